From an optimization exercise on the open Yosys and OpenROAD flow, aimed at small area, a short achievable clock period and few clock cycles per item; shortcuts taken in it are not production practice.
Function was checked by simulation only, so behaviour that the tests miss may differ from the original.
The runs stand in the order in which they began. Some may have run side by side, so a run need not build on the results above it, and the first need not be the original design.
Not every run is shown, and edits may drop behaviour that the tests do not exercise.
No activity file was given, so power comes from the tool's default toggle rates.

## flow/run.sh

```bash
#!/bin/bash
# synth_recipe.tcl (not shown) runs the flow's synth.tcl, then flattens the netlist and writes it again
# the make line also repeats each setting of config.mk as NAME=value (left out here)
make -C /OpenROAD-flow-scripts/flow DESIGN_CONFIG=/design/flow/config.mk WORK_HOME=/design/flow/orfs CLKGATE_MAP_FILE= SYNTH_SCRIPT=/design/flow/synth_recipe.tcl finish
```

## flow/config.mk

```make
export PLATFORM = sky130hd
export DESIGN_NAME = qoiEncoder
export DESIGN_NICKNAME = qoiEncoder
export VERILOG_FILES = /design/flow/design.v
export SDC_FILE = /design/flow/constraint.sdc
export NUM_CORES = 4
export LEC_CHECK = 0
export CAP_MARGIN = 20
export CORE_MARGIN = 2
export CORE_UTILIZATION = 35
export SETUP_SLACK_MARGIN = 0.5
export SLEW_MARGIN = 20
```

## flow/constraint.sdc

```tcl
create_clock -name core_clock -period 14.0 [get_ports {clk}]
set_input_delay 2.8000 -clock core_clock [delete_from_list [all_inputs] [get_ports {clk}]]
set_output_delay 2.8000 -clock core_clock [all_outputs]
set_load 0.01 [all_outputs]
```

## flow/design.v

```verilog
package qoiPkg;
	typedef union packed {
		logic [31:0] word;
		struct packed {
			logic [7:0] r;
			logic [7:0] g;
			logic [7:0] b;
			logic [7:0] a;
		} ch;
	} qoiPixel;
	typedef enum logic [2:0] {
		opIndex,
		opDiff,
		opLuma,
		opRgb,
		opRgba
	} qoiOp;
	typedef enum logic [2:0] {
		stIdle,
		stClassify,
		stRunFlush,
		stChunk,
		stEnd,
		stDone
	} qoiState;
	typedef enum logic [1:0] {
		srcChunk,
		srcRun,
		srcEnd
	} qoiSource;
	typedef logic [5:0] qoiIndex;
endpackage
`timescale 1ns/1ns
module runCounter (
	input logic clk,
	input logic reset,
	input logic runInc,
	input logic runClear,
	output logic [5:0] runCount,
	output logic runFull
);
	logic atLimit;
	assign atLimit = (runCount == 6'(62 - 1));
	assign runFull = runInc && atLimit;
	always_ff @(posedge clk, posedge reset) begin
		if (reset) begin
			runCount <= 6'd0;
		end else if (runClear) begin
			runCount <= 6'd0;
		end else if (runInc) begin
			runCount <= runCount + 6'd1;
		end
	end
endmodule
`timescale 1ns/1ns
module pixelHistory (
	input logic clk,
	input logic reset,
	input logic [31:0] pixelData,
	input logic loadPixel,
	input logic commitPixel,
	output qoiPkg::qoiPixel curPixel,
	output qoiPkg::qoiPixel prevPixel,
	output qoiPkg::qoiIndex hashIndex,
	output logic indexHit,
	output logic samePixel
);
	logic [31:0] seenTable [64];
	logic [13:0] hashSum;
	logic tableWrite;
	always_ff @(posedge clk) begin
		if (loadPixel) begin
			curPixel <= pixelData;
		end
	end
	always_ff @(posedge clk, posedge reset) begin
		if (reset) begin
			prevPixel <= 32'h000000FF;
		end else if (commitPixel) begin
			prevPixel <= curPixel;
		end
	end
	assign hashSum = 14'(curPixel.ch.r) * 14'(3)
		+ 14'(curPixel.ch.g) * 14'(5)
		+ 14'(curPixel.ch.b) * 14'(7)
		+ 14'(curPixel.ch.a) * 14'(11);
	assign hashIndex = hashSum[5:0];
	assign indexHit = (seenTable[hashIndex] == curPixel.word);
	assign samePixel = (curPixel.word == prevPixel.word);
	assign tableWrite = commitPixel && !indexHit && !samePixel;
	always_ff @(posedge clk, posedge reset) begin
		if (reset) begin
			for (int i = 0; i < 64; i++) begin
				seenTable[i] <= 32'h0;
			end
		end else if (tableWrite) begin
			seenTable[hashIndex] <= curPixel.word;
		end
	end
endmodule
`timescale 1ns/1ns
module chunkFormatter (
	input qoiPkg::qoiPixel curPixel,
	input qoiPkg::qoiPixel prevPixel,
	input qoiPkg::qoiIndex hashIndex,
	input logic indexHit,
	input logic [2:0] step,
	output qoiPkg::qoiOp op,
	output logic [2:0] chunkLength,
	input logic [5:0] runCount,
	input qoiPkg::qoiSource byteSource,
	output logic [7:0] byteOut
);
	logic signed [8:0] dr, dg, db;
	logic signed [9:0] drg, dbg;
	logic [1:0] drBias, dgBias, dbBias;
	logic [5:0] dgLuma;
	logic [3:0] drgLuma, dbgLuma;
	logic isDiff, isLuma;
	logic [7:0] chunkByte;
	assign dr = $signed({1'b0, curPixel.ch.r}) - $signed({1'b0, prevPixel.ch.r});
	assign dg = $signed({1'b0, curPixel.ch.g}) - $signed({1'b0, prevPixel.ch.g});
	assign db = $signed({1'b0, curPixel.ch.b}) - $signed({1'b0, prevPixel.ch.b});
	assign drg = dr - dg;
	assign dbg = db - dg;
	assign isDiff = dr >= -(2) && dr < 2
		&& dg >= -(2) && dg < 2
		&& db >= -(2) && db < 2;
	assign isLuma = dg >= -(32) && dg < 32
		&& drg >= -(8) && drg < 8
		&& dbg >= -(8) && dbg < 8;
	assign drBias = 2'(dr + 2);
	assign dgBias = 2'(dg + 2);
	assign dbBias = 2'(db + 2);
	assign dgLuma = 6'(dg + 32);
	assign drgLuma = 4'(drg + 8);
	assign dbgLuma = 4'(dbg + 8);
	always_comb begin
		if (indexHit) begin
			op = qoiPkg::opIndex;
		end else if (curPixel.ch.a != prevPixel.ch.a) begin
			op = qoiPkg::opRgba;
		end else if (isDiff) begin
			op = qoiPkg::opDiff;
		end else if (isLuma) begin
			op = qoiPkg::opLuma;
		end else begin
			op = qoiPkg::opRgb;
		end
	end
	always_comb begin
		case (op)
			qoiPkg::opLuma: chunkLength = 3'd2;
			qoiPkg::opRgb: chunkLength = 3'd4;
			qoiPkg::opRgba: chunkLength = 3'd5;
			default: chunkLength = 3'd1;
		endcase
	end
	always_comb begin
		case (op)
			qoiPkg::opIndex: chunkByte = {2'b00, hashIndex};
			qoiPkg::opDiff: chunkByte = {2'b01, drBias, dgBias, dbBias};
			qoiPkg::opLuma: begin
				if (step == 3'd0) begin
					chunkByte = {2'b10, dgLuma};
				end else begin
					chunkByte = {drgLuma, dbgLuma};
				end
			end
			default: begin
				case (step)
					3'd0: chunkByte = (op == qoiPkg::opRgba) ? 8'hFF : 8'hFE;
					3'd1: chunkByte = curPixel.ch.r;
					3'd2: chunkByte = curPixel.ch.g;
					3'd3: chunkByte = curPixel.ch.b;
					default: chunkByte = curPixel.ch.a;
				endcase
			end
		endcase
	end
	always_comb begin
		case (byteSource)
			qoiPkg::srcRun: byteOut = {2'b11, runCount - 6'd1};
			qoiPkg::srcEnd: begin
				byteOut = (step == 3'(8 - 1)) ? 8'h01 : 8'h00;
			end
			default: byteOut = chunkByte;
		endcase
	end
endmodule
`timescale 1ns/1ns
module qoiControl (
	input logic clk,
	input logic reset,
	input logic pixelValid,
	input logic lastPixel,
	input logic runFull,
	input logic [5:0] runCount,
	input logic samePixel,
	input logic [2:0] chunkLength,
	output logic [2:0] step,
	output logic loadPixel,
	output logic commitPixel,
	output logic runInc,
	output logic runClear,
	output qoiPkg::qoiSource byteSource,
	output logic emit,
	output logic busy,
	output logic done
);
	qoiPkg::qoiState state, nextState;
	logic [2:0] nextStep;
	logic lastFlag;
	always_ff @(posedge clk, posedge reset) begin
		if (reset) begin
			state <= qoiPkg::stIdle;
			step <= 3'd0;
			lastFlag <= 1'b0;
		end else begin
			state <= nextState;
			step <= nextStep;
			if (loadPixel) begin
				lastFlag <= lastPixel;
			end
		end
	end
	always_comb begin
		nextState = state;
		nextStep = step;
		loadPixel = 1'b0;
		commitPixel = 1'b0;
		runInc = 1'b0;
		runClear = 1'b0;
		byteSource = qoiPkg::srcChunk;
		emit = 1'b0;
		case (state)
			qoiPkg::stIdle: begin
				if (pixelValid) begin
					loadPixel = 1'b1;
					nextState = qoiPkg::stClassify;
				end
			end
			qoiPkg::stClassify: begin
				nextStep = 3'd0;
				if (samePixel) begin
					runInc = 1'b1;
					commitPixel = 1'b1;
					if (runFull || lastFlag) begin
						nextState = qoiPkg::stRunFlush;
					end else begin
						nextState = qoiPkg::stIdle;
					end
				end else if (runCount != 6'd0) begin
					nextState = qoiPkg::stRunFlush;
				end else begin
					nextState = qoiPkg::stChunk;
				end
			end
			qoiPkg::stRunFlush: begin
				byteSource = qoiPkg::srcRun;
				emit = 1'b1;
				runClear = 1'b1;
				if (!samePixel) begin
					nextState = qoiPkg::stChunk;
				end else if (lastFlag) begin
					nextState = qoiPkg::stEnd;
				end else begin
					nextState = qoiPkg::stIdle;
				end
			end
			qoiPkg::stChunk: begin
				emit = 1'b1;
				if (step == chunkLength - 3'd1) begin
					commitPixel = 1'b1;
					nextStep = 3'd0;
					nextState = lastFlag ? qoiPkg::stEnd : qoiPkg::stIdle;
				end else begin
					nextStep = step + 3'd1;
				end
			end
			qoiPkg::stEnd: begin
				byteSource = qoiPkg::srcEnd;
				emit = 1'b1;
				if (step == 3'(8 - 1)) begin
					nextStep = 3'd0;
					nextState = qoiPkg::stDone;
				end else begin
					nextStep = step + 3'd1;
				end
			end
			qoiPkg::stDone: begin
				nextState = qoiPkg::stDone;
			end
			default: begin
				nextState = qoiPkg::stIdle;
			end
		endcase
	end
	assign busy = (state != qoiPkg::stIdle);
	assign done = (state == qoiPkg::stDone);
endmodule
`timescale 1ns/1ns
module qoiEncoder (
	input logic clk,
	input logic reset,
	input logic pixelValid,
	input logic [31:0] pixelData,
	input logic lastPixel,
	output logic busy,
	output logic byteValid,
	output logic [7:0] byteData,
	output logic done
);
	logic loadPixel, commitPixel;
	logic runInc, runClear, runFull;
	logic [5:0] runCount;
	logic emit;
	logic [7:0] byteOut;
	qoiPkg::qoiSource byteSource;
	qoiPkg::qoiPixel curPixel;
	qoiPkg::qoiPixel prevPixel;
	qoiPkg::qoiIndex hashIndex;
	logic indexHit;
	logic samePixel;
	qoiPkg::qoiOp op;
	logic [2:0] chunkLength;
	logic [2:0] step;
	qoiControl control (
		.clk(clk),
		.reset(reset),
		.pixelValid(pixelValid),
		.lastPixel(lastPixel),
		.runFull(runFull),
		.runCount(runCount),
		.samePixel(samePixel),
		.chunkLength(chunkLength),
		.step(step),
		.loadPixel(loadPixel),
		.commitPixel(commitPixel),
		.runInc(runInc),
		.runClear(runClear),
		.byteSource(byteSource),
		.emit(emit),
		.busy(busy),
		.done(done)
	);
	runCounter runs (
		.clk(clk),
		.reset(reset),
		.runInc(runInc),
		.runClear(runClear),
		.runCount(runCount),
		.runFull(runFull)
	);
	pixelHistory history (
		.clk(clk),
		.reset(reset),
		.pixelData(pixelData),
		.loadPixel(loadPixel),
		.commitPixel(commitPixel),
		.curPixel(curPixel),
		.prevPixel(prevPixel),
		.hashIndex(hashIndex),
		.indexHit(indexHit),
		.samePixel(samePixel)
	);
	chunkFormatter formatter (
		.curPixel(curPixel),
		.prevPixel(prevPixel),
		.hashIndex(hashIndex),
		.indexHit(indexHit),
		.step(step),
		.op(op),
		.chunkLength(chunkLength),
		.runCount(runCount),
		.byteSource(byteSource),
		.byteOut(byteOut)
	);
	always_ff @(posedge clk, posedge reset) begin
		if (reset) begin
			byteValid <= 1'b0;
		end else begin
			byteValid <= emit;
		end
	end
	always_ff @(posedge clk) begin
		byteData <= byteOut;
	end
endmodule
```

==> reports/metrics.yaml, run 1 <==
timing:
  relSlewSlack: 0.09231
  post-route-period-util: 0.9642
  drv_slew: 0
  fin_worst_skew_ps: 49.19
  fmax_mhz: 74.08
  fin_crit_ps: 13500
  finalHoldViolCount: 0
  fin_setup_tns_ps: 0
  tightest_slew_ps: 1362
  rsz0062_at_grt: "no"
  setup_viol: 0
grt:
  grt_max_degree: 185
  grt_overflow_total: 0
  grt_pass1_vias: 73713
  grt_pass1_wl_um: 610000
  antenna_found_initial: 35
  grt_usage: 0.3017
logic_synthesis:
  avgSynthCellArea_sq_um: 12.82
  seq_area_frac_synth: 0.5364
  synth_cell_types: 93
  synthesis.area_sq_mm: 0.09980
  synth-seq-cells: 2134
  synth-main-ff-cell: "dfrtp_1"
  synth_cells: 7785
  syn-num-nets: 7922
  async_flop_share: 0.9813
  synth_edf_count: 32
  yosys_warnings: 6
cells_and_area:
  finalNetCount: 7862
  drive_above_1_share: 0.2225
  fill_cells: 26340
  final_common_cell: "dfrtp_1"
  final_cell_mix: "2086 x dfrtp_1, 1287 x mux2_1, 779 x mux2_2"
  syn2layout_area_growth_pct: 15.40
clocking:
  clk_latency_ps: 930
  cts_resized: 0
  holdBufCountCts: 0
  cts_max_level: 4
  post_cts_buffers: 0
  clkTransAtPathRegs_ps: 70
  cts_made_buffers: 223
  tritoncts: "built"
  clock_tree.buffer_depth: 3
  root_buffer: "clkbuf_16"
  clock-sinks: 2134
worst_setup_path:
  critical_path_required_ps: 14770
  slowest_delay_ps: 950
  cp-start-kind: "register"
  slowest_stage: "a21oi_1"
  critPathCaptureType: "register"
  crit_family: "adder cells"
  critical_path_class: "register to register"
  critPathMaxFanout: 34
  critical_path.startpoint: "history.curPixel[10]"
  reg2reg_from: "history.curPixel[10]"
  critPathBufInv: 10
  cp_common_cell: "fa_1"
  crit_arrival_ps: 14270
run:
  max-cap-violations: 0
floorplanning:
  die_w_um: 538.0
  design.core.area_sq_mm: 0.2845
  die_y_um: 538.0
  dieArea_sq_mm: 0.2894
  num_io_pins: 47
  start_util: 0.3508
  rows: 196
routing:
  drt-initial-drc-count: 10918
  dr.pass1.iters: 9
  via_per_inst: 6.447
  drt-wirelength-per-cell_um: 37.89
  ant_nets: 0
  drt-total-wl_um: 443300
  drcViolationCount: 0
  vias: 75427
hold_path:
  hold_path.class: "register to register"
  hp-start: "history.seenTable[11][29]"
place:
  routabilityCongestion: 0.9513
  dp_hpwl_um: 277400
  io_buffers: 46
outcome:
  status: "no timing/DRC/antenna violations"
## per-stage QoR
step / hold slack [ps] / utilization / cell area, sq um / std cells / setup slack [ps]
final: 481.4 / 0.4049 / 115200 / 11700 / 501.7
after global placement: 460.3 / 0.3768 / 107200 / 11259 / 940.3
after detailed placement: 466.7 / 0.3769 / 107200 / 11260 / 1349
after CTS: 480.8 / 0.4045 / 115100 / 11674 / 1282
after global routing: 492.5 / 0.4047 / 115100 / 11678 / 540.8
after floorplan: 449.0 / - / 99800 / 7785 / -17870
## cell type report
class                   count  area, sq um  area share
well taps                3762         4707     0.04087
multi-input cells        4780        43360      0.3764
clock buffers             337         6680     0.05800
flip-flops and latches   2134        53530      0.4648
inverters                 122        461.7    0.004009
diodes                     24        60.06   0.0005215
repair buffers            464         5215     0.04528
clock inverters            77         1160     0.01007
## synthesized netlist by cell type (28+ instances only)
master | number | area [sq um]
mux2_2 | 779 | 8772
nor3_1 | 56 | 280.3
a21oi_1 | 166 | 830.8
a22oi_1 | 470 | 3528
mux2i_1 | 142 | 1421
and3_1 | 38 | 237.7
xnor2_1 | 56 | 490.5
clkbuf_1 | 425 | 1595
nor2_1 | 172 | 645.6
fa_1 | 28 | 560.5
a221o_1 | 31 | 310.3
a221oi_1 | 77 | 674.4
buf_2 | 192 | 960.9
o21ai_0 | 143 | 715.7
dfrtp_1 | 2086 | 52200
o2111ai_1 | 28 | 245.2
nor2_2 | 43 | 269.0
edfxtp_1 | 32 | 960.9
nand3_1 | 126 | 630.6
a222oi_1 | 65 | 650.6
a22o_1 | 107 | 937.2
ha_1 | 73 | 913.4
buf_1 | 58 | 217.7
mux2_1 | 1287 | 14490
nand2_1 | 300 | 1126
inv_1 | 121 | 454.2
o22ai_1 | 41 | 256.5
buf_4 | 69 | 518.0
o211ai_1 | 39 | 292.8
nand4_1 | 76 | 475.5
## registers in the layout, summed over array words and instances (netlist names)
signal,cells
control.lastFlag,1
history.seenTable,2048
byteValid,1
history.curPixel,32
byteData,8
control.step,3
runs.runCount,6
control.state,3
history.prevPixel,32
## cells by family after synthesis
kind of cell,count (synthesis),synth area share
and+or+nand+nor,983,0.04952
DFF,2134,0.5364
AOI/OAI and AO/OA,1387,0.1031
xor gates and xnor gates,84,0.008024
buffers and inverters,871,0.03821
adders and majority gates,101,0.01477
muxes,2225,0.2499
## routing by layer
metal / GRT usage / routed length, um
met1: 0.3803 / 165400
met2: 0.4350 / 183600
met3: 0.09805 / 55740
met4: 0.2151 / 38500
met5: 0 / 85
## path summary, 6_finish.rpt
check / to / slack, ps / cells past startpoint
setup / recovery: history.seenTable[51][3] / 500 / 36
hold reg to reg: history.seenTable[11][29] / 480 / 1
setup reg to reg: history.seenTable[51][3] / 500 / 36
max in group asynchronous: history.seenTable[15][19] / 8260 / 5
min in group asynchronous: history.seenTable[48][14] / 2400 / 2
hold / removal: history.seenTable[11][29] / 480 / 1
Testbench counts, summed over its fixed seeds: cycles 84,766, pixels 22,418.
Power of run 1 is left out: the tool's default activity adds up to more than one toggle a clock period on the data nets, which glitch-free logic cannot reach.
==> run 2, diff against run 1 <==
==> flow/design.v (replaced) <==
package qoiPkg;
	typedef enum logic [1:0] {
		clsDiff,
		clsLuma,
		clsRgb,
		clsRgba
	} qoiClass;
	typedef logic [5:0] qoiIndex;
endpackage
`timescale 1ns/1ns
module pixelHistory (
	input logic clk,
	input logic reset,
	input logic [5:0] index,
	input logic [31:0] pixel,
	input logic zeroPixel,
	input logic write,
	output logic hit
);
	logic [25:0] seenTable [64];
	logic [64-1:0] seenValid;
	logic [25:0] key;
	assign key = {pixel[31:8], pixel[7:6]};
	always_ff @(posedge clk) begin
		if (write) begin
			seenTable[index] <= key;
		end
	end
	always_ff @(posedge clk, posedge reset) begin
		if (reset) begin
			seenValid <= '0;
		end else if (write) begin
			seenValid[index] <= 1'b1;
		end
	end
	assign hit = seenValid[index] ? (seenTable[index] == key) : zeroPixel;
endmodule
`timescale 1ns/1ns
module qoiEncoder (
	input logic clk,
	input logic reset,
	input logic pixelValid,
	input logic [31:0] pixelData,
	input logic lastPixel,
	output logic busy,
	output logic byteValid,
	output logic [7:0] byteData,
	output logic done
);
	logic v1, last1;
	logic [31:0] px1;
	logic v2, last2, same2, zero2;
	logic [31:0] px2;
	logic [5:0] h2;
	qoiPkg::qoiClass cls2;
	logic [15:0] enc2;
	logic [5:0] runCount;
	logic gotLast;
	logic eRunP;
	logic [5:0] eRunV;
	logic eTag, eTagA;
	logic [2:0] eN;
	logic [31:0] eD;
	logic eEnd;
	logic [2:0] eEndCnt;
	logic [5:0] h1;
	logic same1, zero1;
	logic signed [8:0] dr, dg, db;
	logic signed [9:0] drg, dbg;
	logic isDiff, isLuma;
	qoiPkg::qoiClass cls1;
	logic [15:0] enc1;
	assign h1 = 6'(px1[29:24] * 6'd3 + px1[21:16] * 6'd5
		+ px1[13:8] * 6'd7 + px1[5:0] * 6'd11);
	assign same1 = (px1 == px2);
	assign zero1 = (px1 == 32'h0);
	assign dr = $signed({1'b0, px1[31:24]}) - $signed({1'b0, px2[31:24]});
	assign dg = $signed({1'b0, px1[23:16]}) - $signed({1'b0, px2[23:16]});
	assign db = $signed({1'b0, px1[15:8]}) - $signed({1'b0, px2[15:8]});
	assign drg = dr - dg;
	assign dbg = db - dg;
	assign isDiff = dr >= -(2) && dr < 2
		&& dg >= -(2) && dg < 2
		&& db >= -(2) && db < 2;
	assign isLuma = dg >= -(32) && dg < 32
		&& drg >= -(8) && drg < 8
		&& dbg >= -(8) && dbg < 8;
	always_comb begin
		if (px1[7:0] != px2[7:0]) begin
			cls1 = qoiPkg::clsRgba;
		end else if (isDiff) begin
			cls1 = qoiPkg::clsDiff;
		end else if (isLuma) begin
			cls1 = qoiPkg::clsLuma;
		end else begin
			cls1 = qoiPkg::clsRgb;
		end
	end
	always_comb begin
		if (isDiff) begin
			enc1 = {2'b01, 2'(dr + 2), 2'(dg + 2),
				2'(db + 2), 8'h00};
		end else begin
			enc1 = {2'b10, 6'(dg + 32),
				4'(drg + 8), 4'(dbg + 8)};
		end
	end
	logic hit;
	logic runFull, quiet2, eFree, cons, emitG, adv1, acc, tableWrite;
	assign runFull = (runCount == 6'(62 - 1));
	assign quiet2 = same2 && !runFull && !last2;
	assign eFree = !eEnd && ((3'(eRunP) + 3'(eTag) + eN) <= 3'd1);
	assign cons = v2 && (quiet2 || eFree);
	assign emitG = cons && !quiet2;
	assign adv1 = v1 && (!v2 || cons);
	assign acc = pixelValid && !busy;
	assign tableWrite = cons && !same2;
	pixelHistory history (
		.clk(clk),
		.reset(reset),
		.index(h2),
		.pixel(px2),
		.zeroPixel(zero2),
		.write(tableWrite),
		.hit(hit)
	);
	logic v1N, v2N, same2N, last2N, gotLastN;
	logic [5:0] runCountN;
	logic eRunPN, eTagN, eEndN;
	logic [2:0] eNN;
	logic [2:0] eEndCntN;
	logic eOut, eOutLast;
	logic [7:0] byteN;
	logic eFreeN, consN, adv1N, busyN;
	assign v1N = acc || (v1 && !adv1);
	assign v2N = adv1 || (v2 && !cons);
	assign same2N = adv1 ? same1 : same2;
	assign last2N = adv1 ? last1 : last2;
	assign gotLastN = gotLast || (acc && lastPixel);
	always_comb begin
		runCountN = runCount;
		if (cons) begin
			if (quiet2) begin
				runCountN = runCount + 6'd1;
			end else begin
				runCountN = 6'd0;
			end
		end
	end
	always_comb begin
		eRunPN = eRunP;
		eTagN = eTag;
		eNN = eN;
		eEndN = eEnd;
		eEndCntN = eEndCnt;
		eOut = 1'b1;
		eOutLast = 1'b0;
		byteN = 8'h00;
		if (eRunP) begin
			byteN = {2'b11, eRunV};
			eRunPN = 1'b0;
		end else if (eTag) begin
			byteN = eTagA ? 8'hFF : 8'hFE;
			eTagN = 1'b0;
		end else if (eN != 3'd0) begin
			byteN = eD[31:24];
			eNN = eN - 3'd1;
		end else if (eEnd) begin
			byteN = (eEndCnt == 3'(8 - 1)) ? 8'h01 : 8'h00;
			eEndCntN = eEndCnt + 3'd1;
			if (eEndCnt == 3'(8 - 1)) begin
				eEndN = 1'b0;
				eOutLast = 1'b1;
			end
		end else begin
			eOut = 1'b0;
		end
		if (emitG) begin
			eRunPN = same2 || (runCount != 6'd0);
			eEndN = last2;
			eEndCntN = 3'd0;
			if (same2) begin
				eTagN = 1'b0;
				eNN = 3'd0;
			end else if (hit) begin
				eTagN = 1'b0;
				eNN = 3'd1;
			end else begin
				case (cls2)
					qoiPkg::clsDiff: begin eTagN = 1'b0; eNN = 3'd1; end
					qoiPkg::clsLuma: begin eTagN = 1'b0; eNN = 3'd2; end
					qoiPkg::clsRgb: begin eTagN = 1'b1; eNN = 3'd3; end
					default: begin eTagN = 1'b1; eNN = 3'd4; end
				endcase
			end
		end
	end
	assign eFreeN = !eEndN && ((3'(eRunPN) + 3'(eTagN) + eNN) <= 3'd1);
	assign consN = v2N && ((same2N && !(runCountN == 6'(62 - 1)) && !last2N) || eFreeN);
	assign adv1N = v1N && (!v2N || consN);
	assign busyN = gotLastN || (v1N && !adv1N);
	always_ff @(posedge clk, posedge reset) begin
		if (reset) begin
			v1 <= 1'b0;
			v2 <= 1'b0;
			px2 <= 32'h000000FF;
			runCount <= 6'd0;
			gotLast <= 1'b0;
			busy <= 1'b0;
			eRunP <= 1'b0;
			eTag <= 1'b0;
			eN <= 3'd0;
			eEnd <= 1'b0;
			byteValid <= 1'b0;
			done <= 1'b0;
		end else begin
			v1 <= v1N;
			v2 <= v2N;
			if (adv1) begin
				px2 <= px1;
			end
			runCount <= runCountN;
			gotLast <= gotLastN;
			busy <= busyN;
			eRunP <= eRunPN;
			eTag <= eTagN;
			eN <= eNN;
			eEnd <= eEndN;
			byteValid <= eOut;
			if (eOutLast) begin
				done <= 1'b1;
			end
		end
	end
	always_ff @(posedge clk) begin
		if (acc) begin
			px1 <= pixelData;
			last1 <= lastPixel;
		end
		if (adv1) begin
			h2 <= h1;
			same2 <= same1;
			zero2 <= zero1;
			last2 <= last1;
			cls2 <= cls1;
			enc2 <= enc1;
		end
		eEndCnt <= eEndCntN;
		if (emitG) begin
			eRunV <= same2 ? runCount : runCount - 6'd1;
			eTagA <= (cls2 == qoiPkg::clsRgba);
			if (hit) begin
				eD[31:24] <= {2'b00, h2};
			end else if (cls2 == qoiPkg::clsDiff || cls2 == qoiPkg::clsLuma) begin
				eD[31:16] <= enc2;
			end else begin
				eD[31:16] <= px2[31:16];
			end
			eD[15:0] <= px2[15:0];
		end else if (!eRunP && !eTag && eN != 3'd0) begin
			eD <= {eD[23:0], 8'h00};
		end
		byteData <= byteN;
	end
endmodule
==> reports/metrics.yaml, run 2 <==
floorplanning:
  die_w_um: 473.1
  dieArea_sq_mm: 0.2238
  die_y_um: 473.1
  design.core.area_sq_mm: 0.2193
  start_util: 0.3512
  num_io_pins: 47
  rows: 172
cells_and_area:
  largest_reg_flops: 1664
  final_common_cell: "edfxtp_1"
  syn2layout_area_growth_pct: 13.55
  final_area_sq_mm: 0.08745
  fin_cells: 7224
  top_regs: "history.seenTable: 1664 flops, history.seenValid: 64 flops"
  regMostFlops: "history.seenTable"
  finalNetCount: 4348
  drive_above_1_share: 0.2217
  final_cell_mix: "1761 x edfxtp_1, 406 x mux4_2, 192 x clkbuf_16"
grt:
  grt_overflow_total: 0
  grt_usage: 0.1960
  grt_use_met3: 0.04754
  grt_max_degree: 100
  grt_pass1_wl_um: 310900
  grt.busiest_layer: "met2"
  globalRouteMet2Util: 0.3038
  grtUsageMet1: 0.2749
  antenna_found_initial: 16
  grt_pass1_vias: 40616
hold_path:
  hold_path.class: "register to register"
  hp-start: "history.seenValid[16]"
  hold_depth: 2
  hold_end: "history.seenValid[16]"
routing:
  vias: 41012
  via_per_inst: 5.677
  drt-wirelength-per-cell_um: 30.68
  drt-total-wl_um: 221600
  dr.pass1.iters: 6
  drt-initial-drc-count: 5879
  ant_nets: 0
  drcViolationCount: 0
logic_synthesis:
  synth-main-ff-cell: "edfxtp_1"
  syn-num-nets: 4161
  avgSynthCellArea_sq_um: 19.20
  synth_most_common_cell: "edfxtp_1"
  yosys-top-cells-count: "1761 x edfxtp_1, 406 x mux4_2, 177 x nor2_1"
  synthTopCellsByArea: "edfxtp_1 69%, mux4_2 12%, dfrtp_1 3.4%"
  synth-seq-cells: 1894
  synth_cells: 4012
  yosys_warnings: 2
  synth_edf_count: 1761
  seq_area_frac_synth: 0.7287
  yosysTopAreaCell: "edfxtp_1"
  synth_top_area_share: 0.6866
  synthesis.area_sq_mm: 0.07702
  async_flop_share: 0.06019
  synth_cell_types: 79
timing:
  post-route-period-util: 0.5396
  fmax_mhz: 132.4
  relSlewSlack: 0.2020
  setup_viol: 0
  fin_worst_skew_ps: 31.67
  fin_crit_ps: 7555
  rsz0062_at_grt: "no"
  fin_setup_tns_ps: 0
  tightest_slew_ps: 1184
  drv_slew: 0
  finalHoldViolCount: 0
worst_setup_path:
  slowest_stage: "o41ai_1"
  worst_r2r_endpoint: "busy"
  reg2reg_slack_ps: 6440
  r2r_cells: 18
  cp-start-kind: "register"
  path_cells: "buf_4, buf_4, mux4_2, nand2_1, a21oi_1, o41ai_1, nand3_1, a211oi_1, nand4_1, or4_4, nand2_2, nor2_2, a32o_1, fa_1, ha_1, or4_1, mux2i_1, nor2_1"
  critPathBufInv: 2
  critPathMaxFanout: 59
  slowest_delay_ps: 980
  crit_arrival_ps: 8250
  crit_family: "simple AND/OR/NAND/NOR gates"
  critical_path_class: "register to register"
  cp_num_cells: 18
  critical_path_required_ps: 14690
  cp_common_cell: "buf_4"
  critPathCaptureType: "register"
clocking:
  cts_made_buffers: 187
  clkTransAtPathRegs_ps: 60
  cts_resized: 0
  clk_latency_ps: 830
  clock-sinks: 1894
  holdBufCountCts: 0
  tritoncts: "built"
  cts_max_level: 4
  clock_tree.buffer_depth: 3
  root_buffer: "clkbuf_16"
  post_cts_buffers: 0
place:
  io_buffers: 46
  placedCellCount: 6881
  dp_hpwl_um: 131500
  routabilityCongestion: 0.8954
  dpl_cell_area_sq_mm: 0.08145
outcome:
  status: "no timing/DRC/antenna violations"
run:
  max-cap-violations: 0
power_and_ir_drop:
  p_leak_nw: 28.30
  max-vdd-ir-drop_mv: 0.2482
  powerDensity_mw_per_mm2: 219.0
  fin_total_pwr_mw: 19.15
## run 2: cell count changes after synthesis, moves of 126 or more
cell / previous run / this run
mux2_2: 779 / 37
edfxtp_1: 32 / 1761
a22oi_1: 470 / 32
mux4_2: 0 / 406
nand2_1: 300 / 174
dfrtp_1: 2086 / 106
buf_2: 192 / 47
clkbuf_1: 425 / 54
mux2_1: 1287 / 0
## run 2: kinds of logic (layout without fill, tap and decap cells)
family / Yosys count / in the layout / synth area share
flops: 1894 / 1894 / 0.7287
simple gates: 593 / 593 / 0.03678
mux: 568 / 568 / 0.1414
compound gates: 459 / 459 / 0.03975
buf+inv: 295 / 635 / 0.02179
fa+ha+maj: 113 / 113 / 0.02128
xor+xnor: 90 / 90 / 0.01023
other cells: 0 / 1 / 0
## run 2: area by class of cell
cell class,count,area (sq um)
sequential,1894,56170
fill,19460,131800
antenna,1,2.502
clock inverter,94,918.4
clock buffer,248,5075
multi-input combinational,1823,19670
timing repair buffer,189,1624
inverter,104,392.9
tap,2871,3592
## run 2: worst max path at each step
stage                        start   end  slack, ps
after detailed placement  register  busy       6390
after global placement    register  busy       6430
after CTS                 register  busy       6370
after floorplan              reset  busy       8200
after global routing      register  busy       6120
final                     register  busy       6440
## run 2: worst min-delay path, stage by stage, from the launching register on
cell and delay [ps]:
dfrtp_1 320, inv_1 50, o21ai_0 60
## run 2: metrics by stage
| step | hold WS (ps) | worst slack (ps) | util |
|---|---|---|---|
| global route | 487.3 | 6123 | 0.3988 |
| finish | 460.2 | 6445 | 0.3988 |
| detailed placement | 447.3 | 6392 | 0.3714 |
| CTS | 462.1 | 6369 | 0.3988 |
| floorplan | 416.5 | 8198 | - |
| global placement | 440.8 | 6434 | 0.3712 |
## run 2: per-layer routing
metal,share of wire,vias up
met5,0.00014,-
met3,0.11,340
li1,-,16599
met1,0.40,21895
met4,0.029,4
met2,0.46,2174
## run 2: where the power goes
part           switching, mW  total, mW  leakage [nW]  internal, mW
registers              0.314       7.55          17.6          7.24
clock network           2.15       4.95          2.91          2.81
logic                   4.42       6.65          7.79          2.22
total                   6.88       19.2          28.3          12.3
Testbench counts for the RTL of run 2, summed over its fixed seeds: cycles 49,355, pixels 22,418.
==> run 3, diff against run 2 <==
--- a/flow/design.v
+++ b/flow/design.v
@@ -11,29 +11,30 @@
 module pixelHistory (
 	input logic clk,
 	input logic reset,
-	input logic [5:0] index,
-	input logic [31:0] pixel,
-	input logic zeroPixel,
+	input logic [5:0] readIndex,
+	input logic [31:0] readPixel,
+	input logic readZero,
+	output logic readHit,
 	input logic write,
-	output logic hit
+	input logic [5:0] writeIndex,
+	input logic [31:0] writePixel
 );
 	logic [25:0] seenTable [64];
 	logic [64-1:0] seenValid;
-	logic [25:0] key;
-	assign key = {pixel[31:8], pixel[7:6]};
 	always_ff @(posedge clk) begin
 		if (write) begin
-			seenTable[index] <= key;
+			seenTable[writeIndex] <= {writePixel[31:8], writePixel[7:6]};
 		end
 	end
 	always_ff @(posedge clk, posedge reset) begin
 		if (reset) begin
 			seenValid <= '0;
 		end else if (write) begin
-			seenValid[index] <= 1'b1;
-		end
-	end
-	assign hit = seenValid[index] ? (seenTable[index] == key) : zeroPixel;
+			seenValid[writeIndex] <= 1'b1;
+		end
+	end
+	assign readHit = seenValid[readIndex] ? (seenTable[readIndex] == {readPixel[31:8], readPixel[7:6]})
+		: readZero;
 endmodule
 `timescale 1ns/1ns
 module qoiEncoder (
@@ -49,7 +50,8 @@
 );
 	logic v1, last1;
 	logic [31:0] px1;
-	logic v2, last2, same2, zero2;
+	logic [5:0] h1;
+	logic v2, last2, same2, hit2;
 	logic [31:0] px2;
 	logic [5:0] h2;
 	qoiPkg::qoiClass cls2;
@@ -63,15 +65,15 @@
 	logic [31:0] eD;
 	logic eEnd;
 	logic [2:0] eEndCnt;
-	logic [5:0] h1;
-	logic same1, zero1;
+	logic [5:0] hIn;
+	logic same1, zero1, hit1, hitRaw;
 	logic signed [8:0] dr, dg, db;
 	logic signed [9:0] drg, dbg;
 	logic isDiff, isLuma;
 	qoiPkg::qoiClass cls1;
 	logic [15:0] enc1;
-	assign h1 = 6'(px1[29:24] * 6'd3 + px1[21:16] * 6'd5
-		+ px1[13:8] * 6'd7 + px1[5:0] * 6'd11);
+	assign hIn = 6'(pixelData[29:24] * 6'd3 + pixelData[21:16] * 6'd5
+		+ pixelData[13:8] * 6'd7 + pixelData[5:0] * 6'd11);
 	assign same1 = (px1 == px2);
 	assign zero1 = (px1 == 32'h0);
 	assign dr = $signed({1'b0, px1[31:24]}) - $signed({1'b0, px2[31:24]});
@@ -105,7 +107,6 @@
 				4'(drg + 8), 4'(dbg + 8)};
 		end
 	end
-	logic hit;
 	logic runFull, quiet2, eFree, cons, emitG, adv1, acc, tableWrite;
 	assign runFull = (runCount == 6'(62 - 1));
 	assign quiet2 = same2 && !runFull && !last2;
@@ -118,12 +119,15 @@
 	pixelHistory history (
 		.clk(clk),
 		.reset(reset),
-		.index(h2),
-		.pixel(px2),
-		.zeroPixel(zero2),
+		.readIndex(h1),
+		.readPixel(px1),
+		.readZero(zero1),
+		.readHit(hitRaw),
 		.write(tableWrite),
-		.hit(hit)
+		.writeIndex(h2),
+		.writePixel(px2)
 	);
+	assign hit1 = hitRaw && !(tableWrite && h1 == h2);
 	logic v1N, v2N, same2N, last2N, gotLastN;
 	logic [5:0] runCountN;
 	logic eRunPN, eTagN, eEndN;
@@ -182,7 +186,7 @@
 			if (same2) begin
 				eTagN = 1'b0;
 				eNN = 3'd0;
-			end else if (hit) begin
+			end else if (hit2) begin
 				eTagN = 1'b0;
 				eNN = 3'd1;
 			end else begin
@@ -235,12 +239,13 @@
 	always_ff @(posedge clk) begin
 		if (acc) begin
 			px1 <= pixelData;
+			h1 <= hIn;
 			last1 <= lastPixel;
 		end
 		if (adv1) begin
 			h2 <= h1;
 			same2 <= same1;
-			zero2 <= zero1;
+			hit2 <= hit1;
 			last2 <= last1;
 			cls2 <= cls1;
 			enc2 <= enc1;
@@ -249,7 +254,7 @@
 		if (emitG) begin
 			eRunV <= same2 ? runCount : runCount - 6'd1;
 			eTagA <= (cls2 == qoiPkg::clsRgba);
-			if (hit) begin
+			if (hit2) begin
 				eD[31:24] <= {2'b00, h2};
 			end else if (cls2 == qoiPkg::clsDiff || cls2 == qoiPkg::clsLuma) begin
 				eD[31:16] <= enc2;
==> reports/metrics.yaml, run 3 <==
outcome:
  status: "no timing/DRC/antenna violations"
worst_setup_path:
  critical_path_required_ps: 14760
  slowest_stage: "clkdlybuf4s50_1"
  critPathMaxFanout: 4
  crit_arrival_ps: 7200
  slowest_delay_ps: 590
  path_cells: "clkdlybuf4s50_1, inv_1, fa_1, inv_1, fa_1, inv_1, fa_1, fa_1, inv_1, fa_1, ha_1, a21oi_1, xnor2_1, xnor2_1, xnor2_1, nand2_1, nand2_1"
  cp_common_cell: "fa_1"
  critPathCaptureType: "register"
  cp-start-kind: "input pin"
  crit_family: "adder cells"
  critPathBufInv: 5
  critical_path_class: "input pin to register"
clocking:
  clock_tree.buffer_depth: 3
  cts_made_buffers: 192
  tritoncts: "built"
  cts_max_level: 4
  post_cts_buffers: 0
  cts_resized: 0
  clk_latency_ps: 880
  root_buffer: "clkbuf_16"
  holdBufCountCts: 0
  clock-sinks: 1900
  clkTransAtPathRegs_ps: 60
cells_and_area:
  final_common_cell: "edfxtp_1"
  fill_cells: 19410
  finalNetCount: 4386
  drive_above_1_share: 0.2218
  post-route-util: 0.4021
  largest_reg_flops: 1664
  syn2layout_area_growth_pct: 14.29
  final_cell_mix: "1767 x edfxtp_1, 399 x mux4_2, 193 x clkbuf_16"
  top_regs: "history.seenTable: 1664 flops, history.seenValid: 64 flops"
  regMostFlops: "history.seenTable"
power_and_ir_drop:
  max-vdd-ir-drop_mv: 0.1340
  intPower_mw: 11.82
  swShare: 0.3349
  powerDensity_mw_per_mm2: 201.3
  power_frac_comb: 0.289
  p_leak_nw: 28.76
  clkPwrFrac: 0.287
  power_frac_seq: 0.424
  switchingPower_mw: 5.951
logic_synthesis:
  synth_most_common_cell: "edfxtp_1"
  yosys_warnings: 2
  synth_cells: 4054
  seq_area_frac_synth: 0.7290
  synth_edf_count: 1767
  yosys-top-cells-count: "1767 x edfxtp_1, 399 x mux4_2, 171 x nor2_1"
  synth_top_area_share: 0.6870
  synth-seq-cells: 1900
  synthTopCellsByArea: "edfxtp_1 69%, mux4_2 12%, dfrtp_1 3.4%"
  yosysTopAreaCell: "edfxtp_1"
  avgSynthCellArea_sq_um: 19.05
  synth_cell_types: 76
  synth-main-ff-cell: "edfxtp_1"
  async_flop_share: 0.06000
  syn-num-nets: 4200
  synthesis.area_sq_mm: 0.07723
run:
  max-cap-violations: 0
grt:
  antenna_found_initial: 8
  grt_usage: 0.1908
  grt_pass1_vias: 40443
  grt_pass1_wl_um: 305700
  grt_overflow_total: 0
  grt_max_degree: 101
timing:
  fin_setup_tns_ps: 0
  finalHoldViolCount: 0
  setup_slack_ps: 7551
  post-route-period-util: 0.4606
  fin_crit_ps: 6449
  rsz0062_at_grt: "no"
  fin_worst_skew_ps: 52.66
  drv_slew: 0
  fmax_mhz: 155.1
  relSlewSlack: 0.2255
  tightest_slew_ps: 1159
  hold_ws_ps: 460.9
  setup_viol: 0
routing:
  drt-total-wl_um: 215800
  drt-wirelength-per-cell_um: 29.67
  dr.pass1.iters: 11
  drcViolationCount: 0
  via_per_inst: 5.620
  drt-initial-drc-count: 5560
  vias: 40879
  ant_nets: 0
floorplanning:
  dieArea_sq_mm: 0.2244
  die_y_um: 473.7
  rows: 172
  num_io_pins: 47
  die_w_um: 473.7
  start_util: 0.3518
  design.core.area_sq_mm: 0.2195
place:
  routabilityCongestion: 0.8800
  io_buffers: 46
  pre_cts_slack_ps: 6709
  dp_hpwl_um: 128000
hold_path:
  hold_path.class: "register to register"
## run 3: power groups by stage
stage / clock [mW] / sequential (mW) / combinational (mW)
global placement: 0 / 7.64 / 5.00
global route: 5.39 / 7.56 / 5.46
floorplan: 0 / 7.78 / 2.89
detailed placement: 0 / 7.64 / 5.08
CTS: 5.18 / 7.53 / 5.09
finish: 5.10 / 7.53 / 5.13
## run 3: worst paths after layout
check	end	depth (start not counted)	slack (ps)	startpoint
max	register	17	7550	pixelData[11]
min	history.seenValid[48]	1	460	history.seenValid[48]
max reg2reg	hit2	12	8280	register
min reg2reg	history.seenValid[48]	1	460	history.seenValid[48]
max in group asynchronous	history.seenValid[6]	3	10290	reset
min in group asynchronous	byteValid	2	2390	reset
## run 3: cells by family after synthesis
| kind of cell | after synthesis | share of synthesized area |
|---|---|---|
| muxes | 568 | 0.1409 |
| DFF | 1900 | 0.7290 |
| buffers and inverters | 303 | 0.01912 |
| and+or+nand+nor | 571 | 0.03465 |
| xor gates and xnor gates | 116 | 0.01316 |
| adders and majority gates | 110 | 0.02074 |
| AOI/OAI and AO/OA | 486 | 0.04238 |
## run 3: area by class of cell
class	instances	area, sq um	share of cell area
antenna	3	7.507	0.00008505
clock buffer	234	5074	0.05748
clock inverter	120	1191	0.01349
inverter	111	419.2	0.004749
multi-input combinational	1851	19970	0.2263
sequential	1900	56360	0.6385
tap	2871	3592	0.04070
timing repair buffer	184	1654	0.01874
## run 3: stage by stage
stage	power [mW]	std cells	cell area (sq um)
after global routing	18.41	7271	88260
after CTS	17.80	7264	88100
after floorplan	10.67	4054	77230
after detailed placement	12.72	6910	81830
final	17.77	7274	88270
after global placement	12.64	6909	81800
## run 3: layer usage
metal  vias up  track usage  wire length, um
li1      16743            -                -
met1     21877       0.2693            89320
met2      1908       0.2990           100700
met3       351      0.03304            18060
met4         0      0.06466             7671
met5         -            0                0
Testbench counts for the RTL of run 3, summed over its fixed seeds: cycles 49,355, pixels 22,418.
==> run 4, diff against run 3 <==
--- a/flow/design.v
+++ b/flow/design.v
@@ -50,6 +50,8 @@
 );
 	logic v1, last1;
 	logic [31:0] px1;
+	logic [5:0] h1s;
+	logic [5:1] h1c;
 	logic [5:0] h1;
 	logic v2, last2, same2, hit2;
 	logic [31:0] px2;
@@ -65,15 +67,31 @@
 	logic [31:0] eD;
 	logic eEnd;
 	logic [2:0] eEndCnt;
-	logic [5:0] hIn;
 	logic same1, zero1, hit1, hitRaw;
 	logic signed [8:0] dr, dg, db;
 	logic signed [9:0] drg, dbg;
 	logic isDiff, isLuma;
 	qoiPkg::qoiClass cls1;
 	logic [15:0] enc1;
-	assign hIn = 6'(pixelData[29:24] * 6'd3 + pixelData[21:16] * 6'd5
-		+ pixelData[13:8] * 6'd7 + pixelData[5:0] * 6'd11);
+	function automatic logic [11:0] csa(input logic [5:0] x, input logic [5:0] y, input logic [5:0] z);
+		logic [5:0] cy;
+		cy = (x & y) | (x & z) | (y & z);
+		csa = {x ^ y ^ z, cy[4:0], 1'b0};
+	endfunction
+	logic [5:0] hr, hg, hb, ha;
+	logic [11:0] l1a, l1b, l1c, l2a, l2b, l3a, l4a;
+	assign hr = pixelData[29:24];
+	assign hg = pixelData[21:16];
+	assign hb = pixelData[13:8];
+	assign ha = pixelData[5:0];
+	assign l1a = csa(hr, {hr[4:0], 1'b0}, hg);
+	assign l1b = csa({hg[3:0], 2'b0}, {hb[2:0], 3'b0}, ~hb);
+	assign l1c = csa(ha, {ha[4:0], 1'b0}, {ha[2:0], 3'b0});
+	assign l2a = csa(l1a[11:6], l1a[5:0], l1b[11:6]);
+	assign l2b = csa(l1b[5:0], l1c[11:6], l1c[5:0]);
+	assign l3a = csa(l2a[11:6], l2a[5:0], l2b[11:6]);
+	assign l4a = csa(l3a[11:6], l3a[5:0], l2b[5:0]);
+	assign h1 = 6'(h1s + {h1c, 1'b1});
 	assign same1 = (px1 == px2);
 	assign zero1 = (px1 == 32'h0);
 	assign dr = $signed({1'b0, px1[31:24]}) - $signed({1'b0, px2[31:24]});
@@ -239,7 +257,8 @@
 	always_ff @(posedge clk) begin
 		if (acc) begin
 			px1 <= pixelData;
-			h1 <= hIn;
+			h1s <= l4a[11:6];
+			h1c <= l4a[5:1];
 			last1 <= lastPixel;
 		end
 		if (adv1) begin
==> flow/flow/run.sh (new file) <==
#!/bin/bash
# The standard layout (standard.sh), with repair_timing aiming for a setup
# slack of SETUP_MARGIN ns at the design's clock period, so the layout is
# sized for a shorter period than the clock constraint asks for. The SDC,
# clock period and every other setting are the standard flow's.
set -euo pipefail
SETUP_MARGIN=${SETUP_MARGIN:-9.5}
sed "s|CLKGATE_MAP_FILE= |CLKGATE_MAP_FILE= SETUP_SLACK_MARGIN=${SETUP_MARGIN} |" standard.sh > standard_margin.sh
grep -q "SETUP_SLACK_MARGIN=${SETUP_MARGIN}" standard_margin.sh
bash standard_margin.sh > standard_flow.log 2>&1
==> flow/standard.sh (new file) <==
#!/bin/bash
# synth_recipe.tcl (not shown) runs the flow's synth.tcl, then flattens the netlist and writes it again
# the make line also repeats each setting of config.mk as NAME=value (left out here)
make -C /OpenROAD-flow-scripts/flow DESIGN_CONFIG=/design/flow/config.mk WORK_HOME=/design/flow/orfs CLKGATE_MAP_FILE= SYNTH_SCRIPT=/design/flow/synth_recipe.tcl "${@:-finish}"
--- a/flow/config.mk
+++ b/flow/config.mk
@@ -7,6 +7,5 @@
 export LEC_CHECK = 0
 export CAP_MARGIN = 20
 export CORE_MARGIN = 2
-export CORE_UTILIZATION = 35
-export SETUP_SLACK_MARGIN = 0.5
+export CORE_UTILIZATION = 65
 export SLEW_MARGIN = 20
removed: flow/run.sh
==> reports/metrics.yaml, run 4 <==
power_and_ir_drop:
  intPower_mw: 11.58
  fin_total_pwr_mw: 17.21
  power_frac_comb: 0.285
  switchingPower_mw: 5.635
  powerDensity_mw_per_mm2: 197.0
  swShare: 0.3273
  max-vdd-ir-drop_mv: 0.1719
  p_leak_nw: 29.34
  clkPwrFrac: 0.285
  power_frac_seq: 0.430
logic_synthesis:
  avgSynthCellArea_sq_um: 19.44
  synth_most_common_cell: "edfxtp_1"
  synth_cells: 3995
  synth_fa_ha_area_frac: 0.01856
  synth_comb_area_leader: "multiplexers"
  synth_edf_count: 1771
  yosysTopAreaCell: "edfxtp_1"
  yosys_warnings: 2
  synth_compound_area_frac: 0.03719
  async_flop_share: 0.06006
  synthesis.area_sq_mm: 0.07768
  seq_area_frac_synth: 0.7248
  synth-main-ff-cell: "edfxtp_1"
  syn-num-nets: 4130
  synth_cell_types: 85
  yosys-top-cells-count: "1771 x edfxtp_1, 414 x mux4_2, 186 x mux2i_1"
  synth-xor-area-share: 0.009101
  synthMuxAreaShare: 0.1589
  synth-seq-cells: 1898
  synth_top_area_share: 0.6846
  synthTopCellsByArea: "edfxtp_1 68%, mux4_2 12%, dfrtp_1 3.4%"
  synthSimpleGateAreaFrac: 0.03039
cells_and_area:
  finalNetCount: 4355
  largest_reg_flops: 1664
  fill_cells: 6755
  final_common_cell: "edfxtp_1"
  syn2layout_area_growth_pct: 12.50
  post-route-util: 0.7391
  final_cell_mix: "1771 x edfxtp_1, 414 x mux4_2, 197 x clkbuf_16"
  top_regs: "history.seenTable: 1664 flops, history.seenValid: 64 flops"
  regMostFlops: "history.seenTable"
  drive_above_1_share: 0.2550
clocking:
  clock-sinks: 1898
  clk_latency_ps: 830
  cts_made_buffers: 184
  clkTransAtPathRegs_ps: 60
  cts_max_level: 4
  root_buffer: "clkbuf_16"
  tritoncts: "built"
  clock_tree.buffer_depth: 3
worst_setup_path:
  critical_path_required_ps: 14620
  slowest_delay_ps: 800
  cp-start-kind: "register"
  slowest_stage: "a222oi_1"
  critical_path_class: "register to register"
  critPathCaptureType: "register"
  path_cells: "ha_1, and3_1, o21ai_1, buf_6, nand2_8, inv_6, buf_12, a21oi_1, a222oi_1, o211ai_1, o41a_1, nor3_1, nand4_1, o41ai_2"
  r2r_cells: 14
  critPathMaxFanout: 30
  crit_arrival_ps: 5360
timing:
  rsz0062_at_grt: "yes"
  post-route-period-util: 0.3384
  finalHoldViolCount: 0
  setup_slack_ps: 9262
  setup_viol: 0
  drv_slew: 0
  fin_crit_ps: 4738
  fin_setup_tns_ps: 0
  fin_worst_skew_ps: 32.35
  relSlewSlack: 0.1664
  tightest_slew_ps: 1250
  fmax_mhz: 211.1
floorplanning:
  design.core.area_sq_mm: 0.1182
  start_util: 0.6570
  die_y_um: 349.7
  dieArea_sq_mm: 0.1223
  num_io_pins: 47
  rows: 126
  die_w_um: 349.7
routing:
  drt-wirelength-per-cell_um: 35.91
  drcViolationCount: 0
  drt-total-wl_um: 212200
  via_per_inst: 7.025
  wl_met3_um: 23310
  vias: 41517
  drt-initial-drc-count: 6186
  ant_nets: 0
  highest_layer: "met4"
  dr.pass1.iters: 6
  m1WireLength_um: 77980
  met2WireLength_um: 100700
place:
  routabilityCongestion: 0.9382
  dp_hpwl_um: 119500
  io_buffers: 46
  pre_cts_slack_ps: 7269
grt:
  grt_max_degree: 82
  grt_usage: 0.3490
  grt_pass1_vias: 40737
  antenna_found_initial: 7
  grt_pass1_wl_um: 296000
  grt_overflow_total: 0
outcome:
  status: "no timing/DRC/antenna violations"
hold_path:
  hold_depth: 2
  hold_path.class: "register to register"
run:
  max-cap-violations: 0
-- run 4: cell count changes after synthesis, sizes merged, moves of 19 or more --
cell and delta:
nand2 -25, nor2 -28, mux2 +22, a22oi -19, mux2i +61, xnor2 -28, mux4 +25
-- run 4: kinds of logic after synthesis --
kind of cell    count (synthesis)
xor+xnor                       79
flops                        1898
simple gates                  498
buf+inv                       307
compound gates                438
fa+ha+maj                      99
mux                           676
-- run 4: worst max-delay path: cells and delay by family, from the launching register on --
| kind | cells | cell delay, ps |
|---|---|---|
| AOI/OAI and AO/OA | 6 | 1910 |
| adders and majority gates | 1 | 430 |
| DFF | 1 | 370 |
| buffers and inverters | 3 | 800 |
| and+or+nand+nor | 4 | 930 |
-- run 4: stage by stage --
| stage | instances | hold slack (ps) | instance area (sq um) |
|---|---|---|---|
| floorplan | 3995 | 416.5 | 77720 |
| global placement | 5525 | 437.4 | 80250 |
| detailed placement | 5525 | 438.3 | 80250 |
| CTS | 5880 | 453.5 | 86740 |
| global route | 5910 | 482.8 | 87390 |
| finish | 5910 | 452.8 | 87390 |
-- run 4: area by class of cell --
| cell class | instances | area (sq um) | area share |
|---|---|---|---|
| inverter | 113 | 449.2 | 0.005140 |
| sequential | 1898 | 56340 | 0.6447 |
| timing repair buffer | 233 | 2474 | 0.02831 |
| antenna | 1 | 2.502 | 0.00002863 |
| clock inverter | 116 | 1089 | 0.01246 |
| tap | 1536 | 1922 | 0.02199 |
| clock buffer | 223 | 4886 | 0.05591 |
| multi-input combinational | 1790 | 20230 | 0.2315 |
-- run 4: final timing paths --
check	from	endpoint	slack (ps)
worst max-delay path	h1s[2]	hit2	9260
worst min-delay path	eRunV[1]	byteData[1]	450
worst max register to register	h1s[2]	hit2	9260
worst min register to register	eRunV[1]	byteData[1]	450
max in group asynchronous	reset	eRunP	10000
min in group asynchronous	reset	history.seenValid[31]	2570
-- run 4: timing repair --
item,in CTS,in global routing
cloned,5,10
setup endpoints to repair,52,218
setup buffers,11,18
resized for setup,159,94
hold buffers,0,0
endpoints found under the hold margin,0,0
pin swaps,6,22
-- run 4: power by group through the flow --
stage	Clock [mW]	Combinational [mW]	Sequential (mW)
after floorplan	0	2.43	7.76
final	4.91	4.90	7.41
after detailed placement	0	4.48	7.52
after CTS	4.94	4.60	7.40
after global routing	5.16	5.15	7.42
after global placement	0	4.36	7.50
-- run 4: routing by layer --
metal	vias up	global-route usage
met5	-	0
met4	0	0.1459
met3	466	0.07676
met2	2614	0.5375
met1	21779	0.4942
li1	16658	-
Testbench counts for the RTL of run 4, summed over its fixed seeds: cycles 49,355, pixels 22,418.
==> run 5, diff against run 4 <==
--- a/flow/design.v
+++ b/flow/design.v
@@ -12,9 +12,8 @@
 	input logic clk,
 	input logic reset,
 	input logic [5:0] readIndex,
-	input logic [31:0] readPixel,
-	input logic readZero,
-	output logic readHit,
+	output logic readValid,
+	output logic [25:0] readKey,
 	input logic write,
 	input logic [5:0] writeIndex,
 	input logic [31:0] writePixel
@@ -33,8 +32,17 @@
 			seenValid[writeIndex] <= 1'b1;
 		end
 	end
-	assign readHit = seenValid[readIndex] ? (seenTable[readIndex] == {readPixel[31:8], readPixel[7:6]})
-		: readZero;
+	logic [64-1:0] rowSel;
+	logic [26:0] readWord;
+	always_comb begin
+		readWord = '0;
+		for (int i = 0; i < 64; i++) begin
+			rowSel[i] = (readIndex[5:3] == 3'(i / 8)) && (readIndex[2:0] == 3'(i % 8));
+			readWord = readWord | ({27{rowSel[i]}} & {seenValid[i], seenTable[i]});
+		end
+	end
+	assign readValid = readWord[26];
+	assign readKey = readWord[25:0];
 endmodule
 `timescale 1ns/1ns
 module qoiEncoder (
@@ -50,10 +58,12 @@
 );
 	logic v1, last1;
 	logic [31:0] px1;
-	logic [5:0] h1s;
-	logic [5:1] h1c;
+	logic [5:0] h1a;
+	logic [5:1] h1b, h1c;
 	logic [5:0] h1;
 	logic v2, last2, same2, hit2;
+	logic rdValid2, fwd2;
+	logic [25:0] rdKey2;
 	logic [31:0] px2;
 	logic [5:0] h2;
 	qoiPkg::qoiClass cls2;
@@ -67,7 +77,9 @@
 	logic [31:0] eD;
 	logic eEnd;
 	logic [2:0] eEndCnt;
-	logic same1, zero1, hit1, hitRaw;
+	logic same1, rdValid1;
+	logic [25:0] rdKey1;
+	logic [11:0] l4a;
 	logic signed [8:0] dr, dg, db;
 	logic signed [9:0] drg, dbg;
 	logic isDiff, isLuma;
@@ -79,7 +91,7 @@
 		csa = {x ^ y ^ z, cy[4:0], 1'b0};
 	endfunction
 	logic [5:0] hr, hg, hb, ha;
-	logic [11:0] l1a, l1b, l1c, l2a, l2b, l3a, l4a;
+	logic [11:0] l1a, l1b, l1c, l2a, l2b, l3a;
 	assign hr = pixelData[29:24];
 	assign hg = pixelData[21:16];
 	assign hb = pixelData[13:8];
@@ -90,10 +102,9 @@
 	assign l2a = csa(l1a[11:6], l1a[5:0], l1b[11:6]);
 	assign l2b = csa(l1b[5:0], l1c[11:6], l1c[5:0]);
 	assign l3a = csa(l2a[11:6], l2a[5:0], l2b[11:6]);
-	assign l4a = csa(l3a[11:6], l3a[5:0], l2b[5:0]);
-	assign h1 = 6'(h1s + {h1c, 1'b1});
+	assign l4a = csa(h1a, {h1b, 1'b1}, {h1c, 1'b0});
+	assign h1 = 6'(l4a[11:6] + l4a[5:0]);
 	assign same1 = (px1 == px2);
-	assign zero1 = (px1 == 32'h0);
 	assign dr = $signed({1'b0, px1[31:24]}) - $signed({1'b0, px2[31:24]});
 	assign dg = $signed({1'b0, px1[23:16]}) - $signed({1'b0, px2[23:16]});
 	assign db = $signed({1'b0, px1[15:8]}) - $signed({1'b0, px2[15:8]});
@@ -138,14 +149,13 @@
 		.clk(clk),
 		.reset(reset),
 		.readIndex(h1),
-		.readPixel(px1),
-		.readZero(zero1),
-		.readHit(hitRaw),
+		.readValid(rdValid1),
+		.readKey(rdKey1),
 		.write(tableWrite),
 		.writeIndex(h2),
 		.writePixel(px2)
 	);
-	assign hit1 = hitRaw && !(tableWrite && h1 == h2);
+	assign hit2 = !fwd2 && (rdValid2 ? (rdKey2 == {px2[31:8], px2[7:6]}) : (px2 == 32'h0));
 	logic v1N, v2N, same2N, last2N, gotLastN;
 	logic [5:0] runCountN;
 	logic eRunPN, eTagN, eEndN;
@@ -257,14 +267,17 @@
 	always_ff @(posedge clk) begin
 		if (acc) begin
 			px1 <= pixelData;
-			h1s <= l4a[11:6];
-			h1c <= l4a[5:1];
+			h1a <= l3a[11:6];
+			h1b <= l3a[5:1];
+			h1c <= l2b[5:1];
 			last1 <= lastPixel;
 		end
 		if (adv1) begin
 			h2 <= h1;
 			same2 <= same1;
-			hit2 <= hit1;
+			rdValid2 <= rdValid1;
+			rdKey2 <= rdKey1;
+			fwd2 <= tableWrite && h1 == h2;
 			last2 <= last1;
 			cls2 <= cls1;
 			enc2 <= enc1;
--- a/flow/flow/run.sh
+++ b/flow/flow/run.sh
@@ -4,7 +4,7 @@
 # sized for a shorter period than the clock constraint asks for. The SDC,
 # clock period and every other setting are the standard flow's.
 set -euo pipefail
-SETUP_MARGIN=${SETUP_MARGIN:-9.5}
+SETUP_MARGIN=${SETUP_MARGIN:-10}
 sed "s|CLKGATE_MAP_FILE= |CLKGATE_MAP_FILE= SETUP_SLACK_MARGIN=${SETUP_MARGIN} |" standard.sh > standard_margin.sh
 grep -q "SETUP_SLACK_MARGIN=${SETUP_MARGIN}" standard_margin.sh
 bash standard_margin.sh > standard_flow.log 2>&1
--- a/flow/config.mk
+++ b/flow/config.mk
@@ -8,4 +8,7 @@
 export CAP_MARGIN = 20
 export CORE_MARGIN = 2
 export CORE_UTILIZATION = 65
+export CTS_BUF_LIST = sky130_fd_sc_hd__clkbuf_16
+export CTS_CLUSTER_DIAMETER = 70
+export CTS_CLUSTER_SIZE = 22
 export SLEW_MARGIN = 20
==> reports/metrics.yaml, run 5 <==
logic_synthesis:
  avgSynthCellArea_sq_um: 16.42
  syn-num-nets: 4643
  synth_top_area_share: 0.7321
  async_flop_share: 0.05910
  synthTopCellsByArea: "edfxtp_1 73%, a22oi_1 7.7%, dfrtp_1 3.6%"
  synthesis.area_sq_mm: 0.07391
  yosys-top-cells-count: "1802 x edfxtp_1, 763 x a22oi_1, 370 x nand2_1"
  yosys_warnings: 2
  synth-main-ff-cell: "edfxtp_1"
  yosysTopAreaCell: "edfxtp_1"
  synth_most_common_cell: "edfxtp_1"
  synth_cell_types: 74
  synth_cells: 4502
  synth-seq-cells: 1929
  synth_edf_count: 1802
  seq_area_frac_synth: 0.7743
routing:
  vias: 51888
  drcViolationCount: 0
  drt-wirelength-per-cell_um: 47.68
  ant_nets: 0
  dr.pass1.iters: 9
  via_per_inst: 8.081
  drt-total-wl_um: 306200
  drt-initial-drc-count: 12048
worst_setup_path:
  slowest_stage: "or4_1"
  critPathBufInv: 4
  crit_family: "simple AND/OR/NAND/NOR gates"
  critPathCaptureType: "register"
  critical_path_required_ps: 14520
  slowest_delay_ps: 630
  path_cells: "ha_4, ha_4, fa_2, a21o_1, a21oi_4, xor2_4, buf_12, buf_16, clkinv_16, buf_12, nor3_2, a22oi_2, nand4_1, or4_1, or4_1"
  cp-start-kind: "register"
  crit_arrival_ps: 4850
  critPathMaxFanout: 11
  critical_path_class: "register to register"
timing:
  drv_slew: 0
  rsz0062_at_grt: "yes"
  fmax_mhz: 230.6
  fin_worst_skew_ps: 35.10
  fin_crit_ps: 4337
  setup_viol: 0
  relSlewSlack: 0.2135
  setup_slack_ps: 9663
  finalHoldViolCount: 0
  hold_ws_ps: 468.5
  tightest_slew_ps: 1176
  post-route-period-util: 0.3098
  fin_setup_tns_ps: 0
cells_and_area:
  regMostFlops: "history.seenTable"
  multi_input_area_sq_mm: 0.01792
  fin_cells: 6421
  finalNetCount: 4989
  seq_area_sq_mm: 0.05727
  final_area_sq_mm: 0.08540
  largest_reg_flops: 1664
  final_cell_mix: "1802 x edfxtp_1, 726 x a22oi_1, 352 x nand2_1"
  syn2layout_area_growth_pct: 15.53
  drive_above_1_share: 0.1902
  post-route-util: 0.7580
  final_common_cell: "edfxtp_1"
  fill_cells: 6509
  top_regs: "history.seenTable: 1664 flops, history.seenValid: 64 flops"
clocking:
  cts_max_level: 3
  cts_made_buffers: 106
  tritoncts: "built"
  root_buffer: "clkbuf_16"
  clock_tree.buffer_depth: 3
  clock-sinks: 1929
  clkTransAtPathRegs_ps: 90
  clk_latency_ps: 780
grt:
  grt_usage: 0.5126
  grt_max_degree: 81
  grt_pass1_wl_um: 393800
  grt_pass1_vias: 45902
  grt_overflow_total: 0
  antenna_found_initial: 13
power_and_ir_drop:
  powerDensity_mw_per_mm2: 206.5
  p_leak_nw: 29.34
  max-vdd-ir-drop_mv: 0.1995
  fin_total_pwr_mw: 17.63
floorplanning:
  die_w_um: 341.2
  design.core.area_sq_mm: 0.1127
  rows: 123
  start_util: 0.6561
  dieArea_sq_mm: 0.1164
  num_io_pins: 47
  die_y_um: 341.2
place:
  dpl_cell_area_sq_mm: 0.07801
  io_buffers: 46
  placedCellCount: 6055
  pre_cts_slack_ps: 8479
  routabilityCongestion: 0.9391
  dp_hpwl_um: 157700
hold_path:
  hold_path.class: "register to register"
run:
  max-cap-violations: 0
outcome:
  status: "no timing/DRC/antenna violations"
[run 5: cell types whose count changed after synthesis, sizes merged, moves of 57 or more]
cell    change
a22oi     +735
nor3       +72
a22o       +84
o21bai     -57
buf       -115
nand4      +81
nor4       +94
mux2i     -162
clkbuf    +107
nand2     +228
mux4      -434
[run 5: routing by layer]
metal	share of wire	up-vias	track usage
met2	0.39	6261	0.6810
met1	0.31	25101	0.6766
met3	0.20	1735	0.2382
met5	0.0012	-	0.002451
met4	0.099	16	0.3441
li1	-	18775	-
[run 5: worst paths after layout]
kind / depth (start not counted) / start / slack [ps] / end
max: 15 / h1b[1] / 9660 / rdKey2[9]
min: 1 / history.seenValid[12] / 470 / history.seenValid[12]
max reg2reg: 15 / h1b[1] / 9660 / rdKey2[9]
min reg2reg: 1 / history.seenValid[12] / 470 / history.seenValid[12]
max in group asynchronous: 3 / reset / 10490 / px2[28]
min in group asynchronous: 2 / reset / 2390 / history.seenValid[49]
[run 5: power breakdown]
part | switching, mW | internal (mW)
sequential | 0.319 | 7.45
combinational | 4.24 | 2.21
clock | 1.89 | 1.53
total | 6.45 | 11.2
[run 5: cells by family (layout without fill, tap and decap cells)]
group           count (synthesis)  after routing  synth area share
mux                            36             36          0.005078
xor+xnor                       96             96           0.01148
simple gates                  952            954           0.06307
other cells                     0             25                 0
flops                        1929           1929            0.7743
buf+inv                       269            661           0.01386
fa+ha+maj                     106            106           0.02075
compound gates               1114           1114            0.1114
[run 5: layout make-up]
cell class	count	share of cell area
repair buffers	419	0.05427
clock inverters	45	0.005304
inverters	83	0.004117
diodes	25	0.0007326
repair inverters	3	0.0005421
multi-input cells	2306	0.2098
well taps	1500	0.02198
clock buffers	111	0.03253
flip-flops and latches	1929	0.6707
[run 5: timing repair]
action                      CTS  global route
setup endpoints to repair  1836           926
gates cloned                 11            13
hold buffers                  0             0
setup buffers                85            75
resized for setup           344           269
pin swaps                    74            65
Testbench counts for the RTL of run 5, summed over its fixed seeds: cycles 49,355, pixels 22,418.
==> run 6, diff against run 5 <==
--- a/flow/config.mk
+++ b/flow/config.mk
@@ -9,6 +9,6 @@
 export CORE_MARGIN = 2
 export CORE_UTILIZATION = 65
 export CTS_BUF_LIST = sky130_fd_sc_hd__clkbuf_16
-export CTS_CLUSTER_DIAMETER = 70
-export CTS_CLUSTER_SIZE = 22
+export CTS_CLUSTER_DIAMETER = 80
+export CTS_CLUSTER_SIZE = 30
 export SLEW_MARGIN = 20
==> reports/metrics.yaml, run 6 <==
outcome:
  status: "no timing/DRC/antenna violations"
timing:
  rsz0062_at_grt: "yes"
  post-route-period-util: 0.3103
  fin_setup_tns_ps: 0
  tightest_slew_ps: 1266
  fin_crit_ps: 4345
  setup_viol: 0
  relSlewSlack: 0.1534
  finalHoldViolCount: 0
  fmax_mhz: 230.2
  fin_worst_skew_ps: 41.76
  setup_slack_ps: 9655
  drv_slew: 0
routing:
  drt-initial-drc-count: 11958
  dr.pass1.iters: 10
  drcViolationCount: 0
  vias: 51593
  drt-total-wl_um: 305600
  drt-wirelength-per-cell_um: 48.05
  via_per_inst: 8.111
  ant_nets: 0
grt:
  grt_pass1_vias: 45850
  antenna_found_initial: 16
  grt_max_degree: 81
  grt_pass1_wl_um: 395300
  grt_usage: 0.5154
  grt_overflow_total: 0
clocking:
  clk_latency_ps: 750
  cts_made_buffers: 78
  root_buffer: "clkbuf_16"
  clkTransAtPathRegs_ps: 120
  clock_tree.buffer_depth: 3
  clock-sinks: 1929
  tritoncts: "built"
  cts_max_level: 3
floorplanning:
  num_io_pins: 47
  design.core.area_sq_mm: 0.1127
  die_y_um: 341.2
  rows: 123
  dieArea_sq_mm: 0.1164
  start_util: 0.6561
  die_w_um: 341.2
hold_path:
  hp-start: "history.seenValid[44]"
  hold_path.class: "register to register"
cells_and_area:
  post-route-util: 0.7503
  largest_reg_flops: 1664
  final_cell_mix: "1802 x edfxtp_1, 730 x a22oi_1, 352 x nand2_1"
  drive_above_1_share: 0.1812
  top_regs: "history.seenTable: 1664 flops, history.seenValid: 64 flops"
  finalNetCount: 4957
  regMostFlops: "history.seenTable"
  final_common_cell: "edfxtp_1"
  syn2layout_area_growth_pct: 14.35
worst_setup_path:
  reg2reg_from: "px1[17]"
  cp_common_cell: "o21ai_2"
  reg2reg_slack_ps: 9660
  critical_path_class: "register to register"
  crit_family: "compound AO/OA/AOI/OAI gates"
  slowest_delay_ps: 540
  critPathBufInv: 1
  slowest_stage: "edfxtp_1"
  critPathCaptureType: "register"
  critical_path.startpoint: "px1[17]"
  path_cells: "ha_4, nor2b_4, o211a_1, or4b_1, o311a_4, ha_1, o21a_1, o21ai_2, a22oi_2, xor2_2, nor4bb_4, buf_4, a221oi_4, a2111o_1, o21ai_2"
  crit_arrival_ps: 4890
  critPathMaxFanout: 5
  cp-start-kind: "register"
  critical_path_required_ps: 14550
logic_synthesis:
  synth-xor-area-share: 0.01148
  synth_fa_ha_area_frac: 0.02075
  synthTopCellsByArea: "edfxtp_1 73%, a22oi_1 7.7%, dfrtp_1 3.6%"
  seq_area_frac_synth: 0.7743
  synthSimpleGateAreaFrac: 0.06307
  synth_cells: 4502
  synthesis.area_sq_mm: 0.07391
  synth_most_common_cell: "edfxtp_1"
  async_flop_share: 0.05910
  synth_cell_types: 74
  synth-main-ff-cell: "edfxtp_1"
  syn-num-nets: 4643
  yosys_warnings: 2
  yosysTopAreaCell: "edfxtp_1"
  synth_compound_area_frac: 0.1114
  synth_top_area_share: 0.7321
  synth-seq-cells: 1929
  synthMuxAreaShare: 0.005078
  synth_comb_area_leader: "compound AO/OA/AOI/OAI gates"
  yosys-top-cells-count: "1802 x edfxtp_1, 763 x a22oi_1, 370 x nand2_1"
  avgSynthCellArea_sq_um: 16.42
  synth_edf_count: 1802
power_and_ir_drop:
  clkPwrFrac: 0.169
  swShare: 0.3695
  powerDensity_mw_per_mm2: 201.7
  switchingPower_mw: 6.299
  power_frac_comb: 0.376
  power_frac_seq: 0.456
  max-vdd-ir-drop_mv: 0.1971
  p_leak_nw: 28.95
  intPower_mw: 10.75
place:
  dp_hpwl_um: 157700
  io_buffers: 46
  pre_cts_slack_ps: 8479
  routabilityCongestion: 0.9391
run:
  max-cap-violations: 0
## run 6: cell counts after synthesis
No cell type changed its count.
## run 6: cells by family after synthesis
group,Yosys count
xor+xnor,96
compound gates,1114
mux,36
fa+ha+maj,106
flops,1929
buf+inv,269
simple gates,952
## run 6: metrics by stage
stage	hold WS, ps	instances	total power, mW	cell area [sq um]
floorplan	416.5	4502	10.67	74070
finish	477.2	6361	17.05	84520
global placement	429.7	6055	12.54	78010
detailed placement	446.6	6055	12.63	78010
CTS	474.2	6256	16.12	82600
global route	491.6	6345	17.32	84480
## run 6: final timing paths
check / end / depth (start not counted)
worst max-delay path: cls2[0] / 15
worst min-delay path: history.seenValid[44] / 1
worst max register to register: cls2[0] / 15
worst min register to register: history.seenValid[44] / 1
max in group asynchronous: px2[28] / 3
min in group asynchronous: history.seenValid[21] / 2
## run 6: layout make-up
cell class / instances / area (sq um)
well taps: 1500 / 1877
fillers: 6614 / 28130
repair inverters: 3 / 42.54
clock buffers: 81 / 2027
flip-flops and latches: 1929 / 57270
multi-input cells: 2305 / 17860
inverters: 83 / 351.6
diodes: 16 / 40.04
clock inverters: 28 / 276.5
repair buffers: 416 / 4767
## run 6: per-layer routing
layer | part of all wire | global-route usage | vias to the layer above
met5 | 0.0013 | 0.01675 | -
met4 | 0.099 | 0.3652 | 21
met3 | 0.20 | 0.2461 | 1733
met2 | 0.39 | 0.6811 | 6177
met1 | 0.31 | 0.6692 | 25001
li1 | - | - | 18661
## run 6: repair_timing
| item | in CTS | in global routing |
|---|---|---|
| setup buffers | 80 | 78 |
| gates resized for setup | 399 | 246 |
| hold buffers | 0 | 0 |
| pin swaps | 74 | 73 |
| setup endpoints to repair | 1826 | 943 |
| gates cloned | 12 | 10 |
## run 6: power groups by stage
| stage | sequential [mW] | clock (mW) | combinational [mW] |
|---|---|---|---|
| after global placement | 7.91 | 0 | 4.63 |
| after floorplan | 8.05 | 0 | 2.62 |
| final | 7.77 | 2.87 | 6.40 |
| after detailed placement | 7.91 | 0 | 4.72 |
| after global routing | 7.77 | 3.01 | 6.54 |
| after CTS | 7.75 | 2.83 | 5.54 |
==> run 7, diff against run 6 <==
--- a/flow/config.mk
+++ b/flow/config.mk
@@ -9,6 +9,7 @@
 export CORE_MARGIN = 2
 export CORE_UTILIZATION = 65
 export CTS_BUF_LIST = sky130_fd_sc_hd__clkbuf_16
-export CTS_CLUSTER_DIAMETER = 80
-export CTS_CLUSTER_SIZE = 30
+export CTS_CLUSTER_DIAMETER = 70
+export CTS_CLUSTER_SIZE = 22
 export SLEW_MARGIN = 20
+export TNS_END_PERCENT = 5
==> reports/metrics.yaml, run 7 <==
outcome:
  status: "no timing/DRC/antenna violations"
hold_path:
  hold_end: "byteData[6]"
  hold_depth: 2
  hold_path.class: "register to register"
  hp-start: "eD[30]"
routing:
  dr.pass1.iters: 9
  drt-initial-drc-count: 11697
  ant_nets: 0
  vias: 50934
  drt-total-wl_um: 295700
  drt-wirelength-per-cell_um: 46.69
  via_per_inst: 8.043
  drcViolationCount: 0
cells_and_area:
  final_cell_mix: "1802 x edfxtp_1, 759 x a22oi_1, 361 x nand2_1"
  largest_reg_flops: 1664
  fill_cells: 6831
  top_regs: "history.seenTable: 1664 flops, history.seenValid: 64 flops"
  regMostFlops: "history.seenTable"
  drive_above_1_share: 0.1565
  final_common_cell: "edfxtp_1"
  finalNetCount: 4899
  syn2layout_area_growth_pct: 13.22
logic_synthesis:
  avgSynthCellArea_sq_um: 16.42
  yosys_warnings: 2
  synth_top_area_share: 0.7321
  seq_area_frac_synth: 0.7743
  async_flop_share: 0.05910
  synth-seq-cells: 1929
  synth_cell_types: 74
  synth-main-ff-cell: "edfxtp_1"
  yosysTopAreaCell: "edfxtp_1"
  synth_cells: 4502
  synth_edf_count: 1802
  synthTopCellsByArea: "edfxtp_1 73%, a22oi_1 7.7%, dfrtp_1 3.6%"
  synth_most_common_cell: "edfxtp_1"
  synthesis.area_sq_mm: 0.07391
  yosys-top-cells-count: "1802 x edfxtp_1, 763 x a22oi_1, 370 x nand2_1"
  syn-num-nets: 4643
power_and_ir_drop:
  intPower_mw: 11.03
  power_frac_seq: 0.450
  p_leak_nw: 28.69
  power_frac_comb: 0.347
  powerDensity_mw_per_mm2: 206.5
  clkPwrFrac: 0.203
  max-vdd-ir-drop_mv: 0.2069
  switchingPower_mw: 6.248
  swShare: 0.3616
place:
  pre_cts_slack_ps: 8247
  dp_hpwl_um: 151900
  io_buffers: 46
  routabilityCongestion: 0.9126
worst_setup_path:
  critPathCaptureType: "register"
  critical_path_required_ps: 14610
  critPathMaxFanout: 65
  critical_path_class: "register to register"
  crit_arrival_ps: 5200
  worst_r2r_endpoint: "busy"
  reg2reg_slack_ps: 9410
  reg2reg_from: "px2[11]"
  r2r_cells: 13
  cp-start-kind: "register"
floorplanning:
  die_w_um: 341.2
  rows: 123
  num_io_pins: 47
  die_y_um: 341.2
  start_util: 0.6561
  design.core.area_sq_mm: 0.1127
  dieArea_sq_mm: 0.1164
timing:
  fin_setup_tns_ps: 0
  post-route-period-util: 0.3279
  fin_crit_ps: 4590
  fmax_mhz: 217.9
  relSlewSlack: 0.2183
  finalHoldViolCount: 0
  fin_worst_skew_ps: 43.01
  setup_viol: 0
  setup_slack_ps: 9410
  tightest_slew_ps: 1169
  rsz0062_at_grt: "yes"
  drv_slew: 0
clocking:
  root_buffer: "clkbuf_16"
  clkTransAtPathRegs_ps: 80
  clk_latency_ps: 760
  cts_made_buffers: 110
  clock-sinks: 1929
  cts_max_level: 3
  clock_tree.buffer_depth: 3
  tritoncts: "built"
grt:
  grt_overflow_total: 0
  grt_max_degree: 82
  grt_pass1_wl_um: 389000
  antenna_found_initial: 8
  grt_pass1_vias: 45851
  grt_usage: 0.5054
run:
  max-cap-violations: 0
==> run 7: final cells by class <==
cell class / count / area [sq um] / area share
clock buffers: 113 / 2828 / 0.03379
repair inverters: 3 / 36.28 / 0.0004336
inverters: 83 / 334.1 / 0.003992
multi-input cells: 2306 / 17470 / 0.2087
repair buffers: 325 / 3267 / 0.03904
well taps: 1500 / 1877 / 0.02243
diodes: 22 / 55.05 / 0.0006579
clock inverters: 52 / 551.8 / 0.006593
flip-flops and latches: 1929 / 57270 / 0.6844
==> run 7: worst max-delay path, cell delays in order, from the launching register on <==
cell and delay, ps:
dfrtp_2 410, buf_4 560, xnor2_1 210, nand4_1 370, nor4_4 680, nand4_1 580, a21oi_4 400, nor3_1 100
a32oi_1 300, fa_1 230, inv_1 50, ha_1 270, nor3_1 180, a21oi_1 90
==> run 7: worst max-delay path by stage <==
stage          slack [ps]        end     startpoint  depth (start not counted)
2_1_floorplan        9470     h1a[3]  pixelData[19]                          3
3_3_place_gp         8380  rdKey2[9]         h1a[1]                         14
3_5_place_dp         8250  rdKey2[9]         h1a[1]                         14
4_1_cts              9760       busy           busy                          1
5_1_grt              9530    cls2[0]        px1[24]                         18
6_report             9410       busy        px2[11]                         13
==> run 7: kinds of logic after synthesis <==
group                      Yosys count  share of synthesized area
xor gates and xnor gates            96                    0.01148
DFF                               1929                     0.7743
AOI/OAI and AO/OA                 1114                     0.1114
adders and majority gates          106                    0.02075
buffers and inverters              269                    0.01386
muxes                               36                   0.005078
and+or+nand+nor                    952                    0.06307
==> run 7: per-layer routing <==
metal	wire [um]	GRT usage	share of wire
met5	345	0.01307	0.0012
met4	27560	0.3472	0.093
met3	58270	0.2306	0.20
met2	117900	0.6809	0.40
met1	91620	0.6567	0.31
==> run 7: metrics by stage <==
stage                     hold WS, ps  area [sq um]  std cells  power, mW  utilization
final                           456.0         83690       6333      17.28       0.7429
after global routing            482.0         83630       6312      17.61       0.7424
after detailed placement        437.1         77840       6047      12.54       0.6910
after floorplan                 416.5         73940       4502      10.61            -
after global placement          439.4         77830       6046      12.45       0.6908
after CTS                       462.3         83180       6292      16.67       0.7384
==> run 7: repair_timing <==
item	4_1_cts	5_1_grt
hold buffers	0	0
setup buffers	68	17
gates resized for setup	278	90
endpoints found under the setup margin	1805	1316
pin swaps	62	33
cloned	12	2
==> run 7: power by group through the flow <==
stage	combinational (mW)	sequential, mW	clock (mW)
after detailed placement	4.65	7.89	0
after global placement	4.56	7.89	0
final	5.99	7.77	3.51
after global routing	6.16	7.78	3.66
after floorplan	2.55	8.06	0
after CTS	5.47	7.74	3.46
==> run 8, diff against run 7 <==
--- a/flow/design.v
+++ b/flow/design.v
@@ -12,8 +12,8 @@
 	input logic clk,
 	input logic reset,
 	input logic [5:0] readIndex,
-	output logic readValid,
-	output logic [25:0] readKey,
+	output logic [26:0] readWordLo,
+	output logic [26:0] readWordHi,
 	input logic write,
 	input logic [5:0] writeIndex,
 	input logic [31:0] writePixel
@@ -33,16 +33,18 @@
 		end
 	end
 	logic [64-1:0] rowSel;
-	logic [26:0] readWord;
 	always_comb begin
-		readWord = '0;
+		readWordLo = '0;
+		readWordHi = '0;
 		for (int i = 0; i < 64; i++) begin
 			rowSel[i] = (readIndex[5:3] == 3'(i / 8)) && (readIndex[2:0] == 3'(i % 8));
-			readWord = readWord | ({27{rowSel[i]}} & {seenValid[i], seenTable[i]});
+			if (i < 64 / 2) begin
+				readWordLo = readWordLo | ({27{rowSel[i]}} & {seenValid[i], seenTable[i]});
+			end else begin
+				readWordHi = readWordHi | ({27{rowSel[i]}} & {seenValid[i], seenTable[i]});
+			end
 		end
 	end
-	assign readValid = readWord[26];
-	assign readKey = readWord[25:0];
 endmodule
 `timescale 1ns/1ns
 module qoiEncoder (
@@ -61,10 +63,12 @@
 	logic [5:0] h1a;
 	logic [5:1] h1b, h1c;
 	logic [5:0] h1;
+	logic signed [8:0] rg1, bg1;
 	logic v2, last2, same2, hit2;
-	logic rdValid2, fwd2;
-	logic [25:0] rdKey2;
+	logic fwd2;
+	logic [26:0] rdLo2, rdHi2, rd2;
 	logic [31:0] px2;
+	logic signed [8:0] rg2, bg2;
 	logic [5:0] h2;
 	qoiPkg::qoiClass cls2;
 	logic [15:0] enc2;
@@ -77,8 +81,8 @@
 	logic [31:0] eD;
 	logic eEnd;
 	logic [2:0] eEndCnt;
-	logic same1, rdValid1;
-	logic [25:0] rdKey1;
+	logic same1;
+	logic [26:0] rdLo1, rdHi1;
 	logic [11:0] l4a;
 	logic signed [8:0] dr, dg, db;
 	logic signed [9:0] drg, dbg;
@@ -108,8 +112,8 @@
 	assign dr = $signed({1'b0, px1[31:24]}) - $signed({1'b0, px2[31:24]});
 	assign dg = $signed({1'b0, px1[23:16]}) - $signed({1'b0, px2[23:16]});
 	assign db = $signed({1'b0, px1[15:8]}) - $signed({1'b0, px2[15:8]});
-	assign drg = dr - dg;
-	assign dbg = db - dg;
+	assign drg = 10'(rg1) - 10'(rg2);
+	assign dbg = 10'(bg1) - 10'(bg2);
 	assign isDiff = dr >= -(2) && dr < 2
 		&& dg >= -(2) && dg < 2
 		&& db >= -(2) && db < 2;
@@ -149,13 +153,14 @@
 		.clk(clk),
 		.reset(reset),
 		.readIndex(h1),
-		.readValid(rdValid1),
-		.readKey(rdKey1),
+		.readWordLo(rdLo1),
+		.readWordHi(rdHi1),
 		.write(tableWrite),
 		.writeIndex(h2),
 		.writePixel(px2)
 	);
-	assign hit2 = !fwd2 && (rdValid2 ? (rdKey2 == {px2[31:8], px2[7:6]}) : (px2 == 32'h0));
+	assign rd2 = rdLo2 | rdHi2;
+	assign hit2 = !fwd2 && (rd2[26] ? (rd2[25:0] == {px2[31:8], px2[7:6]}) : (px2 == 32'h0));
 	logic v1N, v2N, same2N, last2N, gotLastN;
 	logic [5:0] runCountN;
 	logic eRunPN, eTagN, eEndN;
@@ -236,6 +241,8 @@
 			v1 <= 1'b0;
 			v2 <= 1'b0;
 			px2 <= 32'h000000FF;
+			rg2 <= 9'sd0;
+			bg2 <= 9'sd0;
 			runCount <= 6'd0;
 			gotLast <= 1'b0;
 			busy <= 1'b0;
@@ -250,6 +257,8 @@
 			v2 <= v2N;
 			if (adv1) begin
 				px2 <= px1;
+				rg2 <= rg1;
+				bg2 <= bg1;
 			end
 			runCount <= runCountN;
 			gotLast <= gotLastN;
@@ -267,6 +276,8 @@
 	always_ff @(posedge clk) begin
 		if (acc) begin
 			px1 <= pixelData;
+			rg1 <= $signed({1'b0, pixelData[31:24]}) - $signed({1'b0, pixelData[23:16]});
+			bg1 <= $signed({1'b0, pixelData[15:8]}) - $signed({1'b0, pixelData[23:16]});
 			h1a <= l3a[11:6];
 			h1b <= l3a[5:1];
 			h1c <= l2b[5:1];
@@ -275,8 +286,8 @@
 		if (adv1) begin
 			h2 <= h1;
 			same2 <= same1;
-			rdValid2 <= rdValid1;
-			rdKey2 <= rdKey1;
+			rdLo2 <= rdLo1;
+			rdHi2 <= rdHi1;
 			fwd2 <= tableWrite && h1 == h2;
 			last2 <= last1;
 			cls2 <= cls1;
--- a/flow/config.mk
+++ b/flow/config.mk
@@ -12,4 +12,3 @@
 export CTS_CLUSTER_DIAMETER = 70
 export CTS_CLUSTER_SIZE = 22
 export SLEW_MARGIN = 20
-export TNS_END_PERCENT = 5
==> reports/metrics.yaml, run 8 <==
hold_path:
  hold_path.class: "register to register"
  hold_depth: 2
  hp-start: "eRunV[0]"
  hold_end: "byteData[0]"
worst_setup_path:
  worst_r2r_endpoint: "busy"
  slowest_stage: "edfxtp_1"
  slowest_delay_ps: 580
  reg2reg_from: "rdHi2[13]"
  critPathCaptureType: "register"
  critPathMaxFanout: 18
  cp-start-kind: "register"
  reg2reg_slack_ps: 9800
  r2r_cells: 16
  cp_common_cell: "nor2_1"
  crit_arrival_ps: 4820
  path_cells: "nor2_1, xnor2_1, nor4_4, nand4_1, o21ai_1, buf_6, nor2_1, o21a_1, a21o_1, fa_1, inv_1, ha_1, nor3_1, nand2_1, mux2i_1, a21oi_1"
  critical_path_class: "register to register"
  critical_path_required_ps: 14620
grt:
  grt_pass1_wl_um: 335800
  grt_overflow_total: 0
  grt_pass1_vias: 44840
  grt_usage: 0.4025
  antenna_found_initial: 10
  grt_max_degree: 74
floorplanning:
  rows: 125
  die_w_um: 346.8
  die_y_um: 346.8
  start_util: 0.6565
  design.core.area_sq_mm: 0.1164
  dieArea_sq_mm: 0.1203
  num_io_pins: 47
logic_synthesis:
  synthesis.area_sq_mm: 0.07639
  async_flop_share: 0.06627
  synth_compound_area_frac: 0.1136
  avgSynthCellArea_sq_um: 16.77
  yosysTopAreaCell: "edfxtp_1"
  synthSimpleGateAreaFrac: 0.05894
  seq_area_frac_synth: 0.7728
  synth_edf_count: 1847
  synth_comb_area_leader: "compound AO/OA/AOI/OAI gates"
  yosys-top-cells-count: "1847 x edfxtp_1, 749 x a22oi_1, 206 x nand2_1"
  synth_top_area_share: 0.7260
  synth_cells: 4556
  synth_fa_ha_area_frac: 0.02339
  synth-main-ff-cell: "edfxtp_1"
  synth_cell_types: 80
  synth_most_common_cell: "edfxtp_1"
  synth-seq-cells: 1992
  synth-xor-area-share: 0.01145
  synthTopCellsByArea: "edfxtp_1 73%, a22oi_1 7.4%, dfrtp_1 4.1%"
  syn-num-nets: 4716
  yosys_warnings: 2
  synthMuxAreaShare: 0.004422
routing:
  dr.pass1.iters: 6
  drt-initial-drc-count: 9585
  drt-total-wl_um: 262400
  vias: 48792
  drcViolationCount: 0
  via_per_inst: 7.470
  ant_nets: 0
  drt-wirelength-per-cell_um: 40.18
cells_and_area:
  seq_area_sq_mm: 0.05908
  largest_reg_flops: 1664
  finalNetCount: 5102
  final_common_cell: "edfxtp_1"
  fill_cells: 6733
  syn2layout_area_growth_pct: 15.94
  top_regs: "history.seenTable: 1664 flops, history.seenValid: 64 flops"
  multi_input_area_sq_mm: 0.01805
  drive_above_1_share: 0.1906
  final_cell_mix: "1847 x edfxtp_1, 704 x a22oi_1, 188 x nand2_1, 188 x buf_4, 146 x nand4_1"
  regMostFlops: "history.seenTable"
clocking:
  clk_latency_ps: 760
  cts_max_level: 3
  clock-sinks: 1992
  holdBufCountCts: 0
  clock_tree.buffer_depth: 3
  clkTransAtPathRegs_ps: 90
  tritoncts: "built"
  cts_made_buffers: 110
  root_buffer: "clkbuf_16"
power_and_ir_drop:
  p_leak_nw: 29.44
  max-vdd-ir-drop_mv: 0.1510
  powerDensity_mw_per_mm2: 185.8
outcome:
  status: "no timing/DRC/antenna violations"
timing:
  finalHoldViolCount: 0
  relSlewSlack: 0.2073
  fmax_mhz: 238.2
  setup_viol: 0
  fin_worst_skew_ps: 34.84
  rsz0062_at_grt: "yes"
  fin_setup_tns_ps: 0
  hold_ws_ps: 459.1
  drv_slew: 0
  fin_crit_ps: 4198
  post-route-period-util: 0.2999
  tightest_slew_ps: 1185
  setup_slack_ps: 9802
place:
  pre_cts_slack_ps: 8478
  io_buffers: 46
  dp_hpwl_um: 123700
  routabilityCongestion: 0.8863
run:
  max-cap-violations: 0
## run 8: cell types whose count changed after synthesis, sizes merged, moves of 29 or more
cell / change
a21o: -36
o21bai: +51
inv: +32
buf: +29
o21ai: +29
nor4: -90
nand4: +43
and4: +31
clkbuf: -34
nand2: -164
edfxtp: +45
a221oi: +52
## run 8: power by group
| group | leakage, nW | internal, mW | switching [mW] | total [mW] |
|---|---|---|---|---|
| clock | 1.70 | 1.56 | 1.93 | 3.49 |
| combinational | 9.17 | 1.83 | 3.24 | 5.07 |
| sequential | 18.6 | 7.64 | 0.249 | 7.89 |
| total | 29.4 | 11.0 | 5.42 | 16.5 |
## run 8: final cells by class
cell class,count,area share
multi-input combinational,2266,0.2038
clock inverter,58,0.005750
timing repair buffer,455,0.06387
inverter,117,0.005947
sequential,1992,0.6670
antenna,7,0.0001978
tap,1524,0.02153
clock buffer,113,0.03193
## run 8: metal layers
metal / global-route usage / vias to the layer above / share of wire
met2: 0.6073 / 4497 / 0.44
li1: - / 19195 / -
met1: 0.5635 / 24229 / 0.33
met3: 0.1081 / 863 / 0.17
met4: 0.1692 / 8 / 0.060
met5: 0 / - / 0.00023
## run 8: cell families after synthesis
logic type | Yosys count
adders and majority gates | 125
muxes | 32
and+or+nand+nor | 828
DFF | 1992
AOI/OAI and AO/OA | 1182
buffers and inverters | 298
xor gates and xnor gates | 99
## run 8: critical path: cells and delay by family, from the launching register on
family,cells,cell delay (ps)
flops,1,580
xor+xnor,1,130
buf+inv,2,330
fa+ha+maj,2,580
mux,1,170
compound gates,4,800
simple gates,6,1490
## run 8: stage by stage
stage | power, mW | utilization | cell area, sq um | instances
after floorplan | 10.11 | - | 76520 | 4556
after global placement | 11.62 | 0.6905 | 80350 | 6114
after detailed placement | 11.71 | 0.6907 | 80370 | 6115
after CTS | 15.46 | 0.7306 | 85010 | 6341
after global routing | 16.82 | 0.7610 | 88550 | 6525
final | 16.45 | 0.7612 | 88570 | 6532
## run 8: worst max-delay path by stage
stage | slack, ps | depth (start not counted) | to | from
final | 9800 | 16 | busy | rdHi2[13]
after global routing | 9650 | 16 | busy | rdHi2[13]
after CTS | 9890 | 1 | done | done
after detailed placement | 8480 | 6 | h1a[3] | pixelData[17]
after global placement | 8490 | 6 | h1a[3] | pixelData[17]
after floorplan | 9400 | 5 | h1a[4] | pixelData[9]
## run 8: what timing repair did
item                                    in CTS  in global routing
pin swaps                                   47                119
endpoints found under the setup margin    1919               1409
setup buffers                               48                152
gates cloned                                 7                 32
gates resized for setup                    304                357
Testbench counts for the RTL of run 8, summed over its fixed seeds: cycles 49,355, pixels 22,418.
==> run 9, diff against run 8 <==
--- a/flow/config.mk
+++ b/flow/config.mk
@@ -9,6 +9,6 @@
 export CORE_MARGIN = 2
 export CORE_UTILIZATION = 65
 export CTS_BUF_LIST = sky130_fd_sc_hd__clkbuf_16
-export CTS_CLUSTER_DIAMETER = 70
-export CTS_CLUSTER_SIZE = 22
+export CTS_CLUSTER_DIAMETER = 75
+export CTS_CLUSTER_SIZE = 26
 export SLEW_MARGIN = 20
==> reports/metrics.yaml, run 9 <==
outcome:
  status: "no timing/DRC/antenna violations"
clocking:
  root_buffer: "clkbuf_16"
  cts_made_buffers: 93
  clk_latency_ps: 750
  clock-sinks: 1992
  clock_tree.buffer_depth: 3
  cts_max_level: 3
  holdBufCountCts: 0
  tritoncts: "built"
  clkTransAtPathRegs_ps: 100
hold_path:
  hp-start: "eRunV[0]"
  hold_depth: 2
  hold_path.class: "register to register"
worst_setup_path:
  critical_path_required_ps: 14610
  r2r_cells: 15
  critPathBufInv: 2
  critPathMaxFanout: 35
  crit_arrival_ps: 4740
  slowest_stage: "dfrtp_4"
  cp_num_cells: 15
  critical_path_class: "register to register"
  slowest_delay_ps: 770
  crit_family: "simple AND/OR/NAND/NOR gates"
  critPathCaptureType: "register"
  path_cells: "xnor2_1, nor4_4, nand4_1, o21ai_2, buf_6, nor2_1, o21a_1, a21o_1, fa_1, inv_1, ha_1, nor3_1, nand2_1, mux2i_1, a21oi_1"
  cp-start-kind: "register"
  critical_path.startpoint: "px2[28]"
  reg2reg_from: "px2[28]"
cells_and_area:
  drive_above_1_share: 0.1773
  post-route-util: 0.7513
  largest_reg_flops: 1664
  final_common_cell: "edfxtp_1"
  multi_input_area_sq_mm: 0.01801
  finalNetCount: 5031
  seq_area_sq_mm: 0.05908
  final_cell_mix: "1847 x edfxtp_1, 708 x a22oi_1, 186 x nand2_1"
  final_area_sq_mm: 0.08743
  fin_cells: 6444
  top_regs: "history.seenTable: 1664 flops, history.seenValid: 64 flops"
  syn2layout_area_growth_pct: 14.44
  regMostFlops: "history.seenTable"
  fill_cells: 6849
logic_synthesis:
  synth_most_common_cell: "edfxtp_1"
  seq_area_frac_synth: 0.7728
  syn-num-nets: 4716
  synth_cells: 4556
  synthesis.area_sq_mm: 0.07639
  synth-seq-cells: 1992
  yosys_warnings: 2
  yosys-top-cells-count: "1847 x edfxtp_1, 749 x a22oi_1, 206 x nand2_1"
  avgSynthCellArea_sq_um: 16.77
  synth-main-ff-cell: "edfxtp_1"
  yosysTopAreaCell: "edfxtp_1"
  synthTopCellsByArea: "edfxtp_1 73%, a22oi_1 7.4%, dfrtp_1 4.1%"
  async_flop_share: 0.06627
  synth_cell_types: 80
  synth_edf_count: 1847
  synth_top_area_share: 0.7260
timing:
  post-route-period-util: 0.2949
  finalHoldViolCount: 0
  tightest_slew_ps: 1136
  setup_viol: 0
  drv_slew: 0
  relSlewSlack: 0.2406
  fmax_mhz: 242.2
  fin_setup_tns_ps: 0
  fin_worst_skew_ps: 38.83
  fin_crit_ps: 4128
  rsz0062_at_grt: "yes"
place:
  io_buffers: 46
  placedCellCount: 6115
  dpl_cell_area_sq_mm: 0.08037
  routabilityCongestion: 0.8863
  dp_hpwl_um: 123700
grt:
  grt_pass1_wl_um: 335300
  grt_pass1_vias: 44483
  antenna_found_initial: 10
  grt_max_degree: 74
  grt_usage: 0.4031
  grt_overflow_total: 0
routing:
  drt-initial-drc-count: 9404
  vias: 47967
  via_per_inst: 7.444
  drt-wirelength-per-cell_um: 39.73
  ant_nets: 0
  drt-total-wl_um: 256000
  drcViolationCount: 0
  dr.pass1.iters: 9
floorplanning:
  start_util: 0.6565
  num_io_pins: 47
  design.core.area_sq_mm: 0.1164
  dieArea_sq_mm: 0.1203
  rows: 125
  die_w_um: 346.8
  die_y_um: 346.8
power_and_ir_drop:
  max-vdd-ir-drop_mv: 0.1418
  fin_total_pwr_mw: 15.93
  p_leak_nw: 28.84
  powerDensity_mw_per_mm2: 182.2
run:
  max-cap-violations: 0
run 9: cell counts after synthesis:
No cell type changed its count.
run 9: layout make-up:
cell class	count	share of cell area
Sequential cell	1992	0.6757
Tap cell	1524	0.02181
Inverter	117	0.005982
Clock inverter	49	0.005725
Clock buffer	93	0.02662
Multi-Input combinational cell	2266	0.2060
Antenna cell	2	0.00005725
Timing Repair Buffer	401	0.05805
run 9: per-layer routing:
layer / vias to the layer above / global-route usage / routed length (um) / part of all wire
li1: 19009 / - / - / -
met1: 23847 / 0.5684 / 85120 / 0.33
met2: 4309 / 0.6069 / 113100 / 0.44
met3: 792 / 0.1049 / 43060 / 0.17
met4: 10 / 0.1688 / 14650 / 0.057
met5: - / 0 / 81 / 0.00032
run 9: cells by family after synthesis:
kind of cell    count (synthesis)  synth area share
flops                        1992            0.7728
compound gates               1182            0.1136
simple gates                  828           0.05895
buf+inv                       298           0.01536
fa+ha+maj                     125           0.02339
xor+xnor                       99           0.01145
mux                            32          0.004422
run 9: tightest hold or removal path: cells and delay by family (launching register included):
kind	cells	cell delay, ps
DFF	1	340
AOI/OAI and AO/OA	1	50
and+or+nand+nor	1	40
run 9: where the power goes:
part	total, mW	internal [mW]	switching [mW]
sequential	7.89	7.64	0.246
combinational	4.86	1.72	3.14
clock	3.19	1.32	1.87
total	15.9	10.7	5.25
run 9: path summary, 6_finish.rpt:
path | end | slack (ps)
worst max-delay path | busy | 9870
worst min-delay path | byteData[0] | 460
worst max register to register | busy | 9870
worst min register to register | byteData[0] | 460
max in group asynchronous | px2[29] | 10260
min in group asynchronous | rg2[5] | 2580
run 9: metrics by stage:
stage / worst slack (ps) / hold slack [ps]
4_1_cts: 9902 / 467.9
2_1_floorplan: 9400 / 416.5
3_3_place_gp: 8495 / 440.2
6_report: 9872 / 460.5
3_5_place_dp: 8478 / 443.7
5_1_grt: 9726 / 494.3
run 9: repair_timing:
action,4_1_cts,5_1_grt
setup buffers,57,95
cloned,7,26
resized for setup,334,332
setup endpoints to repair,1919,1280
pin swaps,43,126
==> run 10, diff against run 9 <==
==> flow/flow/run.sh (replaced) <==
#!/bin/bash
# The standard layout (standard.sh) in two parts. Up to clock tree synthesis,
# repair_timing aims for a setup slack of 10 ns at the design's clock period,
# so the layout is sized for a shorter period than the clock constraint asks
# for; from global routing on it aims for 9.8 ns, so the repair after global
# routing adds less area. The SDC, clock period and every other setting are
# the standard flow's.
set -euo pipefail
with_margin() {
	sed "s|CLKGATE_MAP_FILE= |CLKGATE_MAP_FILE= SETUP_SLACK_MARGIN=$1 |" standard.sh > "standard_margin_$1.sh"
	grep -q "SETUP_SLACK_MARGIN=$1 " "standard_margin_$1.sh"
}
with_margin 10
with_margin 9.8
bash standard_margin_10.sh cts > standard_flow_cts.log 2>&1
bash standard_margin_9.8.sh > standard_flow_finish.log 2>&1
--- a/flow/config.mk
+++ b/flow/config.mk
@@ -9,6 +9,6 @@
 export CORE_MARGIN = 2
 export CORE_UTILIZATION = 65
 export CTS_BUF_LIST = sky130_fd_sc_hd__clkbuf_16
-export CTS_CLUSTER_DIAMETER = 75
-export CTS_CLUSTER_SIZE = 26
+export CTS_CLUSTER_DIAMETER = 70
+export CTS_CLUSTER_SIZE = 22
 export SLEW_MARGIN = 20
==> reports/metrics.yaml, run 10 <==
floorplanning:
  die_y_um: 346.8
  die_w_um: 346.8
  num_io_pins: 47
  start_util: 0.6565
  design.core.area_sq_mm: 0.1164
  dieArea_sq_mm: 0.1203
  rows: 125
routing:
  vias: 46853
  drt-initial-drc-count: 8587
  dr.pass1.iters: 7
  drcViolationCount: 0
  drt-wirelength-per-cell_um: 38.00
  via_per_inst: 7.380
  ant_nets: 0
  drt-total-wl_um: 241300
worst_setup_path:
  slowest_stage: "a2111oi_0"
  critPathBufInv: 1
  critical_path_required_ps: 14490
  critical_path_class: "register to register"
  slowest_delay_ps: 800
  path_cells: "inv_1, ha_1, nand3_1, o21bai_1, a21oi_1, or3b_1, a2111oi_0, a32oi_1, or3_4, a211o_1"
  crit_arrival_ps: 4650
  crit_family: "compound AO/OA/AOI/OAI gates"
  critPathMaxFanout: 5
  cp-start-kind: "register"
  critPathCaptureType: "register"
logic_synthesis:
  synth_most_common_cell: "edfxtp_1"
  yosys-top-cells-count: "1847 x edfxtp_1, 749 x a22oi_1, 206 x nand2_1"
  yosysTopAreaCell: "edfxtp_1"
  seq_area_frac_synth: 0.7728
  synth_cells: 4556
  synthTopCellsByArea: "edfxtp_1 73%, a22oi_1 7.4%, dfrtp_1 4.1%"
  synth_edf_count: 1847
  synthesis.area_sq_mm: 0.07639
  synth_cell_types: 80
  async_flop_share: 0.06627
  synth-main-ff-cell: "edfxtp_1"
  synth-seq-cells: 1992
  yosys_warnings: 2
  syn-num-nets: 4716
  synth_top_area_share: 0.7260
  avgSynthCellArea_sq_um: 16.77
place:
  placedCellCount: 6115
  routabilityCongestion: 0.8863
  io_buffers: 46
  dp_hpwl_um: 123700
cells_and_area:
  fill_cells: 7204
  largest_reg_flops: 1664
  regMostFlops: "history.seenTable"
  final_cell_mix: "1847 x edfxtp_1, 748 x a22oi_1, 199 x nand2_1"
  syn2layout_area_growth_pct: 11.53
  drive_above_1_share: 0.1371
  finalNetCount: 4924
  top_regs: "history.seenTable: 1664 flops, history.seenValid: 64 flops"
  final_common_cell: "edfxtp_1"
  multi_input_area_sq_mm: 0.01739
  fin_cells: 6349
  seq_area_sq_mm: 0.05907
clocking:
  clock_tree.buffer_depth: 3
  cts_made_buffers: 110
  holdBufCountCts: 0
  cts_max_level: 3
  clkTransAtPathRegs_ps: 90
  clock-sinks: 1992
  clk_latency_ps: 760
  root_buffer: "clkbuf_16"
  tritoncts: "built"
power_and_ir_drop:
  power_frac_seq: 0.503
  power_frac_comb: 0.275
  p_leak_nw: 27.99
  powerDensity_mw_per_mm2: 183.6
  clkPwrFrac: 0.222
  max-vdd-ir-drop_mv: 0.1628
  swShare: 0.3223
  switchingPower_mw: 5.044
  intPower_mw: 10.60
grt:
  grt_pass1_wl_um: 335800
  grt_max_degree: 74
  grt_pass1_vias: 44840
  grt_usage: 0.4025
  antenna_found_initial: 7
  grt_overflow_total: 0
timing:
  setup_viol: 0
  fin_crit_ps: 4156
  relSlewSlack: 0.2493
  post-route-period-util: 0.2969
  fin_setup_tns_ps: 0
  tightest_slew_ps: 1123
  finalHoldViolCount: 0
  fin_worst_skew_ps: 32.41
  fmax_mhz: 240.6
  drv_slew: 0
  rsz0062_at_grt: "yes"
run:
  max-cap-violations: 0
hold_path:
  hold_path.class: "register to register"
outcome:
  status: "no timing/DRC/antenna violations"
[run 10: final cells by class]
type / instances / share of cell area
Inverter: 117 / 0.006079
Tap cell: 1524 / 0.02238
Sequential cell: 1992 / 0.6933
Antenna cell: 2 / 0.00005874
Clock buffer: 113 / 0.03319
Timing Repair Buffer: 277 / 0.03486
Multi-Input combinational cell: 2266 / 0.2041
Clock inverter: 58 / 0.005977
[run 10: kinds of logic after synthesis]
| family | after synthesis | synth area share |
|---|---|---|
| flops | 1992 | 0.7728 |
| compound gates | 1182 | 0.1136 |
| simple gates | 828 | 0.05895 |
| buf+inv | 298 | 0.01536 |
| fa+ha+maj | 125 | 0.02339 |
| xor+xnor | 99 | 0.01145 |
| mux | 32 | 0.004422 |
[run 10: power groups by stage]
stage	clock network, mW	registers (mW)	logic, mW
2_1_floorplan	0	8.24	1.87
3_3_place_gp	0	8.02	3.60
3_5_place_dp	0	8.03	3.68
6_report	3.47	7.87	4.30
5_1_grt	3.68	7.90	4.52
4_1_cts	3.47	7.87	4.13
[run 10: metal layers]
| metal | up-vias | track usage | share of wire |
|---|---|---|---|
| met2 | 3888 | 0.6073 | 0.45 |
| met5 | - | 0 | 0.00012 |
| met1 | 23465 | 0.5635 | 0.35 |
| met3 | 693 | 0.1081 | 0.15 |
| met4 | 4 | 0.1692 | 0.052 |
| li1 | 18803 | - | - |
[run 10: timing repair]
item                                    in CTS  in global routing
gates cloned                                 7                  0
resized for setup                          304                 37
setup buffers                               48                  6
endpoints found under the setup margin    1919                188
pin swaps                                   47                  9
[run 10: final timing paths]
check                      slack (ps)      from  cells past startpoint          end
min reg2reg                       460  eRunV[0]                      2  byteData[0]
max reg2reg                      9840   px2[18]                     10      cls2[0]
min in group asynchronous        2580     reset                      3       rg2[8]
max in group asynchronous       10290     reset                      4      px2[29]
max                              9840   px2[18]                     10      cls2[0]
min                               460  eRunV[0]                      2  byteData[0]
[run 10: stage by stage]
step	util	hold WS [ps]	instance area, sq um	power (mW)	setup WS, ps
2_1_floorplan	-	416.5	76520	10.11	9400
3_3_place_gp	0.6905	440.2	80350	11.62	8495
3_5_place_dp	0.6907	443.7	80370	11.71	8478
4_1_cts	0.7306	465.4	85010	15.46	9890
5_1_grt	0.7322	493.1	85200	16.10	9744
6_report	0.7322	458.7	85200	15.65	9844
[run 10: worst min-delay path, stage by stage (launching register included)]
cell and delay, ps:
edfxtp_1 330, nand2_1 40, o21ai_0 50
==> run 11, diff against run 10 <==
--- a/flow/config.mk
+++ b/flow/config.mk
@@ -9,6 +9,6 @@
 export CORE_MARGIN = 2
 export CORE_UTILIZATION = 65
 export CTS_BUF_LIST = sky130_fd_sc_hd__clkbuf_16
-export CTS_CLUSTER_DIAMETER = 70
-export CTS_CLUSTER_SIZE = 22
+export CTS_CLUSTER_DIAMETER = 75
+export CTS_CLUSTER_SIZE = 26
 export SLEW_MARGIN = 20
==> reports/metrics.yaml, run 11 <==
outcome:
  status: "no timing/DRC/antenna violations"
cells_and_area:
  final_cell_mix: "1847 x edfxtp_1, 748 x a22oi_1, 196 x nand2_1"
  largest_reg_flops: 1664
  final_common_cell: "edfxtp_1"
  syn2layout_area_growth_pct: 11.01
  finalNetCount: 4910
  top_regs: "history.seenTable: 1664 flops, history.seenValid: 64 flops"
  drive_above_1_share: 0.1343
  fill_cells: 7238
  regMostFlops: "history.seenTable"
timing:
  fin_worst_skew_ps: 36.95
  post-route-period-util: 0.2969
  hold_ws_ps: 460.6
  setup_slack_ps: 9844
  drv_slew: 0
  finalHoldViolCount: 0
  fmax_mhz: 240.6
  fin_setup_tns_ps: 0
  setup_viol: 0
  tightest_slew_ps: 1110
  relSlewSlack: 0.2576
  rsz0062_at_grt: "yes"
  fin_crit_ps: 4156
hold_path:
  hold_depth: 2
  hold_path.class: "register to register"
  hold_end: "byteData[0]"
  hp-start: "eRunV[0]"
routing:
  via_per_inst: 7.402
  dr.pass1.iters: 6
  vias: 46806
  drcViolationCount: 0
  ant_nets: 0
  drt-initial-drc-count: 8484
  drt-wirelength-per-cell_um: 38.18
  drt-total-wl_um: 241400
logic_synthesis:
  synth-seq-cells: 1992
  yosysTopAreaCell: "edfxtp_1"
  synth_top_area_share: 0.7260
  synthesis.area_sq_mm: 0.07639
  synth-xor-area-share: 0.01145
  synth_compound_area_frac: 0.1136
  synthTopCellsByArea: "edfxtp_1 73%, a22oi_1 7.4%, dfrtp_1 4.1%"
  syn-num-nets: 4716
  synth-main-ff-cell: "edfxtp_1"
  synth_fa_ha_area_frac: 0.02339
  avgSynthCellArea_sq_um: 16.77
  synth_edf_count: 1847
  yosys-top-cells-count: "1847 x edfxtp_1, 749 x a22oi_1, 206 x nand2_1"
  synthSimpleGateAreaFrac: 0.05894
  seq_area_frac_synth: 0.7728
  yosys_warnings: 2
  synth_cells: 4556
  async_flop_share: 0.06627
  synth_cell_types: 80
  synthMuxAreaShare: 0.004422
  synth_comb_area_leader: "compound AO/OA/AOI/OAI gates"
  synth_most_common_cell: "edfxtp_1"
worst_setup_path:
  crit_arrival_ps: 4770
  critical_path_required_ps: 14610
  critPathCaptureType: "register"
  critical_path_class: "register to register"
  worst_r2r_endpoint: "busy"
  cp-start-kind: "register"
  reg2reg_from: "rdHi2[6]"
  critPathMaxFanout: 18
  r2r_cells: 16
  reg2reg_slack_ps: 9840
power_and_ir_drop:
  powerDensity_mw_per_mm2: 180.9
  p_leak_nw: 27.75
  max-vdd-ir-drop_mv: 0.1613
  fin_total_pwr_mw: 15.34
grt:
  grt_usage: 0.4031
  grt_overflow_total: 0
  grt_max_degree: 74
  antenna_found_initial: 4
  grt_pass1_vias: 44483
  grt_pass1_wl_um: 335300
floorplanning:
  num_io_pins: 47
  die_y_um: 346.8
  start_util: 0.6565
  die_w_um: 346.8
  design.core.area_sq_mm: 0.1164
  rows: 125
  dieArea_sq_mm: 0.1203
run:
  max-cap-violations: 0
place:
  io_buffers: 46
  routabilityCongestion: 0.8863
  pre_cts_slack_ps: 8478
  dp_hpwl_um: 123700
clocking:
  clk_latency_ps: 750
  cts_made_buffers: 93
  clkTransAtPathRegs_ps: 100
  tritoncts: "built"
  clock_tree.buffer_depth: 3
  clock-sinks: 1992
  root_buffer: "clkbuf_16"
  cts_max_level: 3
## run 11: cell counts after synthesis
No cell type changed its count.
## run 11: how the worst max path moves through the flow
stage | from | to | slack, ps | depth (start not counted)
floorplan | pixelData[9] | h1a[4] | 9400 | 5
global placement | pixelData[17] | h1a[3] | 8490 | 6
detailed placement | pixelData[17] | h1a[3] | 8480 | 6
CTS | done | done | 9900 | 1
global route | eRunP | busy | 9740 | 17
finish | rdHi2[6] | busy | 9840 | 16
## run 11: per-stage QoR
stage	util	cell area (sq um)	cells
finish	0.7288	84800	6323
global route	0.7287	84800	6321
CTS	0.7280	84710	6321
detailed placement	0.6907	80370	6115
global placement	0.6905	80350	6114
floorplan	-	76520	4556
## run 11: critical path, cell delays in order, from the launching register on
cell and delay (ps):
edfxtp_1 560, nor2_4 290, xnor2_1 140, nor4_4 440
nand4_1 410, o21ai_2 270, buf_6 220, nor2_1 70
o21a_1 190, a21o_1 170, fa_1 360, inv_1 80
ha_1 220, nor3_1 240, nand2_1 80, mux2i_1 180
a21oi_1 80
## run 11: final cells by class
| type | count | area, sq um | area share |
|---|---|---|---|
| Sequential cell | 1992 | 59070 | 0.6966 |
| Multi-Input combinational cell | 2266 | 17410 | 0.2052 |
| Timing Repair Buffer | 280 | 3068 | 0.03618 |
| Clock buffer | 93 | 2327 | 0.02744 |
| Tap cell | 1524 | 1907 | 0.02249 |
| Inverter | 117 | 515.5 | 0.006079 |
| Clock inverter | 49 | 500.5 | 0.005902 |
| Antenna cell | 2 | 5.005 | 0.00005902 |
## run 11: cell families after synthesis
group,Yosys count
adder cells (fa/ha/maj),125
AO/OA/AOI/OAI,1182
XOR/XNOR,99
flip-flops,1992
buffers and inverters,298
multiplexers,32
AND/OR/NAND/NOR,828
## run 11: where the power goes
group	internal, mW	switching (mW)	total, mW
sequential	7.64	0.244	7.88
clock	1.32	1.85	3.17
combinational	1.40	2.89	4.29
## run 11: repair_timing
item | 4_1_cts | 5_1_grt
resized for setup | 334 | 24
setup buffers | 57 | 0
setup endpoints to repair | 1919 | 157
gates cloned | 7 | 0
hold buffers | 0 | 0
pin swaps | 43 | 1
## run 11: per-layer routing
metal  vias up  share of wire  track usage
li1      18768              -            -
met1     23488           0.35       0.5684
met2      3884           0.45       0.6069
met3       664           0.15       0.1049
met4         2          0.050       0.1688
met5         -       0.000054            0

-- static timing again, ports no longer ideal --
In the flow no input, the clock included, has a driving cell. The finished layouts below were timed again as built, in two steps. Step 1, drivers: a clkbuf_16 drives clk and a buf_2 each remaining input, both assumed. Step 2 moves the port delays by t, midway between the first and last clock arrival at a register: inputs arrive t later, outputs are due t later. That takes back most of the time a late clock gives input paths. Slacks: no drivers / after step 1 / after step 2; pairs: no drivers / after step 1.
run | t, ns | slack for setup (ns) | clock arrival spread, ns | cell pins on the clock port's net
run 1 | 1.004 | 0.502 / 0.502 / 0.502 | 0.049 / 0.049 | 1
run 2 | 0.891 | 6.445 / 6.445 / 6.445 | 0.043 / 0.043 | 1
run 3 | 0.932 | 7.551 / 7.609 / 6.676 | 0.070 / 0.071 | 1
run 4 | 0.891 | 9.262 / 9.262 / 8.596 | 0.033 / 0.033 | 1
run 5 | 0.844 | 9.663 / 9.663 / 9.231 | 0.038 / 0.038 | 1
run 6 | 0.809 | 9.655 / 9.655 / 9.249 | 0.045 / 0.046 | 1
run 7 | 0.819 | 9.410 / 9.410 / 9.017 | 0.045 / 0.045 | 1
run 8 | 0.822 | 9.802 / 9.802 / 9.260 | 0.035 / 0.034 | 1
run 9 | 0.816 | 9.872 / 9.853 / 9.274 | 0.041 / 0.041 | 1
run 10 | 0.823 | 9.844 / 9.844 / 9.193 | 0.033 / 0.033 | 1
run 11 | 0.812 | 9.844 / 9.844 / 9.199 | 0.038 / 0.039 | 1
After both steps setup and hold are still met in every run listed. For run 3, which loses most, drivers alone change the setup slack by +0.058 ns; drivers and shift together by -0.875 ns.
